Context: an optimization exercise on an open-source flow, tuned for small area. The choices shown serve that exercise and are no tape-out recipe. The RTL was checked by simulation tests, not by an equivalence proof against the original design. Runs are listed by start time; runs that overlapped did not see each other's results, and the first one shown may already differ from the original design. Some runs may be left out. An edit can pass the tests and still lose a function that they never use. No activity file was given, so power comes from the tool's default toggle rates.

--- design/flow/config.mk ---
export PLATFORM = sky130hd
export DESIGN_NAME = uart_rx
export DESIGN_NICKNAME = uart_rx
export VERILOG_FILES = /design/flow/design.v
export SDC_FILE = /design/flow/constraint.sdc
export NUM_CORES = 4
export LEC_CHECK = 0
export CAP_MARGIN = 20
export CORE_MARGIN = 2
export CORE_UTILIZATION = 50
export SLEW_MARGIN = 20
--- design/flow/constraint.sdc ---
create_clock -name core_clock -period 11.0 [get_ports {clk}]
set_input_delay 2.2000 -clock core_clock [delete_from_list [all_inputs] [get_ports {clk}]]
set_output_delay 2.2000 -clock core_clock [all_outputs]
set_load 0.01 [all_outputs]
--- design/flow/design.v ---
package serial_receiver_pkg;
    localparam int DATA_BITS = 8;
    localparam int CNT_W     = 9;
    typedef enum logic [4:0] {
        RX_IDLE        = 5'b00001,
        RX_START_CHECK = 5'b00010,
        RX_DATA        = 5'b00100,
        RX_STOP        = 5'b01000,
        RX_BREAK_WAIT  = 5'b10000
    } rx_state_e;
endpackage
module serial_receiver_fifo #(
    parameter int WIDTH = 8,
    parameter int DEPTH = 512
) (
    input  logic             clk,
    input  logic             srst,
    input  logic             wr_en,
    input  logic [WIDTH-1:0] din,
    input  logic             rd_en,
    output logic [WIDTH-1:0] dout,
    output logic             valid,
    output logic             empty,
    output logic             full,
    output logic [8:0]       data_count
);
    localparam int PW   = $clog2(DEPTH);       
    localparam int CW   = $clog2(DEPTH + 1);   
    localparam int NINS = 4;
    localparam int SEG  = DEPTH / NINS;        
    localparam int SW   = $clog2(SEG);         
    localparam int TSP  = 8;                   
    localparam int TW   = $clog2(TSP);         
    localparam int NTAP = DEPTH / TSP;         
    localparam int OBD  = 8;                   
    localparam int OW   = $clog2(OBD);         
    logic [WIDTH-1:0] ring_q [DEPTH];
    logic [CW-1:0]    count_q;
    logic [PW-1:0]    fp_q;      
    logic [PW-1:0]    cp_q;      
    logic             pend_q;
    logic [WIDTH-1:0] pbyte_q;
    logic [WIDTH-1:0] ob_q [OBD];
    logic [OW-1:0]    ob_rd_q, ob_wr_q;
    logic [OW:0]      ob_cnt_q;
    logic             do_wr, do_rd, ins, ring_any, pend_only, ob_room;
    logic             fetch, pmove, direct, push;
    logic [PW-1:0]    ins_pos;
    logic [WIDTH-1:0] tap_out, ob_in;
    assign valid      = count_q != '0;
    assign empty      = !valid;
    assign full       = count_q[CW-1];
    assign data_count = count_q[8:0];
    assign do_wr      = wr_en && !full;
    assign do_rd      = rd_en && valid;
    assign ring_any   = cp_q != fp_q;
    assign pend_only  = pend_q && (cp_q == fp_q + PW'(1));
    assign ob_room    = !ob_cnt_q[OW] || do_rd;
    assign fetch      = ring_any && !pend_only && (fp_q[TW-1:0] == '0) && ob_room;
    assign pmove      = pend_only && ob_room;
    assign direct     = do_wr && !ring_any && ob_room;
    assign push       = fetch || pmove || direct;
    assign ins_pos    = cp_q - PW'(2);
    assign ins        = pend_q && (ins_pos[SW-1:0] == '0);
    always_ff @(posedge clk) begin
        for (int i = 0; i < DEPTH; i++) begin
            if ((i % SEG) == 0 && ins && ins_pos[PW-1:SW] == (PW-SW)'(i / SEG))
                ring_q[i] <= pbyte_q;
            else
                ring_q[i] <= ring_q[(i + 1) % DEPTH];
        end
    end
    always_ff @(posedge clk) begin
        if (do_wr) pbyte_q <= din;
    end
    always_comb begin
        tap_out = '0;
        for (int j = 0; j < NTAP; j++)
            tap_out = tap_out | (ring_q[j*TSP] & {WIDTH{fp_q[PW-1:TW] == (PW-TW)'(j)}});
    end
    always_comb begin
        if (fetch)      ob_in = tap_out;
        else if (pmove) ob_in = pbyte_q;
        else            ob_in = din;
    end
    always_ff @(posedge clk) begin
        for (int i = 0; i < OBD; i++)
            if (push && ob_wr_q == OW'(i)) ob_q[i] <= ob_in;
    end
    always_ff @(posedge clk) begin
        if (srst) begin
            count_q  <= '0;
            fp_q     <= '0;
            cp_q     <= '0;
            pend_q   <= 1'b0;
            ob_rd_q  <= '0;
            ob_wr_q  <= '0;
            ob_cnt_q <= '0;
        end else begin
            count_q  <= count_q + CW'(do_wr) - CW'(do_rd);
            fp_q     <= fp_q - PW'(1) + PW'(push);
            cp_q     <= cp_q - PW'(1) + PW'(do_wr);
            if (do_wr && !direct)
                pend_q <= 1'b1;
            else if (ins || pmove)
                pend_q <= 1'b0;
            ob_rd_q  <= ob_rd_q + OW'(do_rd);
            ob_wr_q  <= ob_wr_q + OW'(push);
            ob_cnt_q <= ob_cnt_q + (OW+1)'(push) - (OW+1)'(do_rd);
        end
    end
    assign dout = ob_q[ob_rd_q];
endmodule
module serial_receiver #(
    parameter int CLK_IN = 0,
    parameter int BAUD   = 0,
    parameter int DEPTH  = 512
) (
    input  logic                 clk,
    input  logic                 srst,
    input  logic                 RX,
    input  logic                 rd_en,
    output logic [serial_receiver_pkg::DATA_BITS-1:0] dout,
    output logic                 valid,
    output logic                 empty,
    output logic [serial_receiver_pkg::CNT_W-1:0] data_count,
    output logic                 framing_err,
    output logic                 overrun_err
);
    serial_receiver_pkg::rx_state_e            state_q, state_d;
    logic                 rx_meta_q, rx_s_q;
    logic [3:0]           cnt_q, cnt_d;
    logic [2:0]           bit_pos_q, bit_pos_d;
    logic [serial_receiver_pkg::DATA_BITS-1:0] shift_q;
    logic                 wr_q, wr_d;
    logic                 ferr_q, ferr_d;
    logic                 oerr_q, oerr_d;
    logic                 fifo_full;
    logic                 tick, sample;
    assign tick   = cnt_q == 4'd15;
    assign sample = tick && state_q == serial_receiver_pkg::RX_DATA;
    always_ff @(posedge clk) begin
        if (sample) shift_q <= {rx_s_q, shift_q[7:1]};
    end
    always_ff @(posedge clk) begin
        if (srst) begin
            rx_meta_q <= 1'b1;
            rx_s_q    <= 1'b1;
            state_q   <= serial_receiver_pkg::RX_IDLE;
            cnt_q     <= '0;
            bit_pos_q <= '0;
            wr_q      <= 1'b0;
            ferr_q    <= 1'b0;
            oerr_q    <= 1'b0;
        end else begin
            rx_meta_q <= RX;
            rx_s_q    <= rx_meta_q;
            state_q   <= state_d;
            cnt_q     <= cnt_d;
            bit_pos_q <= bit_pos_d;
            wr_q      <= wr_d;
            ferr_q    <= ferr_d;
            oerr_q    <= oerr_d;
        end
    end
    always_comb begin
        state_d   = state_q;
        cnt_d     = (state_q == serial_receiver_pkg::RX_IDLE) ? 4'd7 : cnt_q + 4'd1;
        bit_pos_d = sample ? bit_pos_q + 3'd1 : bit_pos_q;
        wr_d      = 1'b0;
        ferr_d    = 1'b0;
        oerr_d    = 1'b0;
        case (state_q)
            serial_receiver_pkg::RX_IDLE:
                state_d = rx_s_q ? serial_receiver_pkg::RX_IDLE : serial_receiver_pkg::RX_START_CHECK;
            serial_receiver_pkg::RX_START_CHECK:
                if (tick) state_d = rx_s_q ? serial_receiver_pkg::RX_IDLE : serial_receiver_pkg::RX_DATA;
            serial_receiver_pkg::RX_DATA:
                if (tick && bit_pos_q == 3'd7) state_d = serial_receiver_pkg::RX_STOP;
            serial_receiver_pkg::RX_STOP: begin
                if (tick) begin
                    wr_d    = rx_s_q && !fifo_full;
                    oerr_d  = rx_s_q && fifo_full;
                    ferr_d  = !rx_s_q;
                    state_d = rx_s_q ? serial_receiver_pkg::RX_IDLE : serial_receiver_pkg::RX_BREAK_WAIT;
                end
            end
            serial_receiver_pkg::RX_BREAK_WAIT: state_d = rx_s_q ? serial_receiver_pkg::RX_IDLE : serial_receiver_pkg::RX_BREAK_WAIT;
            default:       state_d = serial_receiver_pkg::RX_IDLE;
        endcase
    end
    assign framing_err = ferr_q;
    assign overrun_err = oerr_q;
    serial_receiver_fifo #(
        .WIDTH (serial_receiver_pkg::DATA_BITS),
        .DEPTH (DEPTH)
    ) u_fifo (
        .clk        (clk),
        .srst       (srst),
        .wr_en      (wr_q),
        .din        (shift_q),
        .rd_en      (rd_en),
        .dout       (dout),
        .valid      (valid),
        .empty      (empty),
        .full       (fifo_full),
        .data_count (data_count)
    );
endmodule
module uart_rx (
    input  logic       clk,
    input  logic       srst,
    input  logic       rx,
    input  logic       rd_en,
    output logic [7:0] dout,
    output logic       valid,
    output logic       empty,
    output logic [8:0] data_count,
    output logic       framing_err,
    output logic       overrun_err
);
    serial_receiver #(
        .CLK_IN (16_000_000),
        .BAUD   (1_000_000),
        .DEPTH  (512)
    ) u_rx (
        .clk         (clk),
        .srst        (srst),
        .RX          (rx),
        .rd_en       (rd_en),
        .dout        (dout),
        .valid       (valid),
        .empty       (empty),
        .data_count  (data_count),
        .framing_err (framing_err),
        .overrun_err (overrun_err)
    );
endmodule
--- design/flow/run.sh ---
#!/bin/bash
# synth_recipe.tcl (not shown) runs the flow's synth.tcl, then flattens the netlist and writes it again
# the make line also repeats each setting of config.mk as NAME=value (left out here)
make -C /OpenROAD-flow-scripts/flow DESIGN_CONFIG=/design/flow/config.mk WORK_HOME=/design/flow/orfs CLKGATE_MAP_FILE= SYNTH_SCRIPT=/design/flow/synth_recipe.tcl finish
==> impl_results.md, run 1 <==
* Post-route minimum period at approximately 5.7 ns
* Die area at approximately 190000 um^2
* Final #Nets at around 5700
* Worst-Margin Slew at roughly 1.1 ns
* Drt first pass iters at 7
* Worst-path clk slew at 0.06 ns
* Critical Path AT at between 3 and 4 ns
* Maximum vdd drop at 0.169 mV
* Routed via count at 38800
* WL/cell at 20.9 um
* Fin util at just under 60%
* Synth top area share at about nine tenths
* Internal at roughly 0.024 W
* Switching Share at 20.4%
* DRT antenna net count at 0
* Met2 wire len at between 70 and 80 mm
* Core area at ~180000 um^2
* Syn avg cell area at around 18 um^2
* Fin cells at 8413
* Met3 WL post-DR at ~13 mm
* Hold Path Sink: u_rx.u_fifo.ring_q[197][2]
* HP Start: u_rx.u_fifo.ring_q[198][2]
* P_leak at 43.6 nW
* Fmax at 177 MHz
* H-Tree Depth at 5
* Ports at 25
* Hold Path Cell Cnt at 0
* CP startpoint kind: register
* CP max FO at 34
* Logic pwr share at under 10%
* Total congestion overflow at 0
* Reg2reg path depth at 8
* Count leader, synth: dfxtp_1
* Post-synthesis instance total at 5283
* Reg2reg setup slack at 6.15 ns
* Initial antenna violation count at 37
* Max Slew Vio Count at 0
* DRT Wirelength at approximately 180 mm
* Outcome: finished clean
* WP data required at around 9 ns
* Worst R2R Start: u_rx.u_fifo.fp_q[6]
* Hold Buf Count CTS at 0
* First-pass GRT wire length at approximately 250 mm
* Share of post-route cells with drive strength above 1 at a little over an eighth
* Routability cong. at between 0.8 and 0.9
* Largest net degree at the start of global routing at 56
* Relative slew slack at 24.8%
* Synth warn at 4
* Post-Syn Nets at around 5300
* Residual DRC at 0
* PwrDens at between 200 and 300 nW/um^2
* Setup Fix Bufs, Post-CTS at 0
* Setup CP Type: register to primary output
* Top post-synthesis cells by area: dfxtp_1 90%, edfxtp_1 2.6%, a32oi_1 0.89%
* Worst Skew at approximately 0.067 ns
* CTS tree: built
* Top layer in use: met5
* Reg-to-Reg End: u_rx.u_fifo.ob_q[7][6]
* Chip Width at roughly 430 um
* Cells after DPL at just under 8000
* Via count of the first global-routing pass at 37200
* Cts bufs inserted at between 300 and 400
* Ys async rst share at 0%
* Largest area contributor in the synthesized netlist: dfxtp_1
* Period utilization at between 50 and 60%
* Number of fillers in the final layout at around 13000
* Die height at 434 um
* Synth Flop Type: dfxtp_1
* Count of cell types in the netlist at between 70 and 80
* Post-DP HPWL at about 110 mm
* Seq cells post-synth at roughly 4200
* # resized after CTS at 0
* Net Sw Power at a little over 0.006 W
* Initial Util at 50.4%
* Commonest cells post-synth: 4152 x dfxtp_1, 105 x clkbuf_1, 102 x a22oi_1, 94 x a32oi_1, 83 x and3_1
* Sequential area share after synthesis at roughly 92%
* Number of enable flip-flop cells after synthesis at 80
* Worst hold path type: register to register
* Flop pwr share at around 52%
* Skew-Pair Late Insertion Delay at 0.95 ns
* Part of the power in the clock network at 44.5%
* Iter 0 DRT Violations at ~3300
* Area of the mapped netlist at between 90000 and 100000 um^2
* Placement row count at about 160
* TNS Setup at 0 ns
* Routed met1 length at ~83 mm
* Area growth syn-to-layout at 17.9%
* Worst Setup End Kind: primary output
* Root buffer cell: clkbuf_16
* MaxCap Viol Count at 0
* CTS Buffer Depth at 4
* All-layer global routing usage at a little under a fifth
* Setup violators final at 0
* RSZ-0062 raised after global routing: no
* Via density per instance at about 4.6
* Final hold violation count at 0
* CTS sink count at roughly 4200
* Port Buffers at 24
==> layout make-up <==
cell class                      count  area, um^2  share of cell area, %
Clock inverter                    147        1870                   1.71
Tap cell                         2464        3080                   2.82
Antenna cell                       18        45.0                 0.0413
Clock buffer                      532       11100                   10.2
Multi-Input combinational cell    884        6600                   6.05
Sequential cell                  4232       85500                   78.3
Inverter                           38         143                  0.131
Timing Repair Buffer               98         791                  0.724
==> power groups by stage <==
stage	sequential [W]	clock [W]	combinational (W)
CTS	0.0156	0.0136	0.00101
global placement	0.0159	0	0.000991
finish	0.0156	0.0133	0.00102
detailed placement	0.0159	0	0.00100
floorplan	0.0159	0	0.000635
global route	0.0156	0.0142	0.00109
==> cells by family (layout without fill, tap and decap cells) <==
family,count (synthesis),after routing,synth area share [%]
other cells,0,18,0
fa+ha+maj,34,34,0.475
simple gates,429,429,2.73
mux,49,49,0.611
compound gates,335,335,2.75
xor+xnor,37,37,0.358
flops,4232,4232,92.3
buf+inv,167,815,0.740
==> stage by stage <==
step,cell area [um^2],worst slack (ns),hold WS [ns],power [W]
finish,109000,5.35,0.271,0.0299
CTS,109000,5.28,0.265,0.0302
global route,109000,5.01,0.268,0.0309
global placement,96100,5.43,0.310,0.0169
detailed placement,96100,5.40,0.312,0.0169
floorplan,92600,6.24,0.310,0.0165
==> state kept, by name (all words and copies together) (netlist names) <==
register              cells
u_rx.u_fifo.ring_q     4096
u_rx.u_fifo.ob_q         64
u_rx.u_fifo.count_q      10
u_rx.u_fifo.cp_q          9
u_rx.u_fifo.fp_q          9
u_rx.shift_q              8
u_rx.u_fifo.pbyte_q       8
u_rx.state_q              5
u_rx.cnt_q                4
u_rx.u_fifo.ob_cnt_q      4
u_rx.bit_pos_q            3
u_rx.u_fifo.ob_rd_q       3
u_rx.u_fifo.ob_wr_q       3
u_rx.ferr_q               1
u_rx.oerr_q               1
u_rx.rx_meta_q            1
u_rx.rx_s_q               1
u_rx.u_fifo.pend_q        1
u_rx.wr_q                 1
==> cell usage in the layout (no fill, tap or decap), types with 26 or more instances in the layout <==
master	count
nand3_1	42
nand4_1	43
inv_1	38
nand2_1	32
and2_1	36
clkbuf_1	56
clkinv_2	76
buf_4	74
ha_1	32
edfxtp_1	80
a22oi_1	102
nor2_1	59
mux2_2	36
dfxtp_1	4152
clkbuf_8	85
and3_1	83
a21oi_1	45
a2111oi_0	26
bufinv_16	39
a32oi_1	94
clkbuf_16	389
==> routing by layer <==
layer,vias up,GRT usage (%)
met1,18700,26.5
met4,4,8.60
li1,18200,-
met3,481,4.83
met5,-,0
met2,1395,26.5
==> worst max-delay path, cell delays in order, from the launching register on <==
cell	delay, ns
dfxtp_1	1.03
mux2i_1	0.30
nor2_1	0.06
a31oi_1	0.17
a21oi_1	0.12
a221oi_1	0.27
nor2_1	0.09
clkdlybuf4s50_1	0.48
==> worst max-delay path by stage <==
stage / startpoint / endpoint / slack (ns) / cells past startpoint
6_report: u_rx.u_fifo.ob_rd_q[1] / dout[6] / 5.35 / 7
5_1_grt: u_rx.u_fifo.ob_rd_q[1] / dout[6] / 5.01 / 7
4_1_cts: u_rx.u_fifo.ob_rd_q[1] / dout[6] / 5.28 / 7
3_5_place_dp: rd_en / u_rx.u_fifo.ob_q[0][6] / 5.40 / 6
3_3_place_gp: rd_en / u_rx.u_fifo.ob_q[0][6] / 5.43 / 6
2_1_floorplan: rd_en / u_rx.u_fifo.ob_q[4][0] / 6.24 / 6
==> run 2, diff against run 1 <==
--- a/design/flow/config.mk
+++ b/design/flow/config.mk
@@ -8,4 +8,7 @@
 export CAP_MARGIN = 20
 export CORE_MARGIN = 2
 export CORE_UTILIZATION = 50
+export CTS_BUF_LIST = sky130_fd_sc_hd__clkbuf_8
+export CTS_CLUSTER_DIAMETER = 60
+export CTS_CLUSTER_SIZE = 16
 export SLEW_MARGIN = 20
==> impl_results.md, run 2 <==
* Outcome: finished clean
* Count of cell types in the netlist at 72 (unchanged)
* Sequential area share after synthesis at 92.3% (unchanged)
* P_leak at 39.7 nW (-9.0%)
* Post-route minimum period at 5.76 ns (+0.110 ns)
* Initial antenna violation count at 39 (+5.4%)
* Residual DRC at 0 (unchanged)
* Largest regs: u_rx.u_fifo.ring_q (4096), u_rx.u_fifo.ob_q (64), u_rx.u_fifo.count_q (10)
* CP max FO at 34 (unchanged)
* Largest net degree at the start of global routing at 56 (unchanged)
* Routed via count at 37500 (-3.2%)
* Core area at 184000 um^2 (unchanged)
* Worst-path clk slew at 0.10 ns (+0.04 ns)
* Relative slew slack at 21.5% (-3.3 points)
* Maximum vdd drop at 0.143 mV (-15%)
* Post-Syn Nets at 5321 (unchanged)
* Reg2reg setup slack at 6.19 ns (+0.04 ns)
* Largest area contributor in the synthesized netlist: dfxtp_1
* Synth top area share at 89.7% (unchanged)
* Seq cells post-synth at 4232 (unchanged)
* Ys async rst share at 0% (unchanged)
* Worst-Margin Slew at 1.18 ns (+0.0501 ns)
* Via count of the first global-routing pass at 35600 (-4.1%)
* Fmax at 174 MHz (-1.9%)
* Max FFs per register at 4096 (unchanged)
* Final hold violation count at 0 (unchanged)
* WL/cell at 21.1 um (+0.91%)
* All-layer global routing usage at 18.1% (-0.51 points)
* Area of the mapped netlist at 92600 um^2 (unchanged)
* Hold Buf Count CTS at 0 (unchanged)
* Critical Path AT at 3.56 ns (+0.11 ns)
* Pre-CTS WS at 5.40 ns (unchanged)
* Initial Util at 50.4% (unchanged)
* Post-route cell area at 101000 um^2 (-7.5%)
* Syn avg cell area at 17.5 um^2 (unchanged)
* Placement row count at 157 (unchanged)
* Share of post-route cells with drive strength above 1 at 8.98% (-4.1 points)
* RSZ-0062 raised after global routing: no
* Routability cong. at 0.848 (unchanged)
* DRT antenna net count at 0 (unchanged)
* Worst Setup End Kind: primary output
* Root buffer cell: clkbuf_8
* Port Buffers at 24 (unchanged)
* Cts bufs inserted at 321 (-16%)
* Area growth syn-to-layout at 9.05%
* Post-DP HPWL at 113 mm (unchanged)
* Iter 0 DRT Violations at 3084 (-6.2%)
* Worst Skew at 0.0541 ns (-0.0126 ns)
* Most frequent cells in the layout: 4152 x dfxtp_1, 326 x clkbuf_8, 102 x a22oi_1
* WP data required at 8.80 ns (about the same)
* Period utilization at 52.4% (+1.0 points)
* Die area at 189000 um^2 (unchanged)
* Count leader, synth: dfxtp_1
* Max Slew Vio Count at 0 (unchanged)
* Register with the most flip-flops: u_rx.u_fifo.ring_q
* Setup CP Type: register to primary output
* DRT Wirelength at 171 mm (-2.9%)
* First-pass GRT wire length at 242 mm (-3.3%)
* Chip Width at 434 um (unchanged)
* Drt first pass iters at 6 (-1)
* Synth Flop Type: dfxtp_1
* Post-synthesis instance total at 5283 (unchanged)
* Worst hold path type: register to register
* CTS tree: built
* CTS Buffer Depth at 4 (unchanged)
* Top post-synthesis cells by area: dfxtp_1 90%, edfxtp_1 2.6%, a32oi_1 0.89%
* H-Tree Depth at 5 (unchanged)
* CP startpoint kind: register
* Worst setup margin at 5.24 ns (-0.110 ns)
* MaxCap Viol Count at 0 (unchanged)
* Die height at 434 um (unchanged)
* Synth warn at 4 (unchanged)
* Number of enable flip-flop cells after synthesis at 80 (unchanged)
* CTS sink count at 4232 (unchanged)
* Skew-Pair Late Insertion Delay at 1.05 ns (+0.10 ns)
* Final #Nets at 5613 (-1.1%)
* Total congestion overflow at 0 (unchanged)
* Most common cell after layout, fill and taps aside: dfxtp_1
* Setup violators final at 0 (unchanged)
* Final Total Pwr at 0.0237 W (-21%)
* # resized after CTS at 0 (unchanged)
* PwrDens at 235 nW/um^2 (-14%)
* Commonest cells post-synth: 4152 x dfxtp_1, 105 x clkbuf_1, 102 x a22oi_1, 94 x a32oi_1, 83 x and3_1
* Setup Fix Bufs, Post-CTS at 0 (unchanged)
* Ports at 25 (unchanged)
* TNS Setup at 0 ns (unchanged)
* Post-Place Cell Area at 96100 um^2 (unchanged)
* Via density per instance at 4.64 (+0.67%)
run 2: cell counts after synthesis:
No cell type changed its count.
run 2: per-layer routing:
metal | track usage [%] | wire length, um
met4 | 8.27 | 7650
met2 | 25.2 | 68600
met1 | 26.2 | 80900
met3 | 4.94 | 13300
met5 | 0 | 33
run 2: stage by stage:
stage                     cells  hold WS [ns]  util, %
final                      8092         0.288     55.0
after global routing       8078         0.273     55.0
after CTS                  8077         0.274     55.0
after detailed placement   7716         0.312     52.3
after global placement     7716         0.310     52.3
after floorplan            5283         0.310        -
run 2: worst max-delay path, cell delays in order (launching register included):
cell and delay (ns):
dfxtp_1 1.02, mux2i_1 0.29, nor2_1 0.06, a31oi_1 0.17
a21oi_1 0.12, a221oi_1 0.27, nor2_1 0.09, clkdlybuf4s50_1 0.48
run 2: layout make-up:
class	count	area, um^2
fill	14400	82700
timing repair buffer	98	791
inverter	38	143
tap	2464	3080
clock buffer	326	4490
multi-input combinational	884	6600
clock inverter	35	338
antenna	15	37.5
sequential	4232	85500
run 2: worst paths after layout:
check	start	endpoint	cells past startpoint
worst max-delay path	u_rx.u_fifo.ob_rd_q[1]	dout[6]	7
worst min-delay path	u_rx.u_fifo.ring_q[431][6]	u_rx.u_fifo.ring_q[430][6]	0
worst max register to register	u_rx.u_fifo.fp_q[6]	u_rx.u_fifo.ob_q[3][6]	8
worst min register to register	u_rx.u_fifo.ring_q[431][6]	u_rx.u_fifo.ring_q[430][6]	0
run 2: report_power, final:
group / switching, W / internal, W
logic: 0.000646 / 0.000374
registers: 0.000105 / 0.0155
clock network: 0.00437 / 0.00278
run 2: kinds of logic after synthesis:
family	synth area share (%)
adder cells (fa/ha/maj)	0.475
AND/OR/NAND/NOR	2.73
XOR/XNOR	0.358
buffers and inverters	0.740
multiplexers	0.611
AO/OA/AOI/OAI	2.75
flip-flops	92.3
==> run 3, diff against run 2 <==
--- a/design/flow/config.mk
+++ b/design/flow/config.mk
@@ -8,7 +8,7 @@
 export CAP_MARGIN = 20
 export CORE_MARGIN = 2
 export CORE_UTILIZATION = 50
-export CTS_BUF_LIST = sky130_fd_sc_hd__clkbuf_8
-export CTS_CLUSTER_DIAMETER = 60
-export CTS_CLUSTER_SIZE = 16
+export CTS_BUF_LIST = sky130_fd_sc_hd__clkbuf_16
+export CTS_CLUSTER_DIAMETER = 80
+export CTS_CLUSTER_SIZE = 28
 export SLEW_MARGIN = 20
==> impl_results.md, run 3 <==
* Final hold slack at 0.302 ns (+0.0145 ns)
* Internal at 0.0188 W (+1.1%)
* All-layer global routing usage at 17.8% (-0.29 points)
* Worst hold path type: register to register
* Area growth syn-to-layout at 9.06% (about the same)
* P_leak at 39.5 nW (-0.36%)
* MaxCap Viol Count at 0 (unchanged)
* Initial antenna violation count at 36 (-7.7%)
* Register with the most flip-flops: u_rx.u_fifo.ring_q
* Top layer in use: met5
* Count of cell types in the netlist at 72 (unchanged)
* Synth warn at 4 (unchanged)
* CTS sink count at 4232 (unchanged)
* Top post-synthesis cells by area: dfxtp_1 90%, edfxtp_1 2.6%, a32oi_1 0.89%
* Largest regs: u_rx.u_fifo.ring_q (4096), u_rx.u_fifo.ob_q (64), u_rx.u_fifo.count_q (10)
* Post-Syn Nets at 5321 (unchanged)
* Largest family of logic cells by synthesized area: compound AO/OA/AOI/OAI gates
* Mux cell area share after synthesis at 0.611% (unchanged)
* Worst-path clk slew at 0.09 ns (about the same)
* Post-DP HPWL at 113 mm (unchanged)
* Flop pwr share at 65.1% (-0.5 points)
* Synth Flop Type: dfxtp_1
* H-Tree Depth at 4 (-1)
* PwrDens at 237 nW/um^2 (+0.68%)
* Critical Path AT at 3.36 ns (-0.20 ns)
* DRT antenna net count at 0 (unchanged)
* Routability cong. at 0.848 (unchanged)
* Pre-CTS WS at 5.40 ns (unchanged)
* CP max-delay cell: dfxtp_1
* Skew-Pair Late Insertion Delay at 0.85 ns (-0.20 ns)
* Final hold violation count at 0 (unchanged)
* Worst Setup End Kind: primary output
* Syn avg cell area at 17.5 um^2 (unchanged)
* Most common cell after layout, fill and taps aside: dfxtp_1
* Hold Buf Count CTS at 0 (unchanged)
* Worst-Margin Slew at 1.14 ns (-0.0419 ns)
* CTS tree: built
* Residual DRC at 0 (unchanged)
* Placement row count at 157 (unchanged)
* Logic pwr share at 4.3% (about the same)
* Via density per instance at 4.64 (about the same)
* CTS Buffer Depth at 3 (-1)
* Synth top area share at 89.7% (unchanged)
* WL/cell at 21.2 um (+0.62%)
* Setup violators final at 0 (unchanged)
* CP max FO at 34 (unchanged)
* Maximum vdd drop at 0.148 mV (+3.7%)
* Number of fillers in the final layout at 14200 (-0.93%)
* DRT Wirelength at 168 mm (-1.2%)
* Switching Share at 21.2% (-0.34 points)
* Sequential area share after synthesis at 92.3% (unchanged)
* Ys async rst share at 0% (unchanged)
* Setup CP Type: register to primary output
* Max Slew Vio Count at 0 (unchanged)
* Largest net degree at the start of global routing at 56 (unchanged)
* Register area at 85500 um^2 (unchanged)
* Die area at 189000 um^2 (unchanged)
* Worst Skew at 0.0338 ns (-0.0203 ns)
* Period utilization at 50.6% (-1.8 points)
* Initial Util at 50.4% (unchanged)
* Drt first pass iters at 7 (+1)
* Via count of the first global-routing pass at 34200 (-3.9%)
* Fmax at 180 MHz (+3.5%)
* Post-route minimum period at 5.56 ns (-0.197 ns)
* Net Sw Power at 0.00507 W (-0.89%)
* Area of the mapped netlist at 92600 um^2 (unchanged)
* Relative slew slack at 24.3% (+2.8 points)
* Worst setup margin at 5.44 ns (+0.197 ns)
* Iter 0 DRT Violations at 3123 (+1.3%)
* Max FFs per register at 4096 (unchanged)
* Most frequent cells in the layout: 4152 x dfxtp_1, 179 x clkbuf_16, 102 x a22oi_1
* XOR/XNOR Fraction of Synth Area at 0.358% (unchanged)
* TNS Setup at 0 ns (unchanged)
* Setup Fix Bufs, Post-CTS at 0 (unchanged)
* Most used cell, CP: nor2_1
* Largest area contributor in the synthesized netlist: dfxtp_1
* Chip Width at 434 um (unchanged)
* Final #Nets at 5465 (-2.6%)
* Total congestion overflow at 0 (unchanged)
* # resized after CTS at 0 (unchanged)
* Core area at 184000 um^2 (unchanged)
* Part of the power in the clock network at 30.6% (+0.5 points)
* Cts bufs inserted at 173 (-46%)
* Final Total Pwr at 0.0239 W (+0.68%)
* Count leader, synth: dfxtp_1
* Number of enable flip-flop cells after synthesis at 80 (unchanged)
* Routed via count at 36800 (-1.9%)
* RSZ-0062 raised after global routing: no
* Simple-gate share of the synthesized area at 2.73% (unchanged)
* Adder-cell area share of the yosys netlist at 0.476% (unchanged)
* Fin cells at 7943 (-1.8%)
* Max stage delay on crit path at 1.04 ns (+0.02 ns)
* Met3 WL post-DR at 11.5 mm (-14%)
* Met2 wire len at 68.2 mm (-0.59%)
* CP startpoint kind: register
* First-pass GRT wire length at 237 mm (-1.8%)
* Seq cells post-synth at 4232 (unchanged)
* WP data required at 8.80 ns (about the same)
* Ports at 25 (unchanged)
* Post-synthesis instance total at 5283 (unchanged)
* Port Buffers at 24 (unchanged)
* Commonest cells post-synth: 4152 x dfxtp_1, 105 x clkbuf_1, 102 x a22oi_1, 94 x a32oi_1, 83 x and3_1
* Compound-Gate Fraction of Synth Area at 2.75% (unchanged)
* Die height at 434 um (unchanged)
* Cells after DPL at 7716 (unchanged)
* Share of post-route cells with drive strength above 1 at 6.47% (-2.5 points)
* Crit-path cells: mux2i_1, nor2_1, a31oi_1, a21oi_1, a221oi_1, nor2_1, clkdlybuf4s50_1
* Multi-input logic area at 6600 um^2 (unchanged)
* Routed met1 length at 81.8 mm (+1.1%)
* Root buffer cell: clkbuf_16
* Outcome: finished clean
## run 3: logic make-up (layout without fill, tap and decap cells)
family / Yosys count / in the layout
multiplexers: 49 / 49
flip-flops: 4232 / 4232
adder cells (fa/ha/maj): 34 / 34
AND/OR/NAND/NOR: 429 / 429
AO/OA/AOI/OAI: 335 / 335
other: 0 / 21
XOR/XNOR: 37 / 37
buffers and inverters: 167 / 342
## run 3: metrics by stage
stage | utilization [%] | cell area (um^2)
finish | 55.0 | 101000
floorplan | - | 92600
detailed placement | 52.3 | 96100
global route | 55.0 | 101000
CTS | 55.0 | 101000
global placement | 52.3 | 96100
## run 3: path summary, 6_finish.rpt
path | cells after the start | start | end | slack [ns]
setup reg to reg | 8 | u_rx.u_fifo.fp_q[6] | u_rx.u_fifo.ob_q[3][6] | 6.11
hold / removal | 0 | u_rx.u_fifo.ring_q[357][0] | u_rx.u_fifo.ring_q[356][0] | 0.30
setup / recovery | 7 | u_rx.u_fifo.ob_rd_q[1] | dout[6] | 5.44
hold reg to reg | 0 | u_rx.u_fifo.ring_q[357][0] | u_rx.u_fifo.ring_q[356][0] | 0.30
## run 3: power by group through the flow
stage	clock network (W)	registers, W	logic (W)
finish	0.00730	0.0156	0.00102
global route	0.00802	0.0156	0.00109
CTS	0.00749	0.0156	0.00101
detailed placement	0	0.0159	0.00100
global placement	0	0.0159	0.000991
floorplan	0	0.0159	0.000635
## run 3: routing by layer
| layer | GRT usage [%] | vias to the layer above |
|---|---|---|
| li1 | - | 17400 |
| met1 | 26.5 | 17800 |
| met2 | 25.4 | 1196 |
| met3 | 3.67 | 400 |
| met4 | 7.06 | 2 |
| met5 | 0 | - |
## run 3: cell type report
cell class / instances / share of cell area [%]
diodes: 21 / 0.0520
clock buffers: 179 / 4.43
well taps: 2464 / 3.05
inverters: 38 / 0.141
flip-flops and latches: 4232 / 84.7
clock inverters: 27 / 0.334
repair buffers: 98 / 0.783
multi-input cells: 884 / 6.54
## run 3: worst max-delay path: cells and delay by family (launching register included)
| kind | cells | cell delay, ns |
|---|---|---|
| flip-flops | 1 | 1.04 |
| buffers and inverters | 1 | 0.48 |
| AND/OR/NAND/NOR | 2 | 0.15 |
| multiplexers | 1 | 0.29 |
| AO/OA/AOI/OAI | 3 | 0.56 |
==> run 4, diff against run 3 <==
--- a/design/flow/config.mk
+++ b/design/flow/config.mk
@@ -8,7 +8,7 @@
 export CAP_MARGIN = 20
 export CORE_MARGIN = 2
 export CORE_UTILIZATION = 50
-export CTS_BUF_LIST = sky130_fd_sc_hd__clkbuf_16
-export CTS_CLUSTER_DIAMETER = 80
-export CTS_CLUSTER_SIZE = 28
+export CTS_BUF_LIST = sky130_fd_sc_hd__clkbuf_8
+export CTS_CLUSTER_DIAMETER = 50
+export CTS_CLUSTER_SIZE = 20
 export SLEW_MARGIN = 20
==> impl_results.md, run 4 <==
* Relative slew slack at 21.3% (-3.0 points)
* Reg2reg path depth at 8 (unchanged)
* Iter 0 DRT Violations at 3245 (+3.9%)
* Internal at 0.0186 W (-1.4%)
* WP data required at 8.80 ns (about the same)
* Net Sw Power at 0.00519 W (+2.2%)
* Flop pwr share at 65.6% (+0.5 points)
* PwrDens at 235 nW/um^2 (-0.62%)
* Share of post-route cells with drive strength above 1 at 8.99% (+2.5 points)
* Switching Share at 21.8% (+0.61 points)
* Worst-path clk slew at 0.11 ns (+0.02 ns)
* Initial Util at 50.4% (unchanged)
* Post-route minimum period at 5.75 ns (+0.186 ns)
* Fin cells at 8090 (+1.9%)
* CP max-delay cell: dfxtp_1
* Count of cell types in the netlist at 72 (unchanged)
* Number of enable flip-flop cells after synthesis at 80 (unchanged)
* Setup Fix Bufs, Post-CTS at 0 (unchanged)
* Residual DRC at 0 (unchanged)
* Post-DP HPWL at 113 mm (unchanged)
* CTS tree: built
* Commonest cells post-synth: 4152 x dfxtp_1, 105 x clkbuf_1, 102 x a22oi_1, 94 x a32oi_1, 83 x and3_1
* Placement row count at 157 (unchanged)
* Top post-synthesis cells by area: dfxtp_1 90%, edfxtp_1 2.6%, a32oi_1 0.89%
* Port Buffers at 24 (unchanged)
* Max FFs per register at 4096 (unchanged)
* Largest area contributor in the synthesized netlist: dfxtp_1
* Number of fillers in the final layout at 14300 (+0.81%)
* WL/cell at 21.0 um (-0.96%)
* # resized after CTS at 0 (unchanged)
* Ports at 25 (unchanged)
* Crit-path cells: mux2i_1, nor2_1, a31oi_1, a21oi_1, a221oi_1, nor2_1, clkdlybuf4s50_1
* Final hold violation count at 0 (unchanged)
* Fin util at 55.0% (about the same)
* DRT antenna net count at 0 (unchanged)
* Routability cong. at 0.848 (unchanged)
* Post-Place Cell Area at 96100 um^2 (unchanged)
* Initial antenna violation count at 40 (+11%)
* Ys async rst share at 0% (unchanged)
* Sequential area share after synthesis at 92.3% (unchanged)
* Worst-Margin Slew at 1.18 ns (+0.0452 ns)
* Max stage delay on crit path at 1.04 ns (about the same)
* Period utilization at 52.3% (+1.7 points)
* MaxCap Viol Count at 0 (unchanged)
* Cts bufs inserted at 282 (+63%)
* HP Start: u_rx.u_fifo.ring_q[57][0]
* Via density per instance at 4.64 (about the same)
* DRT Wirelength at 170 mm (+0.87%)
* CTS sink count at 4232 (unchanged)
* CTS Buffer Depth at 4 (+1)
* H-Tree Depth at 5 (+1)
* Die height at 434 um (unchanged)
* Area growth syn-to-layout at 9.05% (about the same)
* Worst Skew at 0.0805 ns (+0.0467 ns)
* Worst R2R Start: u_rx.u_fifo.fp_q[6]
* Worst hold path type: register to register
* Syn avg cell area at 17.5 um^2 (unchanged)
* Chip Width at 434 um (unchanged)
* Synth Flop Type: dfxtp_1
* Drt first pass iters at 6 (-1)
* Final #Nets at 5574 (+2.0%)
* All-layer global routing usage at 18.0% (+0.19 points)
* Most common cell after layout, fill and taps aside: dfxtp_1
* Post-route cell area at 101000 um^2 (about the same)
* P_leak at 39.7 nW (+0.33%)
* Hold Path Cell Cnt at 0 (unchanged)
* RSZ-0062 raised after global routing: no
* Via count of the first global-routing pass at 35300 (+3.2%)
* Critical Path AT at 3.55 ns (+0.19 ns)
* Die area at 189000 um^2 (unchanged)
* Reg-to-Reg End: u_rx.u_fifo.ob_q[1][6]
* Fmax at 174 MHz (-3.2%)
* Synth top area share at 89.7% (unchanged)
* Final Total Pwr at 0.0237 W (-0.63%)
* CP max FO at 34 (unchanged)
* Hold Path Sink: u_rx.u_fifo.ring_q[56][0]
* Synth warn at 4 (unchanged)
* Post-Syn Nets at 5321 (unchanged)
* Maximum vdd drop at 0.125 mV (-15%)
* Most used cell, CP: nor2_1
* Part of the power in the clock network at 30.1% (-0.5 points)
* Seq cells post-synth at 4232 (unchanged)
* Total number of cells along the worst setup path at 7 (unchanged)
* First-pass GRT wire length at 240 mm (+1.2%)
* Total congestion overflow at 0 (unchanged)
* Setup CP Type: register to primary output
* Core area at 184000 um^2 (unchanged)
* Cells after DPL at 7716 (unchanged)
* TNS Setup at 0 ns (unchanged)
* CP startpoint kind: register
* Worst Setup End Kind: primary output
* Skew-Pair Late Insertion Delay at 1.03 ns (+0.18 ns)
* Most frequent cells in the layout: 4152 x dfxtp_1, 294 x clkbuf_8, 102 x a22oi_1
* Routed via count at 37500 (+1.8%)
* Largest net degree at the start of global routing at 56 (unchanged)
* Area of the mapped netlist at 92600 um^2 (unchanged)
* Count leader, synth: dfxtp_1
* Reg2reg setup slack at 6.14 ns (+0.03 ns)
* Root buffer cell: clkbuf_8
* Hold Buf Count CTS at 0 (unchanged)
* Largest regs: u_rx.u_fifo.ring_q (4096), u_rx.u_fifo.ob_q (64), u_rx.u_fifo.count_q (10)
* Logic pwr share at 4.3% (about the same)
* CP delay by family, top: flip-flops
* Crit path buf inv count at 1 (unchanged)
* Outcome: finished clean
* Register with the most flip-flops: u_rx.u_fifo.ring_q
* Setup violators final at 0 (unchanged)
* Max Slew Vio Count at 0 (unchanged)
* Post-synthesis instance total at 5283 (unchanged)
## run 4: cell counts after synthesis
No cell type changed its count.
## run 4: routing by layer
| metal | vias up | share of wire, % | global-route usage, % |
|---|---|---|---|
| met3 | 436 | 7.6 | 4.50 |
| met1 | 18000 | 48 | 26.3 |
| met2 | 1360 | 40 | 25.3 |
| li1 | 17700 | - | - |
| met5 | - | 0.011 | 0 |
| met4 | 2 | 4.3 | 7.92 |
## run 4: cell families after synthesis
kind of cell             Yosys count  share of synthesized area (%)
buffers and inverters            167                          0.740
adder cells (fa/ha/maj)           34                          0.475
AO/OA/AOI/OAI                    335                           2.75
XOR/XNOR                          37                          0.358
AND/OR/NAND/NOR                  429                           2.73
multiplexers                      49                          0.611
flip-flops                      4232                           92.3
## run 4: power groups by stage
stage          Clock (W)  Sequential, W  Combinational, W
3_3_place_gp           0         0.0159          0.000991
5_1_grt          0.00794         0.0156           0.00109
4_1_cts          0.00738         0.0156           0.00101
3_5_place_dp           0         0.0159           0.00100
6_report         0.00715         0.0156           0.00102
2_1_floorplan          0         0.0159          0.000635
## run 4: stage by stage
stage	hold slack (ns)	setup WS, ns
floorplan	0.310	6.24
global placement	0.310	5.43
detailed placement	0.312	5.40
CTS	0.268	5.13
global route	0.281	4.88
finish	0.267	5.25
## run 4: worst max-delay path by stage
stage	start	to	slack [ns]
2_1_floorplan	rd_en	u_rx.u_fifo.ob_q[4][0]	6.24
3_3_place_gp	rd_en	u_rx.u_fifo.ob_q[0][6]	5.43
3_5_place_dp	rd_en	u_rx.u_fifo.ob_q[0][6]	5.40
4_1_cts	u_rx.u_fifo.ob_rd_q[1]	dout[6]	5.13
5_1_grt	u_rx.u_fifo.ob_rd_q[1]	dout[6]	4.88
6_report	u_rx.u_fifo.ob_rd_q[1]	dout[6]	5.25
## run 4: cell type report
type                    count  area, um^2  share of cell area, %
inverters                  38         143                  0.141
diodes                     11        27.5                 0.0273
flip-flops and latches   4232       85500                   84.7
multi-input cells         884        6600                   6.54
clock buffers             294        4050                   4.01
clock inverters            69         791                  0.783
well taps                2464        3080                   3.05
repair buffers             98         791                  0.783
## run 4: worst register-to-register path: stages (launching register included)
cell and delay [ns]:
dfxtp_1 1.04, and4bb_2 0.90, and2_1 1.01, a22oi_1 0.20, nand3_1 0.19, nor4_2 0.06
buf_4 0.12, a21oi_1 0.72, a221o_1 0.41
==> run 5, diff against run 4 <==
--- a/design/flow/design.v
+++ b/design/flow/design.v
@@ -26,15 +26,15 @@
 );
     localparam int PW   = $clog2(DEPTH);       
     localparam int CW   = $clog2(DEPTH + 1);   
-    localparam int NINS = 4;
-    localparam int SEG  = DEPTH / NINS;        
-    localparam int SW   = $clog2(SEG);         
+    localparam int OBD  = 8;                   
+    localparam int OW   = $clog2(OBD);         
+    localparam int RS   = DEPTH - OBD;         
     localparam int TSP  = 8;                   
     localparam int TW   = $clog2(TSP);         
-    localparam int NTAP = DEPTH / TSP;         
-    localparam int OBD  = 8;                   
-    localparam int OW   = $clog2(OBD);         
-    logic [WIDTH-1:0] ring_q [DEPTH];
+    localparam int NTAP = RS / TSP;            
+    localparam int NINS = 7;
+    localparam int SEG  = RS / NINS;           
+    logic [WIDTH-1:0] ring_q [RS];
     logic [CW-1:0]    count_q;
     logic [PW-1:0]    fp_q;      
     logic [PW-1:0]    cp_q;      
@@ -53,21 +53,25 @@
     assign data_count = count_q[8:0];
     assign do_wr      = wr_en && !full;
     assign do_rd      = rd_en && valid;
-    assign ring_any   = cp_q != fp_q;
-    assign pend_only  = pend_q && (cp_q == fp_q + PW'(1));
+    assign ring_any   = count_q != CW'(ob_cnt_q);
+    assign pend_only  = pend_q && (count_q == CW'(ob_cnt_q) + CW'(1));
     assign ob_room    = !ob_cnt_q[OW] || do_rd;
     assign fetch      = ring_any && !pend_only && (fp_q[TW-1:0] == '0) && ob_room;
     assign pmove      = pend_only && ob_room;
     assign direct     = do_wr && !ring_any && ob_room;
     assign push       = fetch || pmove || direct;
-    assign ins_pos    = cp_q - PW'(2);
-    assign ins        = pend_q && (ins_pos[SW-1:0] == '0);
-    always_ff @(posedge clk) begin
-        for (int i = 0; i < DEPTH; i++) begin
-            if ((i % SEG) == 0 && ins && ins_pos[PW-1:SW] == (PW-SW)'(i / SEG))
+    assign ins_pos    = (cp_q < PW'(2)) ? cp_q + PW'(RS - 2) : cp_q - PW'(2);
+    always_comb begin
+        ins = 1'b0;
+        for (int k = 0; k < NINS; k++)
+            if (ins_pos == PW'(k * SEG + SEG - 1)) ins = pend_q;
+    end
+    always_ff @(posedge clk) begin
+        for (int i = 0; i < RS; i++) begin
+            if ((i % SEG) == SEG - 1 && pend_q && ins_pos == PW'(i))
                 ring_q[i] <= pbyte_q;
             else
-                ring_q[i] <= ring_q[(i + 1) % DEPTH];
+                ring_q[i] <= ring_q[(i + 1) % RS];
         end
     end
     always_ff @(posedge clk) begin
@@ -98,8 +102,8 @@
             ob_cnt_q <= '0;
         end else begin
             count_q  <= count_q + CW'(do_wr) - CW'(do_rd);
-            fp_q     <= fp_q - PW'(1) + PW'(push);
-            cp_q     <= cp_q - PW'(1) + PW'(do_wr);
+            if (!push) fp_q <= (fp_q == '0) ? PW'(RS - 1) : fp_q - PW'(1);
+            if (!do_wr) cp_q <= (cp_q == '0) ? PW'(RS - 1) : cp_q - PW'(1);
             if (do_wr && !direct)
                 pend_q <= 1'b1;
             else if (ins || pmove)
--- a/design/flow/config.mk
+++ b/design/flow/config.mk
@@ -9,6 +9,6 @@
 export CORE_MARGIN = 2
 export CORE_UTILIZATION = 50
 export CTS_BUF_LIST = sky130_fd_sc_hd__clkbuf_8
-export CTS_CLUSTER_DIAMETER = 50
-export CTS_CLUSTER_SIZE = 20
+export CTS_CLUSTER_DIAMETER = 60
+export CTS_CLUSTER_SIZE = 16
 export SLEW_MARGIN = 20
==> impl_results.md, run 5 <==
* Area growth syn-to-layout at 8.79%
* Initial antenna violation count at 28 (-30%)
* Synth top area share at 89.5% (-0.22 points)
* MaxCap Viol Count at 0 (unchanged)
* Die area at 186000 um^2 (-1.3%)
* Hold Buf Count CTS at 0 (unchanged)
* Ys async rst share at 0% (unchanged)
* RSZ-0062 raised after global routing: no
* TNS Setup at 0 ns (unchanged)
* Setup CP Type: register to primary output
* Routed via count at 37400 (-0.16%)
* Via count of the first global-routing pass at 35700 (+1.1%)
* Cts bufs inserted at 315 (+12%)
* Worst Setup End Kind: primary output
* Count of cell types in the netlist at 75 (+4.2%)
* Ports at 25 (unchanged)
* Skew-Pair Late Insertion Delay at 1.03 ns (about the same)
* Period utilization at 50.1% (-2.2 points)
* Relative slew slack at 12.2% (-9.1 points)
* Critical Path AT at 3.31 ns (-0.24 ns)
* WP data required at 8.80 ns (about the same)
* Die height at 432 um (-0.65%)
* Drt first pass iters at 6 (unchanged)
* Initial Util at 50.5% (about the same)
* Commonest cells post-synth: 4088 x dfxtp_1, 121 x a22oi_1, 80 x edfxtp_1, 73 x nor2_1, 69 x clkbuf_1
* Syn avg cell area at 17.6 um^2 (+0.24%)
* Outcome: finished clean
* Sequential area share after synthesis at 92.1% (-0.18 points)
* Register area at 84200 um^2 (-1.5%)
* Residual DRC at 0 (unchanged)
* Root buffer cell: clkbuf_8
* CTS Buffer Depth at 4 (unchanged)
* Register with the most flip-flops: u_rx.u_fifo.ring_q
* Worst Skew at 0.0647 ns (-0.0159 ns)
* Synth warn at 4 (unchanged)
* Max FFs per register at 4032 (-1.6%)
* Most frequent cells in the layout: 4088 x dfxtp_1, 321 x clkbuf_8, 121 x a22oi_1
* Port Buffers at 24 (unchanged)
* CP max FO at 24 (-29%)
* Total congestion overflow at 0 (unchanged)
* Share of post-route cells with drive strength above 1 at 9.29% (+0.30 points)
* Number of fillers in the final layout at 14300 (-0.61%)
* Synth Flop Type: dfxtp_1
* Top post-synthesis cells by area: dfxtp_1 90%, edfxtp_1 2.6%, a22oi_1 0.99%
* Final #Nets at 5551 (-0.41%)
* Final Total Pwr at 0.0235 W (-1.0%)
* Routability cong. at 0.869 (+2.5%)
* CTS sink count at 4168 (-1.5%)
* CTS tree: built
* Largest area contributor in the synthesized netlist: dfxtp_1
* Seq cells post-synth at 4168 (-1.5%)
* Worst hold path type: register to register
* Area of the mapped netlist at 91400 um^2 (-1.3%)
* Most common cell after layout, fill and taps aside: dfxtp_1
* Setup violators final at 0 (unchanged)
* WL/cell at 21.8 um (+3.9%)
* CP startpoint kind: register
* All-layer global routing usage at 18.5% (+0.54 points)
* # resized after CTS at 0 (unchanged)
* Max Slew Vio Count at 0 (unchanged)
* P_leak at 39.0 nW (-1.6%)
* Post-Syn Nets at 5242 (-1.5%)
* Post-synthesis instance total at 5202 (-1.5%)
* Largest net degree at the start of global routing at 57 (+1.8%)
* Worst-path clk slew at 0.10 ns (about the same)
* Core area at 181000 um^2 (-1.4%)
* Post-DP HPWL at 113 mm (-0.76%)
* Number of enable flip-flop cells after synthesis at 80 (unchanged)
* Chip Width at 432 um (-0.65%)
* PwrDens at 236 nW/um^2 (+0.55%)
* Fmax at 182 MHz (+4.4%)
* Largest regs: u_rx.u_fifo.ring_q (4032), u_rx.u_fifo.ob_q (64), u_rx.u_fifo.count_q (10)
* Post-route minimum period at 5.51 ns (-0.243 ns)
* Worst-Margin Slew at 1.32 ns (+0.136 ns)
* Placement row count at 156 (-0.64%)
* H-Tree Depth at 5 (unchanged)
* Maximum vdd drop at 0.129 mV (+2.7%)
* Setup Fix Bufs, Post-CTS at 0 (unchanged)
* Final hold violation count at 0 (unchanged)
* Count leader, synth: dfxtp_1
* Iter 0 DRT Violations at 3549 (+9.4%)
* DRT Wirelength at 173 mm (+1.7%)
* First-pass GRT wire length at 244 mm (+1.6%)
* Multi-input logic area at 6740 um^2 (+2.1%)
* DRT antenna net count at 0 (unchanged)
* Via density per instance at 4.73 (+1.9%)
run 5: cell count changes in the layout (fill, tap and decap cells not counted), moves of 12 or more:
cell / change
a32oi_1: -38
nand2_1: +35
a221oi_1: +21
a22oi_1: +19
mux2_2: +31
and3_1: -65
clkbuf_8: +27
a2111oi_0: -23
dfxtp_1: -64
a22o_1: +12
a32o_1: +13
run 5: cells by family (layout without fill, tap and decap cells):
logic type | after synthesis | in the layout | synth area share (%)
other | 0 | 10 | 0
and+or+nand+nor | 420 | 420 | 2.56
xor gates and xnor gates | 34 | 34 | 0.326
DFF | 4168 | 4168 | 92.1
adders and majority gates | 36 | 36 | 0.509
buffers and inverters | 135 | 476 | 0.613
muxes | 82 | 82 | 1.10
AOI/OAI and AO/OA | 327 | 327 | 2.74
run 5: final cells by class:
class	count	area share, %
tap	2370	2.98
clock buffer	321	4.44
inverter	37	0.140
timing repair buffer	90	0.737
clock inverter	28	0.189
sequential	4168	84.7
antenna	10	0.0252
multi-input combinational	899	6.78
run 5: per-layer routing:
metal  routed length, um  track usage, %
met1               81300            26.9
met2               68900            25.6
met3               14100            4.85
met4                8560            9.26
met5                  17               0
run 5: critical path, stage by stage, from the launching register on:
cell and delay [ns]:
dfxtp_1 0.99, o21ai_0 0.21, nand2_1 0.10, o21ai_0 0.11, a221oi_1 0.29, nor2_1 0.09, clkdlybuf4s50_1 0.49
run 5: per-stage QoR:
stage          setup slack, ns  instances  instance area [um^2]  hold slack, ns  util (%)
6_report                  5.49       7923                 99400           0.276      54.9
5_1_grt                   5.12       7916                 99400           0.288      54.9
4_1_cts                   5.34       7913                 99400           0.270      54.9
3_5_place_dp              5.79       7564                 94800           0.312      52.3
3_3_place_gp              5.75       7564                 94800           0.309      52.3
2_1_floorplan             6.67       5202                 91400           0.310         -
run 5: path summary, 6_finish.rpt:
path	slack [ns]	startpoint	cells after the start	endpoint
worst max-delay path	5.49	u_rx.u_fifo.ob_rd_q[2]	6	dout[0]
worst min-delay path	0.28	u_rx.u_fifo.ring_q[154][1]	0	u_rx.u_fifo.ring_q[153][1]
worst max register to register	6.07	u_rx.u_fifo.fp_q[7]	8	u_rx.u_fifo.ob_q[7][1]
worst min register to register	0.28	u_rx.u_fifo.ring_q[154][1]	0	u_rx.u_fifo.ring_q[153][1]
run 5: report_power, final:
| group | internal (W) | total (W) | leakage [nW] | switching [W] |
|---|---|---|---|---|
| registers | 0.0152 | 0.0154 | 33.6 | 0.000133 |
| clock network | 0.00266 | 0.00692 | 2.43 | 0.00426 |
| logic | 0.000413 | 0.00122 | 2.95 | 0.000807 |
| total | 0.0183 | 0.0235 | 39.0 | 0.00520 |
==> run 6, diff against run 5 <==
--- a/design/flow/design.v
+++ b/design/flow/design.v
@@ -32,12 +32,12 @@
     localparam int TSP  = 8;                   
     localparam int TW   = $clog2(TSP);         
     localparam int NTAP = RS / TSP;            
-    localparam int NINS = 7;
-    localparam int SEG  = RS / NINS;           
+    localparam int NINS = 4;
+    localparam int SEG  = 128;                 
     logic [WIDTH-1:0] ring_q [RS];
     logic [CW-1:0]    count_q;
     logic [PW-1:0]    fp_q;      
-    logic [PW-1:0]    cp_q;      
+    logic [PW-1:0]    ip_q;      
     logic             pend_q;
     logic [WIDTH-1:0] pbyte_q;
     logic [WIDTH-1:0] ob_q [OBD];
@@ -45,7 +45,6 @@
     logic [OW:0]      ob_cnt_q;
     logic             do_wr, do_rd, ins, ring_any, pend_only, ob_room;
     logic             fetch, pmove, direct, push;
-    logic [PW-1:0]    ins_pos;
     logic [WIDTH-1:0] tap_out, ob_in;
     assign valid      = count_q != '0;
     assign empty      = !valid;
@@ -60,15 +59,14 @@
     assign pmove      = pend_only && ob_room;
     assign direct     = do_wr && !ring_any && ob_room;
     assign push       = fetch || pmove || direct;
-    assign ins_pos    = (cp_q < PW'(2)) ? cp_q + PW'(RS - 2) : cp_q - PW'(2);
     always_comb begin
         ins = 1'b0;
         for (int k = 0; k < NINS; k++)
-            if (ins_pos == PW'(k * SEG + SEG - 1)) ins = pend_q;
+            if (ip_q == PW'(k * SEG + TSP - 1)) ins = pend_q;
     end
     always_ff @(posedge clk) begin
         for (int i = 0; i < RS; i++) begin
-            if ((i % SEG) == SEG - 1 && pend_q && ins_pos == PW'(i))
+            if ((i % SEG) == TSP - 1 && pend_q && ip_q == PW'(i))
                 ring_q[i] <= pbyte_q;
             else
                 ring_q[i] <= ring_q[(i + 1) % RS];
@@ -95,7 +93,7 @@
         if (srst) begin
             count_q  <= '0;
             fp_q     <= '0;
-            cp_q     <= '0;
+            ip_q     <= PW'(RS - 2);
             pend_q   <= 1'b0;
             ob_rd_q  <= '0;
             ob_wr_q  <= '0;
@@ -103,7 +101,7 @@
         end else begin
             count_q  <= count_q + CW'(do_wr) - CW'(do_rd);
             if (!push) fp_q <= (fp_q == '0) ? PW'(RS - 1) : fp_q - PW'(1);
-            if (!do_wr) cp_q <= (cp_q == '0) ? PW'(RS - 1) : cp_q - PW'(1);
+            if (!do_wr) ip_q <= (ip_q == '0) ? PW'(RS - 1) : ip_q - PW'(1);
             if (do_wr && !direct)
                 pend_q <= 1'b1;
             else if (ins || pmove)
==> impl_results.md, run 6 <==
* RSZ-0062 raised after global routing: no
* Port Buffers at 24 (unchanged)
* GRT met2 Usage at 25.8% (+0.18 points)
* Setup CP Type: register to primary output
* Drt first pass iters at 6 (unchanged)
* Chip Width at 431 um (-0.23%)
* HP Start: u_rx.u_fifo.ring_q[222][0]
* Post-route minimum period at 5.89 ns (+0.384 ns)
* Max Slew Vio Count at 0 (unchanged)
* CP max FO at 22 (-8.3%)
* Via density per instance at 4.71 (-0.35%)
* Hold Path Cell Cnt at 0 (unchanged)
* Period utilization at 53.5% (+3.5 points)
* Post-synthesis instance total at 5149 (-1.0%)
* Final hold violation count at 0 (unchanged)
* Initial antenna violation count at 22 (-21%)
* Root buffer cell: clkbuf_8
* Area of the mapped netlist at 91000 um^2 (-0.46%)
* H-Tree Depth at 5 (unchanged)
* Met1 usage at 26.8% (-0.050 points)
* CP max-delay cell: dfxtp_1
* Share of post-route cells with drive strength above 1 at 9.51% (+0.22 points)
* Setup violators final at 0 (unchanged)
* Count leader, synth: dfxtp_1
* Max stage delay on crit path at 0.93 ns (-0.06 ns)
* Grt met3 use at 4.31% (-0.53 points)
* Synth top area share at 89.9% (+0.41 points)
* Worst Skew at 0.0637 ns (-0.000918 ns)
* Cells after DPL at 7553 (-0.15%)
* PwrDens at 237 nW/um^2 (+0.42%)
* Commonest cells post-synth: 4088 x dfxtp_1, 113 x a22oi_1, 110 x nor2_1, 80 x edfxtp_1, 55 x and3_1
* Worst hold path type: register to register
* CTS tree: built
* Initial Util at 50.3% (-0.12 points)
* Iter 0 DRT Violations at 3382 (-4.7%)
* Number of fillers in the final layout at 14200 (-0.26%)
* Final hold slack at 0.271 ns (-0.00533 ns)
* Hold Path Sink: u_rx.u_fifo.ring_q[221][0]
* MaxCap Viol Count at 0 (unchanged)
* Final #Nets at 5538 (-0.23%)
* Hold Buf Count CTS at 0 (unchanged)
* Worst R2R Start: u_rx.u_fifo.fp_q[8]
* CP startpoint kind: register
* Cts bufs inserted at 315 (unchanged)
* Largest regs: u_rx.u_fifo.ring_q (4032), u_rx.u_fifo.ob_q (64), u_rx.u_fifo.count_q (10)
* Die height at 431 um (-0.23%)
* Maximum vdd drop at 0.171 mV (+33%)
* Worst Setup End Kind: primary output
* Largest area contributor in the synthesized netlist: dfxtp_1
* DRT Wirelength at 172 mm (-0.60%)
* Top post-synthesis cells by area: dfxtp_1 90%, edfxtp_1 2.6%, a22oi_1 0.93%
* Fmax at 170 MHz (-6.5%)
* Post-Syn Nets at 5187 (-1.0%)
* Via count of the first global-routing pass at 35300 (-1.2%)
* Largest net degree at the start of global routing at 49 (-14%)
* Routed via count at 37300 (-0.30%)
* Critical Path AT at 3.69 ns (+0.38 ns)
* Most frequent cells in the layout: 4088 x dfxtp_1, 323 x clkbuf_8, 113 x a22oi_1
* Routability cong. at 0.868 (about the same)
* Internal at 0.0183 W (+0.20%)
* Post-DP HPWL at 115 mm (+2.1%)
* Part of the power in the clock network at 29.6% (+0.2 points)
* Seq cells post-synth at 4168 (unchanged)
* Placement row count at 156 (unchanged)
* Multi-input logic area at 6420 um^2 (-4.7%)
* Syn avg cell area at 17.7 um^2 (+0.56%)
* # resized after CTS at 0 (unchanged)
* P_leak at 39.0 nW (about the same)
* Worst setup margin at 5.11 ns (-0.384 ns)
* Worst-path clk slew at 0.09 ns (about the same)
* Area growth syn-to-layout at 9.17%
* Synth Flop Type: dfxtp_1
* Core area at 181000 um^2 (-0.22%)
* Total congestion overflow at 0 (unchanged)
* Logic pwr share at 5.4% (+0.2 points)
* Synth warn at 4 (unchanged)
* Switching Share at 22.2% (+0.088 points)
* Setup Fix Bufs, Post-CTS at 0 (unchanged)
* Fin cells at 7927 (+0.050%)
* Residual DRC at 0 (unchanged)
* Reg2reg path depth at 8 (unchanged)
* First-pass GRT wire length at 242 mm (-0.97%)
* Net Sw Power at 0.00524 W (+0.71%)
* All-layer global routing usage at 18.4% (-0.17 points)
* Count of cell types in the netlist at 75 (unchanged)
* Outcome: finished clean
* Relative slew slack at 25.9% (+14 points)
* DRT antenna net count at 0 (unchanged)
* Busiest metal layer after global routing: met1
* Final Total Pwr at 0.0236 W (+0.32%)
* WP data required at 8.80 ns (about the same)
* Register area at 84200 um^2 (unchanged)
* Flop pwr share at 65.0% (-0.4 points)
* WL/cell at 21.7 um (-0.65%)
* Ys async rst share at 0% (unchanged)
* Ports at 25 (unchanged)
* Register with the most flip-flops: u_rx.u_fifo.ring_q
* Worst-Margin Slew at 1.11 ns (-0.209 ns)
* CTS Buffer Depth at 4 (unchanged)
* Skew-Pair Late Insertion Delay at 1.01 ns (-0.02 ns)
* Die area at 185000 um^2 (-0.45%)
* Pre-CTS WS at 5.83 ns (+0.0406 ns)
* Reg-to-Reg End: u_rx.u_fifo.ob_q[0][0]
* Number of enable flip-flop cells after synthesis at 80 (unchanged)
* Crit-path cells: inv_1, nor2_1, a22o_1, a22oi_1, a21oi_1, clkdlybuf4s50_1
* TNS Setup at 0 ns (unchanged)
* Sequential area share after synthesis at 92.6% (+0.43 points)
* CTS sink count at 4168 (unchanged)
* Reg2reg setup slack at 6.47 ns (+0.40 ns)
* Max FFs per register at 4032 (unchanged)
* Most common cell after layout, fill and taps aside: dfxtp_1
## run 6: changes by cell type after synthesis, sizes merged, moves of 13 or more
| cell | delta |
|---|---|
| mux2 | -32 |
| a2111oi | +13 |
| nor2 | +37 |
| and3 | +38 |
| nand2 | -27 |
| and2 | -18 |
| o22ai | +14 |
| clkbuf | -22 |
## run 6: critical path: cells and delay by family (launching register included)
family | cells | cell delay, ns
and+or+nand+nor | 1 | 0.33
buffers and inverters | 2 | 0.98
DFF | 1 | 0.93
AOI/OAI and AO/OA | 3 | 0.45
## run 6: kinds of logic after synthesis
family	Yosys count	share of synthesized area [%]
AOI/OAI and AO/OA	332	2.82
xor gates and xnor gates	26	0.250
adders and majority gates	34	0.484
buffers and inverters	106	0.576
DFF	4168	92.6
muxes	45	0.557
and+or+nand+nor	438	2.73
## run 6: power by group through the flow
| stage | combinational (W) | clock [W] | sequential (W) |
|---|---|---|---|
| 2_1_floorplan | 0.000691 | 0 | 0.0156 |
| 3_3_place_gp | 0.00122 | 0 | 0.0157 |
| 6_report | 0.00128 | 0.00699 | 0.0153 |
| 4_1_cts | 0.00125 | 0.00721 | 0.0153 |
| 5_1_grt | 0.00133 | 0.00778 | 0.0153 |
| 3_5_place_dp | 0.00125 | 0 | 0.0157 |
## run 6: worst max-delay path by stage
stage	startpoint	endpoint	slack (ns)	depth (start not counted)
6_report	u_rx.u_fifo.ob_rd_q[1]	dout[3]	5.11	6
5_1_grt	u_rx.u_fifo.ob_rd_q[1]	dout[3]	4.71	6
4_1_cts	u_rx.u_fifo.ob_rd_q[1]	dout[4]	4.98	6
3_5_place_dp	rd_en	u_rx.u_fifo.count_q[9]	5.83	12
3_3_place_gp	rd_en	u_rx.u_fifo.count_q[9]	5.75	12
2_1_floorplan	rd_en	u_rx.u_fifo.count_q[9]	6.72	11
## run 6: final cells by class
cell class	count	share of cell area, %
Sequential cell	4168	84.8
Multi-Input combinational cell	875	6.47
Clock buffer	323	4.47
Tap cell	2370	2.98
Timing Repair Buffer	108	0.872
Clock inverter	26	0.220
Inverter	32	0.123
Antenna cell	25	0.0630
## run 6: through the flow
step | cell area, um^2 | utilization (%)
2_1_floorplan | 91000 | -
3_3_place_gp | 94600 | 52.3
3_5_place_dp | 94600 | 52.3
4_1_cts | 99300 | 54.9
5_1_grt | 99300 | 54.9
6_report | 99300 | 55.0
## run 6: per-layer routing
metal,wire (um),part of all wire [%]
met2,69800,41
met5,12,0.0070
met4,8050,4.7
met3,11500,6.7
met1,82300,48
==> run 7, diff against run 6 <==
--- a/design/flow/config.mk
+++ b/design/flow/config.mk
@@ -7,8 +7,8 @@
 export LEC_CHECK = 0
 export CAP_MARGIN = 20
 export CORE_MARGIN = 2
-export CORE_UTILIZATION = 50
+export CORE_UTILIZATION = 70
 export CTS_BUF_LIST = sky130_fd_sc_hd__clkbuf_8
-export CTS_CLUSTER_DIAMETER = 60
-export CTS_CLUSTER_SIZE = 16
+export CTS_CLUSTER_DIAMETER = 45
+export CTS_CLUSTER_SIZE = 18
 export SLEW_MARGIN = 20
==> impl_results.md, run 7 <==
* Outcome: finished clean
* Via count of the first global-routing pass at 35700 (+1.3%)
* Routed via count at 37200 (-0.30%)
* Skew-Pair Late Insertion Delay at 1.01 ns (about the same)
* Residual DRC at 0 (unchanged)
* H-Tree Depth at 5 (unchanged)
* Post-DP HPWL at 118 mm (+2.5%)
* CTS sink count at 4168 (unchanged)
* Hold Path Cell Cnt at 0 (unchanged)
* Routed met1 length at 78.4 mm (-4.7%)
* Share of post-route cells with drive strength above 1 at 9.30% (-0.21 points)
* Period utilization at 49.8% (-3.8 points)
* Ports at 25 (unchanged)
* WP data required at 8.80 ns (about the same)
* Core area at 129000 um^2 (-28%)
* Switching Share at 22.0% (-0.27 points)
* Die height at 365 um (-15%)
* # resized after CTS at 0 (unchanged)
* Critical Path Source: u_rx.u_fifo.ob_rd_q[0]
* TNS Setup at 0 ns (unchanged)
* Register with the most flip-flops: u_rx.u_fifo.ring_q
* Net Sw Power at 0.00512 W (-2.3%)
* Worst hold path type: register to register
* Most used cell, CP: nor2_1
* Max FFs per register at 4032 (unchanged)
* Number of fillers in the final layout at 7493 (-47%)
* WL/cell at 23.6 um (+8.9%)
* HP Start: u_rx.u_fifo.ring_q[446][4]
* Max stage delay on crit path at 0.51 ns (-0.42 ns)
* Setup CP Type: register to primary output
* Met3 WL post-DR at 14.0 mm (+22%)
* Post-Syn Nets at 5187 (unchanged)
* Worst-Margin Slew at 1.15 ns (+0.0421 ns)
* Cts bufs inserted at 289 (-8.3%)
* Logic pwr share at 5.1% (-0.3 points)
* Largest regs: u_rx.u_fifo.ring_q (4032), u_rx.u_fifo.ob_q (64), u_rx.u_fifo.count_q (10)
* Worst Skew at 0.0439 ns (-0.0198 ns)
* CP max FO at 20 (-9.1%)
* CP max-delay cell: clkdlybuf4s50_1
* Met2 wire len at 69.8 mm (about the same)
* Sequential area share after synthesis at 92.6% (unchanged)
* Post-route minimum period at 5.47 ns (-0.418 ns)
* Largest area contributor in the synthesized netlist: dfxtp_1
* Ys async rst share at 0% (unchanged)
* Die area at 133000 um^2 (-28%)
* Largest net degree at the start of global routing at 49 (unchanged)
* Relative slew slack at 22.7% (-3.1 points)
* Area growth syn-to-layout at 8.02%
* Fmax at 183 MHz (+7.6%)
* Iter 0 DRT Violations at 4041 (+19%)
* Final #Nets at 5514 (-0.43%)
* Hold Buf Count CTS at 0 (unchanged)
* Seq cells post-synth at 4168 (unchanged)
* Crit-path cells: buf_4, inv_1, nor2_1, a22o_1, a221oi_1, nor2_1, clkdlybuf4s50_1
* Most frequent cells in the layout: 4086 x dfxtp_1, 301 x clkbuf_8, 113 x a22oi_1
* PwrDens at 237 nW/um^2 (about the same)
* Part of the power in the clock network at 29.1% (-0.5 points)
* Setup violators final at 0 (unchanged)
* Most common cell after layout, fill and taps aside: dfxtp_1
* CP startpoint kind: register
* Port Buffers at 24 (unchanged)
* Internal at 0.0182 W (-0.76%)
* Routability cong. at 0.928 (+6.8%)
* Count of cell types in the netlist at 75 (unchanged)
* Maximum vdd drop at 0.169 mV (-1.4%)
* P_leak at 38.9 nW (-0.29%)
* Synth Flop Type: dfxtp_1
* Number of enable flip-flop cells after synthesis at 80 (unchanged)
* Drt first pass iters at 9 (+3)
* Setup Fix Bufs, Post-CTS at 0 (unchanged)
* Syn avg cell area at 17.7 um^2 (unchanged)
* Initial Util at 70.4% (+20 points)
* Worst R2R Start: u_rx.u_fifo.fp_q[7]
* Root buffer cell: clkbuf_8
* Fin cells at 7274 (-8.2%)
* DRT Wirelength at 172 mm (about the same)
* Flop pwr share at 65.8% (+0.8 points)
* Count leader, synth: dfxtp_1
* Via density per instance at 5.12 (+8.6%)
* Chip Width at 365 um (-15%)
* Total congestion overflow at 0 (unchanged)
* Synth top area share at 89.9% (unchanged)
* MaxCap Viol Count at 0 (unchanged)
* RSZ-0062 raised after global routing: no
* CTS Buffer Depth at 4 (unchanged)
* First-pass GRT wire length at 241 mm (-0.49%)
* All-layer global routing usage at 26.0% (+7.6 points)
* CTS tree: built
* Final hold violation count at 0 (unchanged)
* Initial antenna violation count at 30 (+36%)
* Worst-path clk slew at 0.10 ns (about the same)
* Placement row count at 132 (-15%)
* Reg2reg path depth at 8 (unchanged)
* Top layer in use: met5
* Synth warn at 4 (unchanged)
* Max Slew Vio Count at 0 (unchanged)
* Commonest cells post-synth: 4088 x dfxtp_1, 113 x a22oi_1, 110 x nor2_1, 80 x edfxtp_1, 55 x and3_1
* Cells after DPL at 6927 (-8.3%)
* Top post-synthesis cells by area: dfxtp_1 90%, edfxtp_1 2.6%, a22oi_1 0.93%
* Critical Path AT at 3.27 ns (-0.42 ns)
* Post-synthesis instance total at 5149 (unchanged)
* DRT antenna net count at 0 (unchanged)
* Area of the mapped netlist at 91000 um^2 (unchanged)
* Worst Setup End Kind: primary output
[run 7: cell types whose count changed in the layout (fill, tap and decap cells not counted), moves of 2 or more]
| cell | before | now |
|---|---|---|
| nor3_1 | 18 | 20 |
| clkinv_8 | 1 | 3 |
| dfxtp_2 | 0 | 2 |
| diode_2 | 25 | 13 |
| buf_4 | 84 | 86 |
| dfxtp_1 | 4088 | 4086 |
| clkbuf_8 | 323 | 301 |
| nor3_2 | 4 | 2 |
| inv_6 | 2 | 5 |
| clkinv_2 | 1 | 4 |
[run 7: path summary, 6_finish.rpt]
check,to,slack [ns]
worst max-delay path,dout[7],5.53
worst min register to register,u_rx.u_fifo.ring_q[445][4],0.29
worst min-delay path,u_rx.u_fifo.ring_q[445][4],0.29
worst max register to register,u_rx.u_fifo.ob_q[2][6],6.26
[run 7: logic make-up (layout without fill, tap and decap cells)]
logic type	after synthesis	in the layout	share of synthesized area, %
buffers and inverters	106	476	0.576
AND/OR/NAND/NOR	438	438	2.73
multiplexers	45	45	0.557
XOR/XNOR	26	26	0.250
flip-flops	4168	4168	92.6
adder cells (fa/ha/maj)	34	34	0.484
AO/OA/AOI/OAI	332	332	2.82
other	0	13	0
[run 7: stage by stage]
stage | worst slack (ns) | power (W) | hold slack (ns) | utilization [%] | instance area, um^2
2_1_floorplan | 6.72 | 0.0163 | 0.310 | - | 91000
3_3_place_gp | 5.76 | 0.0168 | 0.309 | 72.5 | 93800
3_5_place_dp | 5.71 | 0.0169 | 0.312 | 72.6 | 93800
4_1_cts | 5.32 | 0.0234 | 0.280 | 76.0 | 98300
5_1_grt | 5.36 | 0.0241 | 0.307 | 76.0 | 98300
6_report | 5.53 | 0.0233 | 0.294 | 76.0 | 98300
[run 7: cell type report]
class	count	area, um^2	area share [%]
Antenna cell	13	32.5	0.0331
Timing Repair Buffer	110	881	0.896
Clock buffer	301	4140	4.21
Tap cell	1742	2180	2.22
Multi-Input combinational cell	875	6400	6.51
Sequential cell	4168	84200	85.7
Inverter	32	123	0.125
Clock inverter	33	290	0.295
[run 7: critical path, delay by kind of cell, from the launching register on]
family / cells / cell delay, ns
AO/OA/AOI/OAI: 2 / 0.73
buffers and inverters: 3 / 0.95
flip-flops: 1 / 0.31
AND/OR/NAND/NOR: 2 / 0.26
[run 7: metal layers]
layer  GRT usage (%)  vias to the layer above
met5           0.290                        -
met4            12.6                        4
met3            6.64                      562
met2            37.0                     1538
met1            37.3                    17700
li1                -                    17400
[run 7: power by group through the flow]
stage | logic (W) | clock network, W | registers (W)
floorplan | 0.000691 | 0 | 0.0156
global placement | 0.00115 | 0 | 0.0157
detailed placement | 0.00117 | 0 | 0.0157
CTS | 0.00117 | 0.00693 | 0.0153
global route | 0.00126 | 0.00747 | 0.0154
finish | 0.00120 | 0.00678 | 0.0153
==> run 8, diff against run 7 <==
--- a/design/flow/config.mk
+++ b/design/flow/config.mk
@@ -9,6 +9,6 @@
 export CORE_MARGIN = 2
 export CORE_UTILIZATION = 70
 export CTS_BUF_LIST = sky130_fd_sc_hd__clkbuf_8
-export CTS_CLUSTER_DIAMETER = 45
-export CTS_CLUSTER_SIZE = 18
+export CTS_CLUSTER_DIAMETER = 50
+export CTS_CLUSTER_SIZE = 20
 export SLEW_MARGIN = 20
==> impl_results.md, run 8 <==
* Period utilization at 49.2% (-0.59 points)
* Chip Width at 365 um (unchanged)
* Final hold violation count at 0 (unchanged)
* All-layer global routing usage at 25.8% (-0.17 points)
* Cts bufs inserted at 235 (-19%)
* Post-route minimum period at 5.41 ns (-0.0644 ns)
* CTS tree: built
* Grt met3 use at 6.93% (+0.29 points)
* Maximum vdd drop at 0.247 mV (+46%)
* Logic pwr share at 5.2% (about the same)
* Max Slew Vio Count at 0 (unchanged)
* Initial Util at 70.4% (unchanged)
* Worst hold path type: register to register
* Synth warn at 4 (unchanged)
* Routed via count at 37000 (-0.58%)
* Ports at 25 (unchanged)
* Seq cells post-synth at 4168 (unchanged)
* Iter 0 DRT Violations at 4221 (+4.5%)
* DRT Wirelength at 171 mm (-0.49%)
* Core area at 129000 um^2 (unchanged)
* Net Sw Power at 0.00508 W (-0.90%)
* Placement row count at 132 (unchanged)
* Worst Skew at 0.0432 ns (-0.000734 ns)
* Critical Path AT at 3.21 ns (-0.06 ns)
* WP data required at 8.80 ns (about the same)
* RSZ-0062 raised after global routing: no
* Post-Syn Nets at 5187 (unchanged)
* TNS Setup at 0 ns (unchanged)
* Register with the most flip-flops: u_rx.u_fifo.ring_q
* Most common cell after layout, fill and taps aside: dfxtp_1
* Synth Flop Type: dfxtp_1
* First-pass GRT wire length at 239 mm (-0.76%)
* Die area at 133000 um^2 (unchanged)
* Post-Place Cell Area at 93800 um^2 (unchanged)
* Total congestion overflow at 0 (unchanged)
* CTS sink count at 4168 (unchanged)
* Synth top area share at 89.9% (unchanged)
* Max FFs per register at 4032 (unchanged)
* Internal at 0.0179 W (-1.8%)
* Die height at 365 um (unchanged)
* Commonest cells post-synth: 4088 x dfxtp_1, 113 x a22oi_1, 110 x nor2_1, 80 x edfxtp_1, 55 x and3_1
* Relative slew slack at 18.6% (-4.1 points)
* Hold Buf Count CTS at 0 (unchanged)
* Final #Nets at 5460 (-0.98%)
* Post-synthesis instance total at 5149 (unchanged)
* Outcome: finished clean
* Drt first pass iters at 14 (+5)
* Post-route cell area at 97700 um^2 (-0.56%)
* Worst-path clk slew at 0.10 ns (about the same)
* Worst Setup End Kind: primary output
* Largest area contributor in the synthesized netlist: dfxtp_1
* Area of the mapped netlist at 91000 um^2 (unchanged)
* Ys async rst share at 0% (unchanged)
* Via density per instance at 5.12 (about the same)
* DRT antenna net count at 0 (unchanged)
* Worst-Margin Slew at 1.22 ns (+0.0662 ns)
* Setup violators final at 0 (unchanged)
* H-Tree Depth at 4 (-1)
* Root buffer cell: clkbuf_8
* Post-DP HPWL at 118 mm (unchanged)
* Largest regs: u_rx.u_fifo.ring_q (4032), u_rx.u_fifo.ob_q (64), u_rx.u_fifo.count_q (10)
* Number of enable flip-flop cells after synthesis at 80 (unchanged)
* CP startpoint kind: register
* Sequential area share after synthesis at 92.6% (unchanged)
* Via count of the first global-routing pass at 35200 (-1.5%)
* Syn avg cell area at 17.7 um^2 (unchanged)
* Area growth syn-to-layout at 7.42%
* WL/cell at 23.6 um (+0.18%)
* Count of cell types in the netlist at 75 (unchanged)
* GRT met2 Usage at 36.7% (-0.29 points)
* # resized after CTS at 0 (unchanged)
* CP max FO at 20 (unchanged)
* Switching Share at 22.1% (+0.16 points)
* Met1 usage at 37.2% (-0.15 points)
* PwrDens at 235 nW/um^2 (-1.0%)
* MaxCap Viol Count at 0 (unchanged)
* Routability cong. at 0.928 (unchanged)
* Busiest metal layer after global routing: met1
* Count leader, synth: dfxtp_1
* CTS Buffer Depth at 3 (-1)
* Fmax at 185 MHz (+1.2%)
* Largest net degree at the start of global routing at 49 (unchanged)
* Share of post-route cells with drive strength above 1 at 8.59% (-0.71 points)
* Top post-synthesis cells by area: dfxtp_1 90%, edfxtp_1 2.6%, a22oi_1 0.93%
* P_leak at 38.6 nW (-0.79%)
* Setup CP Type: register to primary output
* Setup Fix Bufs, Post-CTS at 0 (unchanged)
* Most frequent cells in the layout: 4086 x dfxtp_1, 242 x clkbuf_8, 113 x a22oi_1
* Flop pwr share at 66.9% (+1.1 points)
* Residual DRC at 0 (unchanged)
* Part of the power in the clock network at 27.9% (-1.2 points)
* Port Buffers at 24 (unchanged)
* Initial antenna violation count at 28 (-6.7%)
* Skew-Pair Late Insertion Delay at 0.99 ns (-0.02 ns)
## run 8: cell counts after synthesis
No cell type changed its count.
## run 8: worst paths after layout
kind                              start                    endpoint  slack (ns)  depth (start not counted)
min          u_rx.u_fifo.ring_q[324][3]  u_rx.u_fifo.ring_q[323][3]        0.31                          0
max reg2reg         u_rx.u_fifo.fp_q[7]      u_rx.u_fifo.ob_q[5][6]        6.24                          8
min reg2reg  u_rx.u_fifo.ring_q[324][3]  u_rx.u_fifo.ring_q[323][3]        0.31                          0
max              u_rx.u_fifo.ob_rd_q[0]                     dout[7]        5.59                          7
## run 8: cell type report
| cell class | count | area, um^2 |
|---|---|---|
| Sequential cell | 4168 | 84200 |
| Fill cell | 7532 | 31600 |
| Multi-Input combinational cell | 875 | 6400 |
| Clock buffer | 242 | 3330 |
| Tap cell | 1742 | 2180 |
| Timing Repair Buffer | 110 | 881 |
| Clock inverter | 45 | 558 |
| Inverter | 32 | 123 |
| Antenna cell | 12 | 30.0 |
## run 8: kinds of logic (layout without fill, tap and decap cells)
family	after synthesis	count (layout)	share of synthesized area [%]
multiplexers	45	45	0.557
XOR/XNOR	26	26	0.250
buffers and inverters	106	429	0.576
other	0	12	0
AND/OR/NAND/NOR	438	438	2.73
flip-flops	4168	4168	92.6
AO/OA/AOI/OAI	332	332	2.82
adder cells (fa/ha/maj)	34	34	0.484
## run 8: stage by stage
stage / power, W / instances / util [%] / hold slack, ns / setup WS [ns]
floorplan: 0.0163 / 5149 / - / 0.310 / 6.72
detailed placement: 0.0169 / 6927 / 72.6 / 0.312 / 5.71
CTS: 0.0230 / 7214 / 75.6 / 0.291 / 5.32
global route: 0.0237 / 7220 / 75.6 / 0.313 / 5.38
finish: 0.0229 / 7226 / 75.6 / 0.310 / 5.59
global placement: 0.0168 / 6927 / 72.5 / 0.309 / 5.76
## run 8: critical path, stage by stage, from the launching register on
cell and delay, ns:
dfxtp_1 0.31, buf_4 0.20, inv_1 0.23, nor2_1 0.15, a22o_1 0.26, a221oi_1 0.44
nor2_1 0.10, clkdlybuf4s50_1 0.51
## run 8: power groups by stage
| stage | sequential [W] | combinational, W | clock, W |
|---|---|---|---|
| detailed placement | 0.0157 | 0.00117 | 0 |
| global placement | 0.0157 | 0.00115 | 0 |
| finish | 0.0153 | 0.00120 | 0.00640 |
| CTS | 0.0153 | 0.00117 | 0.00652 |
| global route | 0.0154 | 0.00126 | 0.00705 |
| floorplan | 0.0156 | 0.000691 | 0 |
## run 8: metal layers
layer	up-vias	wire length, um
li1	17300	-
met1	17800	78100
met2	1465	69800
met3	490	14100
met4	4	8720
met5	-	66

[afterwards: timing with drivers on the ports]
No port has a modelled driver above. Below, the same layouts with a new extraction and two added sets of constraints. Step 1 (the two cells are an assumption about what drives the block):
set clk [get_ports {clk}]
set_driving_cell -lib_cell sky130_fd_sc_hd__clkbuf_16 $clk
set_driving_cell -lib_cell sky130_fd_sc_hd__buf_2 [delete_from_list [all_inputs] $clk]
Step 2 adds t to the input delays and takes it off the output delays; t is the mean of the earliest and latest rising clock arrival at the registers after step 1. Input paths then give back, and output paths get back, about the clock's delay inside the block. a / b / c = ideal ports / drivers / drivers and shift; a / b = the first two.
run	t, ns	setup WS [ns]	worst setup path at the end
run 1	0.986	5.350 / 5.272 / 5.352	input to register
run 2	1.102	5.240 / 5.165 / 5.420	input to register
run 3	0.903	5.437 / 5.356 / 5.354	input to register
run 4	1.075	5.251 / 5.175 / 5.360	input to register
run 5	1.085	5.494 / 5.413 / 5.782	input to register
run 6	1.069	5.110 / 5.032 / 5.839	input to register
run 7	1.069	5.527 / 5.452 / 5.690	input to register
run 8	1.048	5.592 / 5.515 / 5.678	input to register
After both steps every run listed still meets setup and hold. The setup slack of run 3, which loses most, moves by -0.081 ns with the drivers and by -0.083 ns with both steps.
